This is an optimization exercise on Yosys and OpenROAD, whose aim is small area, not a production implementation. Where RTL was checked, it was by simulation tests only, not by an equivalence proof against the original. Runs are listed by start time; runs that overlapped did not see each other's results, and the first one shown may already differ from the original design. The series may have gaps, and a smaller design here may also do less where the tests do not look. No functional check of the RTL was part of runs 3 and 4. Power is estimated from default activity; no workload was simulated.

$ cat design/flow/design.v
module pfiform_rotate #(
    parameter int LANES  = 32,
    parameter int LANE_W = 8,
    parameter int SH_W   = $clog2(LANES)
) (
    input  logic [SH_W-1:0]         shift,
    input  logic [LANES*LANE_W-1:0] din,
    output logic [LANES*LANE_W-1:0] dout
);
    localparam int W = LANES * LANE_W;
    always_comb begin
        dout = din;
        for (int b = 0; b < SH_W; b++) begin
            if (shift[b]) begin
                dout = (dout << ((1 << b) * LANE_W)) | (dout >> (W - (1 << b) * LANE_W));
            end
        end
    end
endmodule
module pfiform_gearbox #(
    parameter int LANES  = 32,
    parameter int LANE_W = 8,
    parameter int DEPTH  = 128
) (
    input  logic                       i_core_clk,
    input  logic                       i_rx_rst,
    input  logic                       i_flush,
    input  logic                       JoinEnable,
    output logic                       JoinPermit,
    input  logic [$clog2(LANES + 1)-1:0]    JoinAmount,
    input  logic [LANES*LANE_W-1:0]    JoinData,
    input  logic                       PopPermit,
    input  logic [$clog2(LANES + 1)-1:0]    PopAmount,
    output logic                       PopEnable,
    output logic [LANES*LANE_W-1:0]    PopData,
    output logic [$clog2(LANES + 1)-1:0]    PopCount,
    output logic [$clog2(DEPTH + 1)-1:0]    Level,
    output logic                       ProtErr
);
    localparam int W  = LANES * LANE_W;
    localparam int CW = $clog2(LANES + 1);
    localparam int LW = $clog2(DEPTH + 1);
    localparam int PW = $clog2(DEPTH);
    localparam int OW = $clog2(LANES);
    localparam int NB = DEPTH / LANES;
    localparam int BW = $clog2(NB);
    localparam logic [CW-1:0] LANES_C  = CW'(LANES);
    localparam logic [LW:0]   ROOM_MAX = (LW + 1)'(DEPTH - LANES);
    localparam logic IDLE  = 1'b0;
    localparam logic DRAIN = 1'b1;
    logic          state;
    logic [PW-1:0] wr_ptr;
    logic [PW-1:0] rd_ptr;
    logic          join_ok;
    logic          pop_ok;
    logic          join_fire;
    logic          pop_full;
    logic          pop_part;
    logic          pop_fire;
    logic          prot_hit;
    logic [CW-1:0] join_n;
    logic [CW-1:0] pop_n;
    assign JoinPermit = (state == IDLE) && ({1'b0, Level} <= ROOM_MAX);
    assign join_ok   = (JoinAmount != '0) && (JoinAmount <= LANES_C);
    assign pop_ok    = (PopAmount != '0) && (PopAmount <= LANES_C);
    assign join_fire = JoinEnable && JoinPermit && join_ok;
    assign pop_full  = PopPermit && pop_ok && (Level >= LW'(PopAmount));
    assign pop_part  = PopPermit && pop_ok && (state == DRAIN) && (Level != '0) &&
                       (Level < LW'(PopAmount));
    assign pop_fire  = pop_full || pop_part;
    assign pop_n  = pop_full ? PopAmount : (pop_part ? Level[CW-1:0] : '0);
    assign join_n = join_fire ? JoinAmount : '0;
    assign prot_hit = (JoinEnable && (!JoinPermit || !join_ok)) || (PopPermit && !pop_ok);
    logic [OW-1:0]              wr_off;
    logic [BW-1:0]              wr_bank;
    logic [W-1:0]               wr_rot_p0;
    logic [LANES-1:0]           wr_en_p0;
    logic [LANES-1:0][OW-1:0]   wr_k_p0;
    logic [LANES-1:0][BW-1:0]   wr_sel_p0;
    logic [LANE_W-1:0]          mem [NB][LANES];
    assign wr_off  = wr_ptr[OW-1:0];
    assign wr_bank = wr_ptr[PW-1:OW];
    pfiform_rotate #(
        .LANES  (LANES),
        .LANE_W (LANE_W),
        .SH_W   (OW)
    ) u_wr_rot (
        .shift (wr_off),
        .din   (JoinData),
        .dout  (wr_rot_p0)
    );
    always_comb begin
        wr_en_p0  = '0;
        wr_k_p0   = '0;
        wr_sel_p0 = '0;
        for (int l = 0; l < LANES; l++) begin
            wr_k_p0[l]   = OW'(l) - wr_off;
            wr_en_p0[l]  = join_fire && (int'(wr_k_p0[l]) < int'(JoinAmount));
            wr_sel_p0[l] = wr_bank + BW'(OW'(l) < wr_off);
        end
    end
    always_ff @(posedge i_core_clk) begin
        for (int l = 0; l < LANES; l++) begin
            if (wr_en_p0[l]) begin
                mem[wr_sel_p0[l]][l] <= wr_rot_p0[l*LANE_W +: LANE_W];
            end
        end
    end
    logic [OW-1:0]              rd_off;
    logic [BW-1:0]              rd_bank;
    logic [OW-1:0]              rd_shift;
    logic [LANES-1:0][BW-1:0]   rd_sel_p0;
    logic [W-1:0]               rd_phys_p0;
    logic [W-1:0]               rd_rot_p0;
    logic [W-1:0]               rd_word_p0;
    assign rd_off   = rd_ptr[OW-1:0];
    assign rd_bank  = rd_ptr[PW-1:OW];
    assign rd_shift = OW'(0) - rd_off;
    always_comb begin
        rd_sel_p0  = '0;
        rd_phys_p0 = '0;
        for (int l = 0; l < LANES; l++) begin
            rd_sel_p0[l] = rd_bank + BW'(OW'(l) < rd_off);
            rd_phys_p0[l*LANE_W +: LANE_W] = mem[rd_sel_p0[l]][l];
        end
    end
    pfiform_rotate #(
        .LANES  (LANES),
        .LANE_W (LANE_W),
        .SH_W   (OW)
    ) u_rd_rot (
        .shift (rd_shift),
        .din   (rd_phys_p0),
        .dout  (rd_rot_p0)
    );
    always_comb begin
        rd_word_p0 = '0;
        for (int k = 0; k < LANES; k++) begin
            if (k < int'(pop_n)) begin
                rd_word_p0[k*LANE_W +: LANE_W] = rd_rot_p0[k*LANE_W +: LANE_W];
            end
        end
    end
    always_ff @(posedge i_core_clk) begin
        if (i_rx_rst) begin
            PopEnable <= 1'b0;
            PopCount  <= '0;
            PopData   <= '0;
        end else begin
            PopEnable <= pop_fire;
            PopCount  <= pop_n;
            if (pop_fire) begin
                PopData <= rd_word_p0;
            end
        end
    end
    always_ff @(posedge i_core_clk) begin
        if (i_rx_rst) begin
            state   <= IDLE;
            wr_ptr  <= '0;
            rd_ptr  <= '0;
            Level   <= '0;
            ProtErr <= 1'b0;
        end else begin
            wr_ptr  <= wr_ptr + PW'(join_n);
            rd_ptr  <= rd_ptr + PW'(pop_n);
            Level   <= Level + LW'(join_n) - LW'(pop_n);
            ProtErr <= ProtErr | prot_hit;
            case (state)
                IDLE:    if (i_flush && (Level != '0)) state <= DRAIN;
                DRAIN:   if (Level == '0) state <= IDLE;
                default: state <= IDLE;
            endcase
        end
    end
endmodule
$ cat design/flow/run.sh
#!/bin/bash
# synth_recipe.tcl (not shown) runs the flow's synth.tcl, then flattens the netlist and writes it again
# the make line also repeats each setting of config.mk as NAME=value (left out here)
make -C /OpenROAD-flow-scripts/flow DESIGN_CONFIG=/design/flow/config.mk WORK_HOME=/design/flow/orfs CLKGATE_MAP_FILE= SYNTH_SCRIPT=/design/flow/synth_recipe.tcl finish
$ cat design/flow/config.mk
export PLATFORM = sky130hd
export DESIGN_NAME = pfiform_gearbox
export DESIGN_NICKNAME = pfiform_gearbox
export VERILOG_FILES = /design/flow/design.v
export SDC_FILE = /design/flow/constraint.sdc
export NUM_CORES = 4
export LEC_CHECK = 0
export CAP_MARGIN = 20
export CORE_MARGIN = 2
export CORE_UTILIZATION = 40
export SLEW_MARGIN = 20
$ cat design/flow/constraint.sdc
create_clock -name core_clock -period 5.0 [get_ports {i_core_clk}]
set_input_delay 1.0000 -clock core_clock [delete_from_list [all_inputs] [get_ports {i_core_clk}]]
set_output_delay 1.0000 -clock core_clock [all_outputs]
set_load 0.01 [all_outputs]
==> results.txt, run 1 <==
# TYPE chip_impl_metric gauge
chip_impl_info{name="outcome",value="timing/DRC/antenna clean"} 1
chip_impl_metric{name="worst_max_slew_pin_slew",unit="ns"} 1.33
chip_impl_metric{name="drt-pass1-iter-count",unit=""} 7
chip_impl_info{name="rsz0062_at_grt",value="false"} 1
chip_impl_metric{name="gpl.final_weighted_congestion",unit=""} 1.09
chip_impl_metric{name="cts.sinks",unit=""} 1311
chip_impl_metric{name="worstPathRequired",unit="ns"} 5.68
chip_impl_info{name="timing.critical_path.from_type",value="flip-flop"} 1
chip_impl_metric{name="hold_path_depth",unit=""} 2
chip_impl_metric{name="async_flop_share",unit=""} 0
chip_impl_metric{name="post_synth.cell_area_avg",unit="um^2"} 11.9
chip_impl_metric{name="initial_utilization",unit=""} 0.403
chip_impl_metric{name="setup_viol",unit=""} 0
chip_impl_metric{name="synth-seq-area-share",unit=""} 0.459
chip_impl_metric{name="critical_path_arrival",unit="ns"} 5.38
chip_impl_info{name="synthDominantAreaCellType",value="sky130_fd_sc_hd__edfxtp_1"} 1
chip_impl_metric{name="area_of_the_mapped_netlist",unit="mm^2"} 0.0796
chip_impl_info{name="yosysMostFrequentCell",value="sky130_fd_sc_hd__nand2_1"} 1
chip_impl_info{name="worstSetupEndpoint",value="PopData[203]$_SDFFE_PP0P_"} 1
chip_impl_metric{name="cts-buffers-inserted",unit=""} 141
chip_impl_metric{name="final_layout_size_suffix_gt1_frac",unit=""} 0.200
chip_impl_info{name="ys_dominant_reg_cell",value="sky130_fd_sc_hd__edfxtp_1"} 1
chip_impl_metric{name="routed_wire_length_per_instance",unit="um"} 37.0
chip_impl_metric{name="number_of_global_route_vias_before_repair",unit=""} 62161
chip_impl_metric{name="antenna_found_initial",unit=""} 24
chip_impl_metric{name="io_pins",unit=""} 546
chip_impl_metric{name="area_delta_synth_final",unit="%"} 20.8
chip_impl_metric{name="synth.ff_latch_count",unit=""} 1311
chip_impl_metric{name="drt.antenna.violating_nets",unit=""} 0
chip_impl_metric{name="syn_inst",unit=""} 6670
chip_impl_metric{name="synth_enable_flop_cells",unit=""} 1024
chip_impl_metric{name="multi_input_comb_area",unit="mm^2"} 0.0407
chip_impl_metric{name="setup_total_negative_slack",unit="ns"} 0
chip_impl_metric{name="slew_viol_final",unit=""} 0
chip_impl_info{name="worst-setup-path-type",value="flip-flop to flip-flop"} 1
chip_impl_metric{name="fill_count",unit=""} 17545
chip_impl_metric{name="die_w",unit="um"} 450
chip_impl_metric{name="vias_post_dr",unit=""} 67330
chip_impl_metric{name="ys_warn_count",unit=""} 2
chip_impl_metric{name="vias_per_cell",unit=""} 6.60
chip_impl_metric{name="postCtsResizedCells",unit=""} 0
chip_impl_metric{name="total_power",unit="uW"} 56400
chip_impl_metric{name="postSynthNetCount",unit=""} 7120
chip_impl_metric{name="worst-path-max-fanout",unit=""} 9
chip_impl_metric{name="floorplan_core_area",unit="mm^2"} 0.197
chip_impl_info{name="top_cells_by_instance_count_after_synthesis",value="1125 x sky130_fd_sc_hd__nand2_1, 1024 x sky130_fd_sc_hd__edfxtp_1, 544 x sky130_fd_sc_hd__mux4_2"} 1
chip_impl_info{name="hold_class",value="flip-flop to flip-flop"} 1
chip_impl_metric{name="seq_area",unit="mm^2"} 0.0365
chip_impl_metric{name="post-cts-setup-buffers",unit=""} 0
chip_impl_metric{name="max_freq",unit="MHz"} 213
chip_impl_info{name="tritoncts_clock_tree",value="done"} 1
chip_impl_metric{name="hold_violations_final",unit=""} 0
chip_impl_metric{name="cts.hold.buffers_added",unit=""} 0
chip_impl_metric{name="netlist.area_leader.share",unit=""} 0.386
chip_impl_metric{name="grt_pass1_wl",unit="um"} 511000
chip_impl_metric{name="die-height",unit="um"} 450
chip_impl_metric{name="clk_path_buf_depth",unit=""} 3
chip_impl_metric{name="p_leak",unit="uW"} 0.0358
chip_impl_metric{name="post-route-drc-count",unit=""} 0
chip_impl_metric{name="place.port_buffers",unit=""} 545
chip_impl_info{name="beginning_of_the_worst_register_to_register_path",value="rd_ptr[1]$_SDFF_PP0_"} 1
chip_impl_metric{name="final_net_count",unit=""} 7886
chip_impl_info{name="clock-root-buffer",value="sky130_fd_sc_hd__clkbuf_16"} 1
chip_impl_metric{name="clock_insertion_delay_worst_skew",unit="ns"} 0.84
chip_impl_metric{name="gr-usage-all-layers",unit=""} 0.363
chip_impl_metric{name="grt_max_degree",unit=""} 242
chip_impl_metric{name="layout_min_cycle_time",unit="ns"} 4.70
chip_impl_metric{name="die_area",unit="mm^2"} 0.203
chip_impl_metric{name="cts_max_level",unit=""} 4
chip_impl_info{name="crit_path_start",value="rd_ptr[1]$_SDFF_PP0_"} 1
chip_impl_metric{name="power.density",unit="mW/mm^2"} 587
chip_impl_metric{name="congestion_overflow_gr",unit=""} 0
chip_impl_info{name="crit-reg2reg-capture",value="PopData[203]$_SDFFE_PP0P_"} 1
chip_impl_metric{name="detailedRoute.firstIterationViolations",unit=""} 10826
chip_impl_info{name="worstSetupEndpointType",value="flip-flop"} 1
chip_impl_metric{name="timing.final.crit_share",unit=""} 0.941
chip_impl_metric{name="clkTransAtPathRegs",unit="ns"} 0.06
chip_impl_metric{name="row_count",unit=""} 163
chip_impl_metric{name="drv.max_cap_violation_count",unit=""} 0
chip_impl_metric{name="finClkSkew",unit="ns"} 0.0472
chip_impl_metric{name="reg2reg_setup_slack",unit="ns"} 0.30
chip_impl_metric{name="hpwl",unit="um"} 307000
chip_impl_metric{name="worst_supply_voltage_drop_on_vdd",unit="V"} 0.000409
chip_impl_metric{name="synthDistinctLibCells",unit=""} 83
chip_impl_metric{name="rr_worst_depth",unit=""} 13
chip_impl_info{name="ys_top_cells_by_area",value="sky130_fd_sc_hd__edfxtp_1 39%, sky130_fd_sc_hd__mux4_2 15%, sky130_fd_sc_hd__dfxtp_1 7.2%, sky130_fd_sc_hd__mux2i_1 6.7%, sky130_fd_sc_hd__nand2_1 5.3%"} 1
chip_impl_metric{name="slew-limit-headroom",unit=""} 0.107
chip_impl_metric{name="finalWirelength",unit="um"} 377000
-- power breakdown --
group | leakage [uW] | internal [uW] | total (uW) | switching [uW]
clock | 0.00227 | 5960 | 10600 | 4610
combinational | 0.0220 | 10600 | 31900 | 21300
sequential | 0.0116 | 13400 | 14000 | 529
-- final cells by class --
class                      count  area share
timing repair buffer        1154       0.109
inverter                      92     0.00380
clock inverter                77     0.00962
tap                         2640      0.0344
sequential                  1311       0.380
multi-input combinational   4736       0.424
clock buffer                 178      0.0392
antenna                       10    0.000260
-- stage by stage --
step	setup WS (ns)	hold WS [ns]	area, um^2	instances	util
after detailed placement	-0.155	0.443	91400	9932	0.463
after floorplan	0.0438	0.469	79600	6670	-
after global routing	0.274	0.462	96100	10197	0.487
after CTS	0.444	0.451	96100	10187	0.487
after global placement	-0.175	0.443	91400	9932	0.463
final	0.295	0.447	96200	10198	0.487
-- worst min-delay path by stage --
stage | from | endpoint | slack [ns]
finish | PopData[194]$_SDFFE_PP0P_ | PopData[194]$_SDFFE_PP0P_ | 0.45
detailed placement | PopData[194]$_SDFFE_PP0P_ | PopData[194]$_SDFFE_PP0P_ | 0.44
floorplan | PopData[174]$_SDFFE_PP0P_ | PopData[174]$_SDFFE_PP0P_ | 0.47
global placement | PopData[172]$_SDFFE_PP0P_ | PopData[172]$_SDFFE_PP0P_ | 0.44
CTS | PopData[194]$_SDFFE_PP0P_ | PopData[194]$_SDFFE_PP0P_ | 0.45
global route | PopData[172]$_SDFFE_PP0P_ | PopData[172]$_SDFFE_PP0P_ | 0.46
-- layout by cell type, fill, tap and decap left out, types with 49 or more instances in the layout --
cell type,Yosys,layout
sky130_fd_sc_hd__a22oi_1,474,474
sky130_fd_sc_hd__dfxtp_1,287,277
sky130_fd_sc_hd__mux4_2,544,544
sky130_fd_sc_hd__a21oi_1,149,148
sky130_fd_sc_hd__edfxtp_1,1024,1024
sky130_fd_sc_hd__clkbuf_16,0,142
sky130_fd_sc_hd__xnor2_1,62,59
sky130_fd_sc_hd__buf_4,4,570
sky130_fd_sc_hd__o21ai_0,347,339
sky130_fd_sc_hd__mux2_2,52,52
sky130_fd_sc_hd__xor2_1,51,49
sky130_fd_sc_hd__clkdlybuf4s50_1,0,544
sky130_fd_sc_hd__inv_1,85,85
sky130_fd_sc_hd__mux2i_1,535,535
sky130_fd_sc_hd__o21ai_1,48,56
sky130_fd_sc_hd__a221o_1,88,88
sky130_fd_sc_hd__nor3_1,106,106
sky130_fd_sc_hd__a21o_1,52,52
sky130_fd_sc_hd__nand2_1,1125,1125
sky130_fd_sc_hd__ha_1,169,168
sky130_fd_sc_hd__a22o_1,197,197
sky130_fd_sc_hd__nor2_1,189,183
-- flip-flops by register name, indices dropped and copies added, names as in the netlist --
signal / cells
PopData: 256
wr_ptr: 7
mem: 1024
ProtErr: 1
state: 1
PopEnable: 1
rd_ptr: 7
Level: 8
PopCount: 6
-- cells by family after synthesis --
logic type / count (synthesis) / synth area share
AO/OA/AOI/OAI: 1683 / 0.152
AND/OR/NAND/NOR: 1612 / 0.0845
flip-flops: 1311 / 0.459
multiplexers: 1131 / 0.229
buffers and inverters: 623 / 0.0313
adder cells (fa/ha/maj): 177 / 0.0286
XOR/XNOR: 133 / 0.0165
-- worst max-delay path, stage by stage (launching register included) --
cell and delay (ns):
sky130_fd_sc_hd__dfxtp_1 0.68, sky130_fd_sc_hd__a21oi_1 0.13, sky130_fd_sc_hd__buf_4 0.22, sky130_fd_sc_hd__nor2_1 0.17
sky130_fd_sc_hd__ha_1 0.19, sky130_fd_sc_hd__xor2_1 0.76, sky130_fd_sc_hd__mux4_2 0.56, sky130_fd_sc_hd__a22oi_1 0.40
sky130_fd_sc_hd__nand2_1 0.28, sky130_fd_sc_hd__a22o_1 0.29, sky130_fd_sc_hd__a221oi_1 0.44, sky130_fd_sc_hd__buf_4 0.22
sky130_fd_sc_hd__o22a_1 0.16, sky130_fd_sc_hd__o21ai_1 0.07
-- per-layer routing --
layer | global-route usage | up-vias | share of wire
met2 | 0.529 | 4875 | 0.42
li1 | - | 27762 | -
met1 | 0.481 | 33781 | 0.38
met4 | 0.260 | 8 | 0.087
met3 | 0.0774 | 904 | 0.11
met5 | 0 | - | 0.00015
==> run 2: changes to the inputs <==
==> design/flow/design.v (replaced) <==
module pfiform_rotate #(
    parameter int LANES  = 32,
    parameter int LANE_W = 8,
    parameter int SH_W   = $clog2(LANES),
    parameter int DIR    = 0
) (
    input  logic [SH_W-1:0]         shift,
    input  logic [LANES*LANE_W-1:0] din,
    output logic [LANES*LANE_W-1:0] dout_n
);
    logic [LANES*LANE_W-1:0] st [SH_W+1];
    assign st[0] = din;
    for (genvar b = 0; b < SH_W; b++) begin : g_st
        pfiform_rot_stage #(
            .LANES  (LANES),
            .LANE_W (LANE_W),
            .SH     (DIR ? (LANES - (1 << b)) : (1 << b))
        ) u_st (
            .sel   (shift[b]),
            .din   (st[b]),
            .dout  (st[b+1])
        );
    end
    if (SH_W % 2 == 1) begin : g_odd
        assign dout_n = st[SH_W];
    end else begin : g_even
        assign dout_n = ~st[SH_W];
    end
endmodule
module pfiform_rot_stage #(
    parameter int LANES  = 32,
    parameter int LANE_W = 8,
    parameter int SH     = 1
) (
    input  logic                    sel,
    input  logic [LANES*LANE_W-1:0] din,
    output logic [LANES*LANE_W-1:0] dout
);
    always_comb begin
        for (int l = 0; l < LANES; l++) begin
            dout[l*LANE_W +: LANE_W] = ~(sel ? din[((l - SH) % LANES + LANES) % LANES * LANE_W +: LANE_W]
                                             : din[l*LANE_W +: LANE_W]);
        end
    end
endmodule
module pfiform_bank_sel #(
    parameter int LANES  = 32,
    parameter int LANE_W = 8,
    parameter int NB     = 4
) (
    input  logic [LANES-1:0][NB-1:0]            hot_n,
    input  logic [NB-1:0][LANES*LANE_W-1:0]     q_n,
    output logic [LANES*LANE_W-1:0]             y_n
);
    logic [NB/2-1:0][LANES*LANE_W-1:0] pair;
    for (genvar p = 0; p < NB / 2; p++) begin : g_pair
        logic [LANES*LANE_W-1:0] h0_n;
        logic [LANES*LANE_W-1:0] h1_n;
        always_comb begin
            for (int l = 0; l < LANES; l++) begin
                h0_n[l*LANE_W +: LANE_W] = {LANE_W{hot_n[l][2*p]}};
                h1_n[l*LANE_W +: LANE_W] = {LANE_W{hot_n[l][2*p+1]}};
            end
        end
        pfiform_pair_sel #(
            .W (LANES * LANE_W)
        ) u_pair (
            .a_n (h0_n),
            .b_n (q_n[2*p]),
            .c_n (h1_n),
            .d_n (q_n[2*p+1]),
            .y   (pair[p])
        );
    end
    always_comb begin
        y_n = '1;
        for (int p = 0; p < NB / 2; p++) begin
            y_n = y_n & ~pair[p];
        end
    end
endmodule
module pfiform_pair_sel #(
    parameter int W = 256
) (
    input  logic [W-1:0] a_n,
    input  logic [W-1:0] b_n,
    input  logic [W-1:0] c_n,
    input  logic [W-1:0] d_n,
    output logic [W-1:0] y
);
    assign y = ~((a_n | b_n) & (c_n | d_n));
endmodule
module pfiform_lane_win #(
    parameter int LANES = 32,
    parameter int OW    = $clog2(LANES),
    parameter int CW    = $clog2(LANES + 1)
) (
    input  logic [OW-1:0]    off,
    input  logic [CW-1:0]    n,
    output logic [LANES-1:0] win,
    output logic [LANES-1:0] ge
);
    logic [OW:0]      e;
    logic [LANES-1:0] gt_off;
    logic [LANES-1:0] gt_end;
    assign e = {1'b0, off} + (OW + 1)'(n);
    function automatic logic [LANES-1:0] therm(input logic [OW-1:0] x);
        logic [LANES-1:0] g;
        logic [LANES-1:0] gn;
        g = '0;
        for (int k = 0; k < OW; k++) begin
            gn = '0;
            for (int l = 0; l < (2 << k); l++) begin
                if (l & (1 << k)) gn[l] = x[k] & g[l & ((1 << k) - 1)];
                else              gn[l] = x[k] | g[l];
            end
            g = gn;
        end
        therm = g;
    endfunction
    always_comb begin
        gt_off = therm(off);
        gt_end = therm(e[OW-1:0]);
        for (int l = 0; l < LANES; l++) begin
            ge[l]  = ~gt_off[l];
            win[l] = e[OW] ? (ge[l] | gt_end[l]) : (ge[l] & gt_end[l]);
        end
    end
endmodule
module pfiform_gearbox #(
    parameter int LANES  = 32,
    parameter int LANE_W = 8,
    parameter int DEPTH  = 128
) (
    input  logic                       i_core_clk,
    input  logic                       i_rx_rst,
    input  logic                       i_flush,
    input  logic                       JoinEnable,
    output logic                       JoinPermit,
    input  logic [$clog2(LANES + 1)-1:0]    JoinAmount,
    input  logic [LANES*LANE_W-1:0]    JoinData,
    input  logic                       PopPermit,
    input  logic [$clog2(LANES + 1)-1:0]    PopAmount,
    output logic                       PopEnable,
    output logic [LANES*LANE_W-1:0]    PopData,
    output logic [$clog2(LANES + 1)-1:0]    PopCount,
    output logic [$clog2(DEPTH + 1)-1:0]    Level,
    output logic                       ProtErr
);
    localparam int W  = LANES * LANE_W;
    localparam int CW = $clog2(LANES + 1);
    localparam int LW = $clog2(DEPTH + 1);
    localparam int PW = $clog2(DEPTH);
    localparam int OW = $clog2(LANES);
    localparam int NB = DEPTH / LANES;
    localparam int BW = $clog2(NB);
    localparam logic [CW-1:0] LANES_C  = CW'(LANES);
    localparam logic [LW:0]   ROOM_MAX = (LW + 1)'(DEPTH - LANES);
    localparam logic IDLE  = 1'b0;
    localparam logic DRAIN = 1'b1;
    logic          state;
    logic [PW-1:0] wr_ptr;
    logic [PW-1:0] pop_ptr;    
    logic          join_ok;
    logic          pop_ok;
    logic          join_fire;
    logic          pop_full;
    logic          pop_part;
    logic          prot_hit;
    logic [CW-1:0] join_n;
    logic [CW-1:0] pop_n;
    assign JoinPermit = (state == IDLE) && ({1'b0, Level} <= ROOM_MAX);
    assign join_ok   = (JoinAmount != '0) && (JoinAmount <= LANES_C);
    assign pop_ok    = (PopAmount != '0) && (PopAmount <= LANES_C);
    assign join_fire = JoinEnable && JoinPermit && join_ok;
    assign pop_full  = PopPermit && pop_ok && (Level >= LW'(PopAmount));
    assign pop_part  = PopPermit && pop_ok && (state == DRAIN) && (Level != '0) &&
                       (Level < LW'(PopAmount));
    assign pop_n  = pop_full ? PopAmount : (pop_part ? Level[CW-1:0] : '0);
    assign join_n = join_fire ? JoinAmount : '0;
    assign prot_hit = (JoinEnable && (!JoinPermit || !join_ok)) || (PopPermit && !pop_ok);
    assign PopEnable = (PopCount != '0);
    logic [OW-1:0]              wr_off;
    logic [BW-1:0]              wr_bank;
    logic [NB-1:0]              wr_bank_hot;
    logic [W-1:0]               wr_rot_n;
    logic [LANES-1:0]           wr_win;
    logic [LANES-1:0]           wr_ge;
    logic [NB-1:0][LANES-1:0]   wr_en;
    logic [NB-1:0][W-1:0]       mem_n;
    assign wr_off  = wr_ptr[OW-1:0];
    assign wr_bank = wr_ptr[PW-1:OW];
    pfiform_rotate #(
        .LANES  (LANES),
        .LANE_W (LANE_W),
        .SH_W   (OW),
        .DIR    (0)
    ) u_wr_rot (
        .shift  (wr_off),
        .din    (JoinData),
        .dout_n (wr_rot_n)
    );
    pfiform_lane_win #(
        .LANES (LANES)
    ) u_wr_win (
        .off (wr_off),
        .n   (join_n),
        .win (wr_win),
        .ge  (wr_ge)
    );
    always_comb begin
        for (int b = 0; b < NB; b++) begin
            wr_bank_hot[b] = (wr_bank == BW'(b));
        end
        for (int b = 0; b < NB; b++) begin
            for (int l = 0; l < LANES; l++) begin
                wr_en[b][l] = wr_win[l] && (wr_ge[l] ? wr_bank_hot[b] : wr_bank_hot[(b + NB - 1) % NB]);
            end
        end
    end
    always_ff @(posedge i_core_clk) begin
        for (int b = 0; b < NB; b++) begin
            for (int l = 0; l < LANES; l++) begin
                if (wr_en[b][l]) begin
                    mem_n[b][l*LANE_W +: LANE_W] <= wr_rot_n[l*LANE_W +: LANE_W];
                end
            end
        end
    end
    logic [OW-1:0]              rd_off;
    logic [BW-1:0]              rd_bank;
    logic [NB-1:0]              rd_bank_hot;
    logic [LANES-1:0]           rd_win;
    logic [LANES-1:0]           rd_ge;
    logic [LANES-1:0][NB-1:0]   rd_hot_n;
    logic [W-1:0]               rd_phys_n;
    assign rd_off  = pop_ptr[OW-1:0];
    assign rd_bank = pop_ptr[PW-1:OW];
    pfiform_lane_win #(
        .LANES (LANES)
    ) u_rd_win (
        .off (rd_off),
        .n   (PopCount),
        .win (rd_win),
        .ge  (rd_ge)
    );
    always_comb begin
        for (int b = 0; b < NB; b++) begin
            rd_bank_hot[b] = (rd_bank == BW'(b));
        end
        for (int l = 0; l < LANES; l++) begin
            for (int b = 0; b < NB; b++) begin
                rd_hot_n[l][b] = !(rd_win[l] && (rd_ge[l] ? rd_bank_hot[b] : rd_bank_hot[(b + NB - 1) % NB]));
            end
        end
    end
    pfiform_bank_sel #(
        .LANES  (LANES),
        .LANE_W (LANE_W),
        .NB     (NB)
    ) u_rd_sel (
        .hot_n (rd_hot_n),
        .q_n   (mem_n),
        .y_n   (rd_phys_n)
    );
    pfiform_rotate #(
        .LANES  (LANES),
        .LANE_W (LANE_W),
        .SH_W   (OW),
        .DIR    (1)
    ) u_rd_rot (
        .shift  (rd_off),
        .din    (rd_phys_n),
        .dout_n (PopData)
    );
    always_ff @(posedge i_core_clk) begin
        if (i_rx_rst) begin
            state    <= IDLE;
            wr_ptr   <= '0;
            pop_ptr  <= '0;
            PopCount <= '0;
            Level    <= '0;
            ProtErr  <= 1'b0;
        end else begin
            wr_ptr   <= wr_ptr + PW'(join_n);
            pop_ptr  <= pop_ptr + PW'(PopCount);
            PopCount <= pop_n;
            Level    <= Level + LW'(join_n) - LW'(pop_n);
            ProtErr  <= ProtErr | prot_hit;
            case (state)
                IDLE:    if (i_flush && (Level != '0)) state <= DRAIN;
                DRAIN:   if (Level == '0) state <= IDLE;
                default: state <= IDLE;
            endcase
        end
    end
endmodule
--- a/design/flow/config.mk
+++ b/design/flow/config.mk
@@ -8,4 +8,6 @@
 export CAP_MARGIN = 20
 export CORE_MARGIN = 2
-export CORE_UTILIZATION = 40
+export CORE_UTILIZATION = 55
 export SLEW_MARGIN = 20
+export SYNTH_HIERARCHICAL = 1
+export SYNTH_MINIMUM_KEEP_SIZE = 0
==> run 2 against run 1 <==
Net effect: now fails the layout checks on setup timing; cell area fell by 6.1%; via count fell by 12%; total power fell by 31%; synthesized cell count fell by 13%; non-clock buffer count rose by 510; die area fell by 34%; clock-buffer cell count fell by 51; sequential share of layout area fell by 3.2 points; synthesized area fell by 9.0%; sequential cell count fell by 257; largest cell class unchanged.
==> results.txt, run 2 <==
# TYPE chip_impl_metric gauge
chip_impl_info{name="rsz0062_at_grt",value="true"} 1
chip_impl_metric{name="finalWirelength",unit="um"} 305000
chip_impl_info{name="worst-setup-path-type",value="flip-flop to output pin"} 1
chip_impl_metric{name="syn_inst",unit=""} 5835
chip_impl_metric{name="final_layout_size_suffix_gt1_frac",unit=""} 0.261
chip_impl_metric{name="worst-path-max-fanout",unit=""} 6
chip_impl_metric{name="detailedRoute.firstIterationViolations",unit=""} 8617
chip_impl_metric{name="fill_count",unit=""} 9991
chip_impl_metric{name="setup_viol",unit=""} 262
chip_impl_metric{name="cts.sinks",unit=""} 1054
chip_impl_metric{name="power_switching",unit="uW"} 16000
chip_impl_info{name="ys_top_cells_by_area",value="sky130_fd_sc_hd__edfxtp_1 42%, sky130_fd_sc_hd__mux2i_1 37%, sky130_fd_sc_hd__o22ai_1 4.4%, sky130_fd_sc_hd__buf_6 3.6%, sky130_fd_sc_hd__nor2_1 2.0%"} 1
chip_impl_info{name="worstSetupEndpointType",value="output pin"} 1
chip_impl_metric{name="grt_pass1_wl",unit="um"} 410000
chip_impl_metric{name="worst_supply_voltage_drop_on_vdd",unit="V"} 0.000339
chip_impl_metric{name="clock_insertion_delay_worst_skew",unit="ns"} 0.74
chip_impl_metric{name="fin_ws",unit="ns"} -1.15
chip_impl_info{name="crit_path_start",value="pop_ptr[1]$_SDFF_PP0_"} 1
chip_impl_metric{name="internal_dissipation",unit="uW"} 23000
chip_impl_metric{name="drt.antenna.violating_nets",unit=""} 0
chip_impl_metric{name="placed_area",unit="mm^2"} 0.0846
chip_impl_info{name="dominant_combinational_cell_family_by_area_after_synthesis",value="multiplexers"} 1
chip_impl_metric{name="synth-seq-area-share",unit=""} 0.433
chip_impl_metric{name="post_synth_fa_ha_maj_area_fraction",unit=""} 0.0184
chip_impl_metric{name="gr-usage-all-layers",unit=""} 0.434
chip_impl_metric{name="grt_max_degree",unit=""} 162
chip_impl_metric{name="vias_per_cell",unit=""} 6.49
chip_impl_metric{name="initial_utilization",unit=""} 0.552
chip_impl_info{name="hold_class",value="flip-flop to flip-flop"} 1
chip_impl_info{name="violatedChecks",value="setup timing"} 1
chip_impl_info{name="most-common-layout-cells",value="2455 x sky130_fd_sc_hd__mux2i_1, 1024 x sky130_fd_sc_hd__edfxtp_1, 1020 x sky130_fd_sc_hd__buf_4"} 1
chip_impl_metric{name="floorplan_core_area",unit="mm^2"} 0.131
chip_impl_metric{name="post_synth.cell_area_avg",unit="um^2"} 12.4
chip_impl_metric{name="fin_area",unit="mm^2"} 0.0903
chip_impl_metric{name="synthXorXnorAreaFrac",unit=""} 0.00271
chip_impl_metric{name="ys_warn_count",unit=""} 24
chip_impl_metric{name="async_flop_share",unit=""} 0
chip_impl_info{name="top_cells_by_instance_count_after_synthesis",value="2690 x sky130_fd_sc_hd__mux2i_1, 1024 x sky130_fd_sc_hd__edfxtp_1, 512 x sky130_fd_sc_hd__o22ai_1"} 1
chip_impl_metric{name="congestion_overflow_gr",unit=""} 0
chip_impl_metric{name="hold_ws",unit="ns"} 0.521
chip_impl_metric{name="final_net_count",unit=""} 7553
chip_impl_metric{name="slew-limit-headroom",unit=""} 0.183
chip_impl_metric{name="die_area",unit="mm^2"} 0.135
chip_impl_metric{name="layout_min_cycle_time",unit="ns"} 6.15
chip_impl_metric{name="area_of_the_mapped_netlist",unit="mm^2"} 0.0724
chip_impl_metric{name="drv.max_cap_violation_count",unit=""} 0
chip_impl_metric{name="synth.area.mux_share",unit=""} 0.373
chip_impl_metric{name="routed_wire_length_per_instance",unit="um"} 33.6
chip_impl_metric{name="worstPathRequired",unit="ns"} 4.00
chip_impl_metric{name="gpl.final_weighted_congestion",unit=""} 1.10
chip_impl_metric{name="clk_path_buf_depth",unit=""} 3
chip_impl_metric{name="netlist.area_leader.share",unit=""} 0.425
chip_impl_metric{name="row_count",unit=""} 133
chip_impl_metric{name="drt-pass1-iter-count",unit=""} 8
chip_impl_info{name="tritoncts_clock_tree",value="done"} 1
chip_impl_metric{name="die_w",unit="um"} 367
chip_impl_info{name="timing.critical_path.from_type",value="flip-flop"} 1
chip_impl_metric{name="timing.final.crit_share",unit=""} 1.23
chip_impl_metric{name="grt_use_met1",unit=""} 0.570
chip_impl_metric{name="synth_enable_flop_cells",unit=""} 1024
chip_impl_metric{name="hold_violations_final",unit=""} 0
chip_impl_metric{name="cts-buffers-inserted",unit=""} 104
chip_impl_metric{name="area_delta_synth_final",unit="%"} 24.7
chip_impl_metric{name="power_switching_share",unit=""} 0.409
chip_impl_metric{name="critical_path_arrival",unit="ns"} 5.15
chip_impl_metric{name="grt_use_met2",unit=""} 0.648
chip_impl_info{name="ys_dominant_reg_cell",value="sky130_fd_sc_hd__edfxtp_1"} 1
chip_impl_metric{name="power.share.clock",unit=""} 0.202
chip_impl_metric{name="place.port_buffers",unit=""} 545
chip_impl_metric{name="post-route-drc-count",unit=""} 0
chip_impl_metric{name="antenna_found_initial",unit=""} 10
chip_impl_metric{name="cts.hold.buffers_added",unit=""} 0
chip_impl_info{name="outcome",value="finished with violations"} 1
chip_impl_metric{name="synth.ff_latch_count",unit=""} 1054
chip_impl_metric{name="synth_compound_area_frac",unit=""} 0.0565
chip_impl_info{name="synthDominantAreaCellType",value="sky130_fd_sc_hd__edfxtp_1"} 1
chip_impl_metric{name="finClkSkew",unit="ns"} 0.0543
chip_impl_metric{name="postSynthNetCount",unit=""} 6156
chip_impl_info{name="yosysMostFrequentCell",value="sky130_fd_sc_hd__mux2i_1"} 1
chip_impl_metric{name="io_pins",unit=""} 546
chip_impl_metric{name="power.density",unit="mW/mm^2"} 432
chip_impl_metric{name="power.share.sequential",unit=""} 0.309
chip_impl_metric{name="cts_max_level",unit=""} 3
chip_impl_metric{name="setup_total_negative_slack",unit="ns"} -249.76
chip_impl_metric{name="hpwl",unit="um"} 250000
chip_impl_metric{name="slew_viol_final",unit=""} 0
chip_impl_metric{name="clkTransAtPathRegs",unit="ns"} 0.06
chip_impl_metric{name="number_of_global_route_vias_before_repair",unit=""} 54281
chip_impl_metric{name="die-height",unit="um"} 367
chip_impl_info{name="min-delay-start",value="ProtErr$_SDFF_PP0_"} 1
chip_impl_info{name="layout.cells.most_common",value="sky130_fd_sc_hd__mux2i_1"} 1
chip_impl_metric{name="largest_register_ff_count",unit=""} 1024
chip_impl_metric{name="synthSimpleGateAreaFrac",unit=""} 0.0603
chip_impl_metric{name="synthDistinctLibCells",unit=""} 66
chip_impl_metric{name="power.share.combinational",unit=""} 0.489
chip_impl_metric{name="worst_max_slew_pin_slew",unit="ns"} 1.23
chip_impl_info{name="beginning_of_the_worst_register_to_register_path",value="Level[4]$_SDFF_PP0_"} 1
chip_impl_metric{name="vias_post_dr",unit=""} 58946
chip_impl_metric{name="max_freq",unit="MHz"} 163
chip_impl_info{name="clock-root-buffer",value="sky130_fd_sc_hd__clkbuf_16"} 1
chip_impl_metric{name="p_leak",unit="uW"} 0.0290
chip_impl_info{name="global_route.peak_usage_layer",value="met2"} 1
chip_impl_metric{name="global_route.usage.met3",unit=""} 0.110
==> run 2: cell count changes after synthesis, sizes merged, moves of 124 or more <==
cell / change
nor2: +186
a22o: -197
mux2i: +2155
o21ai: -380
a21oi: -124
mux4: -544
ha: -129
nand2: -1006
dfxtp: -257
a22oi: -468
clkbuf: -234
o22ai: +479
==> run 2: worst paths after layout <==
check                                            end  slack, ns  cells past startpoint
worst max-delay path                    PopData[148]      -1.15                     19
worst min-delay path              ProtErr$_SDFF_PP0_       0.52                      2
worst max register to register  mem_n[428]$_DFFE_PP_       0.36                     12
worst min register to register    ProtErr$_SDFF_PP0_       0.52                      2
==> run 2: what timing repair did <==
| action | in CTS | in global routing |
|---|---|---|
| endpoints found under the setup margin | 256 | 262 |
| gates cloned | 0 | 1 |
| setup buffers | 82 | 14 |
| pin swaps | 42 | 29 |
| resized for setup | 797 | 377 |
==> run 2: layout make-up <==
class                           instances  area, um^2  share of cell area
Inverter                               61         230             0.00255
Multi-Input combinational cell       4347       39000               0.432
Tap cell                             1755        2200              0.0243
Sequential cell                      1054       31400               0.348
Clock inverter                         68         739             0.00819
Antenna cell                            2        5.00           0.0000554
Clock buffer                          127        2730              0.0303
Timing Repair Buffer                 1664       14000               0.155
==> run 2: cells by family (layout without fill, tap and decap cells) <==
family                   after synthesis  in the layout
multiplexers                        2695           2695
flip-flops                          1054           1054
AND/OR/NAND/NOR                      890            890
AO/OA/AOI/OAI                        633            633
buffers and inverters                434           1920
adder cells (fa/ha/maj)              108            108
XOR/XNOR                              19             19
other                                  2              4
==> run 2: power by group through the flow <==
| stage | Clock (uW) | Combinational [uW] | Sequential (uW) |
|---|---|---|---|
| after CTS | 7920 | 18000 | 12000 |
| after floorplan | 0 | 8990 | 11900 |
| after global routing | 8240 | 19400 | 12100 |
| after detailed placement | 0 | 17700 | 12200 |
| after global placement | 0 | 17400 | 12200 |
| final | 7890 | 19100 | 12100 |
==> run 2: worst max-delay path: stages, from the launching register on <==
cell                            delay (ns)
sky130_fd_sc_hd__dfxtp_4              0.35
sky130_fd_sc_hd__ha_4                 0.25
sky130_fd_sc_hd__a21o_4               0.25
sky130_fd_sc_hd__buf_4                0.15
sky130_fd_sc_hd__buf_4                0.13
sky130_fd_sc_hd__o31ai_4              0.25
sky130_fd_sc_hd__buf_4                0.18
sky130_fd_sc_hd__a21oi_1              0.07
sky130_fd_sc_hd__maj3_2               0.35
sky130_fd_sc_hd__nand2_1              0.21
sky130_fd_sc_hd__buf_4                0.16
sky130_fd_sc_hd__o22ai_1              0.08
sky130_fd_sc_hd__nor2_2               0.37
sky130_fd_sc_hd__mux2i_1              0.20
sky130_fd_sc_hd__mux2i_1              0.39
sky130_fd_sc_hd__mux2i_1              0.23
sky130_fd_sc_hd__mux2i_1              0.26
sky130_fd_sc_hd__buf_4                0.15
sky130_fd_sc_hd__mux2i_1              0.05
sky130_fd_sc_hd__dlygate4sd2_1        0.32
==> run 2: through the flow <==
| step | power [uW] | setup WS (ns) | utilization | std cells |
|---|---|---|---|---|
| final | 39000 | -1.15 | 0.688 | 9078 |
| after global routing | 39800 | -1.18 | 0.688 | 9076 |
| after CTS | 37900 | -1.07 | 0.682 | 9061 |
| after detailed placement | 29900 | -1.20 | 0.645 | 8785 |
| after global placement | 29600 | -1.12 | 0.645 | 8785 |
| after floorplan | 20900 | 0.339 | - | 5835 |
==> run 2: routing by layer <==
layer,wire (um),vias up
met3,38000,622
met2,130000,3740
met4,22700,2
met5,13,-
li1,-,25497
met1,114000,29085
==> run 3: changes to the inputs <==
==> design/flow/design.v (replaced) <==
module pfiform_rotate #(
    parameter int LANES  = 32,
    parameter int LANE_W = 8,
    parameter int DIR    = 0
) (
    input  logic [4:0]              shift,
    input  logic [LANES*LANE_W-1:0] din,
    output logic [LANES*LANE_W-1:0] dout_n
);
    logic [LANES*LANE_W-1:0] s1_n;
    logic [LANES*LANE_W-1:0] s2_n;
    logic [3:0]              h1_n;
    logic [3:0]              h2_n;
    always_comb begin
        for (int j = 0; j < 4; j++) begin
            h1_n[j] = (shift[2:1] != 2'(j));
            h2_n[j] = (shift[4:3] != 2'(j));
        end
    end
    pfiform_rot2i #(.LANES(LANES), .LANE_W(LANE_W), .SH(1), .DIR(DIR)) u_s0 (
        .sel (shift[0]), .din (din), .dout_n (s1_n));
    pfiform_rot4n #(.LANES(LANES), .LANE_W(LANE_W), .SH(2), .DIR(DIR)) u_s1 (
        .h_n (h1_n), .x_n (s1_n), .y_n (s2_n));
    pfiform_rot4n #(.LANES(LANES), .LANE_W(LANE_W), .SH(8), .DIR(DIR)) u_s2 (
        .h_n (h2_n), .x_n (s2_n), .y_n (dout_n));
endmodule
module pfiform_rot2i #(
    parameter int LANES  = 32,
    parameter int LANE_W = 8,
    parameter int SH     = 1,
    parameter int DIR    = 0
) (
    input  logic                    sel,
    input  logic [LANES*LANE_W-1:0] din,
    output logic [LANES*LANE_W-1:0] dout_n
);
    localparam int OFS = DIR ? SH : (LANES - SH);
    always_comb begin
        for (int l = 0; l < LANES; l++) begin
            dout_n[l*LANE_W +: LANE_W] = ~(sel ? din[((l + OFS) % LANES)*LANE_W +: LANE_W]
                                               : din[l*LANE_W +: LANE_W]);
        end
    end
endmodule
module pfiform_rot4n #(
    parameter int LANES  = 32,
    parameter int LANE_W = 8,
    parameter int SH     = 1,
    parameter int DIR    = 0
) (
    input  logic [3:0]              h_n,
    input  logic [LANES*LANE_W-1:0] x_n,
    output logic [LANES*LANE_W-1:0] y_n
);
    localparam int W = LANES * LANE_W;
    logic [3:0][W-1:0] src_n;
    logic [3:0][W-1:0] hs_n;
    logic [1:0][W-1:0] pair;
    always_comb begin
        for (int j = 0; j < 4; j++) begin
            hs_n[j] = {W{h_n[j]}};
            for (int l = 0; l < LANES; l++) begin
                src_n[j][l*LANE_W +: LANE_W] =
                    x_n[((l + (DIR ? j * SH : LANES - j * SH)) % LANES)*LANE_W +: LANE_W];
            end
        end
    end
    pfiform_pair_sel #(.W(W)) u_p0 (
        .a_n (hs_n[0]), .b_n (src_n[0]), .c_n (hs_n[1]), .d_n (src_n[1]), .y (pair[0]));
    pfiform_pair_sel #(.W(W)) u_p1 (
        .a_n (hs_n[2]), .b_n (src_n[2]), .c_n (hs_n[3]), .d_n (src_n[3]), .y (pair[1]));
    assign y_n = ~(pair[0] | pair[1]);
endmodule
module pfiform_bank_sel #(
    parameter int LANES  = 32,
    parameter int LANE_W = 8
) (
    input  logic [LANES-1:0][3:0]           hot_n,
    input  logic [3:0][LANES*LANE_W-1:0]    q_n,
    output logic [LANES*LANE_W-1:0]         y_n
);
    localparam int W = LANES * LANE_W;
    logic [3:0][W-1:0] hs_n;
    logic [1:0][W-1:0] pair;
    always_comb begin
        for (int b = 0; b < 4; b++) begin
            for (int l = 0; l < LANES; l++) begin
                hs_n[b][l*LANE_W +: LANE_W] = {LANE_W{hot_n[l][b]}};
            end
        end
    end
    pfiform_pair_sel #(.W(W)) u_p0 (
        .a_n (hs_n[0]), .b_n (q_n[0]), .c_n (hs_n[1]), .d_n (q_n[1]), .y (pair[0]));
    pfiform_pair_sel #(.W(W)) u_p1 (
        .a_n (hs_n[2]), .b_n (q_n[2]), .c_n (hs_n[3]), .d_n (q_n[3]), .y (pair[1]));
    assign y_n = ~(pair[0] | pair[1]);
endmodule
module pfiform_rot_last #(
    parameter int LANES  = 32,
    parameter int LANE_W = 8
) (
    input  logic [LANES-1:0]        sel_lo_n,
    input  logic [LANES-1:0]        sel_hi_n,
    input  logic [LANES*LANE_W-1:0] x_n,
    output logic [LANES*LANE_W-1:0] dout
);
    localparam int W = LANES * LANE_W;
    logic [W-1:0] lo_n;
    logic [W-1:0] hi_n;
    logic [W-1:0] src_hi_n;
    always_comb begin
        for (int k = 0; k < LANES; k++) begin
            lo_n[k*LANE_W +: LANE_W]     = {LANE_W{sel_lo_n[k]}};
            hi_n[k*LANE_W +: LANE_W]     = {LANE_W{sel_hi_n[k]}};
            src_hi_n[k*LANE_W +: LANE_W] = x_n[((k + LANES / 2) % LANES)*LANE_W +: LANE_W];
        end
    end
    pfiform_pair_sel #(.W(W)) u_p (
        .a_n (lo_n), .b_n (x_n), .c_n (hi_n), .d_n (src_hi_n), .y (dout));
endmodule
module pfiform_pair_sel #(
    parameter int W = 256
) (
    input  logic [W-1:0] a_n,
    input  logic [W-1:0] b_n,
    input  logic [W-1:0] c_n,
    input  logic [W-1:0] d_n,
    output logic [W-1:0] y
);
    assign y = ~((a_n | b_n) & (c_n | d_n));
endmodule
module pfiform_therm (
    input  logic [4:0]  x,
    output logic [31:0] gt
);
    logic [31:0] g;
    logic [31:0] gn;
    always_comb begin
        g = '0;
        for (int k = 0; k < 5; k++) begin
            gn = '0;
            for (int l = 0; l < (2 << k); l++) begin
                if (l & (1 << k)) gn[l] = x[k] & g[l & ((1 << k) - 1)];
                else              gn[l] = x[k] | g[l];
            end
            g = gn;
        end
        gt = g;
    end
endmodule
module pfiform_gearbox #(
    parameter int LANES  = 32,
    parameter int LANE_W = 8,
    parameter int DEPTH  = 128
) (
    input  logic                       i_core_clk,
    input  logic                       i_rx_rst,
    input  logic                       i_flush,
    input  logic                       JoinEnable,
    output logic                       JoinPermit,
    input  logic [$clog2(LANES + 1)-1:0]    JoinAmount,
    input  logic [LANES*LANE_W-1:0]    JoinData,
    input  logic                       PopPermit,
    input  logic [$clog2(LANES + 1)-1:0]    PopAmount,
    output logic                       PopEnable,
    output logic [LANES*LANE_W-1:0]    PopData,
    output logic [$clog2(LANES + 1)-1:0]    PopCount,
    output logic [$clog2(DEPTH + 1)-1:0]    Level,
    output logic                       ProtErr
);
    localparam int W  = LANES * LANE_W;
    localparam int CW = $clog2(LANES + 1);
    localparam int LW = $clog2(DEPTH + 1);
    localparam int PW = $clog2(DEPTH);
    localparam int OW = $clog2(LANES);
    localparam int NB = DEPTH / LANES;
    localparam int BW = $clog2(NB);
    localparam int RG = 1;             
    localparam logic [CW-1:0] LANES_C  = CW'(LANES);
    localparam logic [LW:0]   ROOM_MAX = (LW + 1)'(DEPTH - LANES);
    localparam logic IDLE  = 1'b0;
    localparam logic DRAIN = 1'b1;
    logic          state;
    logic [PW-1:0] wr_ptr;
    logic [PW-1:0] pop_ptr;    
    logic          join_ok;
    logic          pop_ok;
    logic          join_fire;
    logic          pop_full;
    logic          pop_part;
    logic          prot_hit;
    logic [CW-1:0] join_n;
    logic [CW-1:0] pop_n;
    assign JoinPermit = (state == IDLE) && ({1'b0, Level} <= ROOM_MAX);
    assign join_ok   = (JoinAmount != '0) && (JoinAmount <= LANES_C);
    assign pop_ok    = (PopAmount != '0) && (PopAmount <= LANES_C);
    assign join_fire = JoinEnable && JoinPermit && join_ok;
    assign pop_full  = PopPermit && pop_ok && (Level >= LW'(PopAmount));
    assign pop_part  = PopPermit && pop_ok && (state == DRAIN) && (Level != '0) &&
                       (Level < LW'(PopAmount));
    assign pop_n  = pop_full ? PopAmount : (pop_part ? Level[CW-1:0] : '0);
    assign join_n = join_fire ? JoinAmount : '0;
    assign prot_hit = (JoinEnable && (!JoinPermit || !join_ok)) || (PopPermit && !pop_ok);
    assign PopEnable = (PopCount != '0);
    logic [OW-1:0]              wr_off;
    logic [BW-1:0]              wr_bank;
    logic [NB-1:0]              wr_bank_hot;
    logic [W-1:0]               wr_rot_n;
    logic [OW:0]                wr_end;
    logic [LANES-1:0]           wr_gt_off;
    logic [LANES-1:0]           wr_gt_end;
    logic [LANES-1:0]           wr_win;
    logic [NB-1:0][LANES-1:0]   wr_en;
    logic [NB-1:0][W-1:0]       mem_n;
    assign wr_off  = wr_ptr[OW-1:0];
    assign wr_bank = wr_ptr[PW-1:OW];
    assign wr_end  = {1'b0, wr_off} + (OW + 1)'(JoinAmount);
    pfiform_rotate #(
        .LANES  (LANES),
        .LANE_W (LANE_W),
        .DIR    (0)
    ) u_wr_rot (
        .shift  (wr_off),
        .din    (JoinData),
        .dout_n (wr_rot_n)
    );
    pfiform_therm u_wr_t0 (.x (wr_off),          .gt (wr_gt_off));
    pfiform_therm u_wr_t1 (.x (wr_end[OW-1:0]),  .gt (wr_gt_end));
    always_comb begin
        for (int b = 0; b < NB; b++) begin
            wr_bank_hot[b] = (wr_bank == BW'(b));
        end
        for (int l = 0; l < LANES; l++) begin
            wr_win[l] = join_fire &&
                        (wr_end[OW] ? (!wr_gt_off[l] || wr_gt_end[l]) : (!wr_gt_off[l] && wr_gt_end[l]));
        end
        for (int b = 0; b < NB; b++) begin
            for (int l = 0; l < LANES; l++) begin
                wr_en[b][l] = wr_win[l] &&
                              (wr_gt_off[l] ? wr_bank_hot[(b + NB - 1) % NB] : wr_bank_hot[b]);
            end
        end
    end
    always_ff @(posedge i_core_clk) begin
        for (int b = 0; b < NB; b++) begin
            for (int l = 0; l < LANES; l++) begin
                if (wr_en[b][l]) begin
                    mem_n[b][l*LANE_W +: LANE_W] <= wr_rot_n[l*LANE_W +: LANE_W];
                end
            end
        end
    end
    logic [OW-1:0]              rd_off;
    logic [BW-1:0]              rd_bank;
    logic [RG-1:0][NB-1:0]      rd_bank_hot;
    logic [LANES-1:0]           rd_gt_off;
    logic [LANES-1:0]           cnt_gt;
    logic [LANES-1:0][NB-1:0]   rd_hot_n;
    logic [3:0]                 rd_h1_n;
    logic [3:0]                 rd_h2_n;
    logic [LANES-1:0]           rd_lo_n;
    logic [LANES-1:0]           rd_hi_n;
    logic [W-1:0]               rd_s0_n;
    logic [W-1:0]               rd_s1_n;
    logic [W-1:0]               rd_s2_n;
    assign rd_off  = pop_ptr[OW-1:0];
    assign rd_bank = pop_ptr[PW-1:OW];
    logic [PW-1:0]              rd_ptr_now;
    logic [LANES-1:0]           rd_gt_nxt;
    assign rd_ptr_now = pop_ptr + PW'(PopCount);
    pfiform_therm u_rd_t0 (.x (rd_ptr_now[OW-1:0]), .gt (rd_gt_nxt));
    always_ff @(posedge i_core_clk) begin
        rd_gt_off <= rd_gt_nxt;
        for (int g = 0; g < RG; g++) begin
            for (int b = 0; b < NB; b++) begin
                rd_bank_hot[g][b] <= (rd_ptr_now[PW-1:OW] == BW'(b));
            end
        end
        for (int j = 0; j < 4; j++) begin
            rd_h1_n[j] <= (rd_ptr_now[1:0] != 2'(j));
            rd_h2_n[j] <= (rd_ptr_now[3:2] != 2'(j));
        end
    end
    pfiform_therm u_rd_t1 (.x (PopCount[OW-1:0]),   .gt (cnt_gt));
    always_comb begin
        for (int l = 0; l < LANES; l++) begin
            for (int b = 0; b < NB; b++) begin
                rd_hot_n[l][b] = !(rd_gt_off[l] ? rd_bank_hot[l / (LANES / RG)][(b + NB - 1) % NB]
                                                : rd_bank_hot[l / (LANES / RG)][b]);
            end
        end
        for (int k = 0; k < LANES; k++) begin
            rd_lo_n[k] = !((PopCount[OW] || cnt_gt[k]) && !rd_off[OW-1]);
            rd_hi_n[k] = !((PopCount[OW] || cnt_gt[k]) &&  rd_off[OW-1]);
        end
    end
    pfiform_bank_sel #(
        .LANES  (LANES),
        .LANE_W (LANE_W)
    ) u_rd_sel (
        .hot_n (rd_hot_n),
        .q_n   (mem_n),
        .y_n   (rd_s0_n)
    );
    pfiform_rot4n #(.LANES(LANES), .LANE_W(LANE_W), .SH(1), .DIR(1)) u_rd_s1 (
        .h_n (rd_h1_n), .x_n (rd_s0_n), .y_n (rd_s1_n));
    pfiform_rot4n #(.LANES(LANES), .LANE_W(LANE_W), .SH(4), .DIR(1)) u_rd_s2 (
        .h_n (rd_h2_n), .x_n (rd_s1_n), .y_n (rd_s2_n));
    pfiform_rot_last #(
        .LANES  (LANES),
        .LANE_W (LANE_W)
    ) u_rd_last (
        .sel_lo_n (rd_lo_n),
        .sel_hi_n (rd_hi_n),
        .x_n      (rd_s2_n),
        .dout     (PopData)
    );
    logic [LW-1:0] lvl_j;
    logic [LW-1:0] lvl_p;
    logic [LW-1:0] lvl_jp;
    logic [LW-1:0] lvl_nxt;
    assign lvl_j  = Level + LW'(JoinAmount);
    assign lvl_p  = Level - LW'(PopAmount);
    assign lvl_jp = Level + LW'(JoinAmount) - LW'(PopAmount);
    always_comb begin
        if (pop_part)
            lvl_nxt = LW'(join_n);
        else if (pop_full)
            lvl_nxt = join_fire ? lvl_jp : lvl_p;
        else
            lvl_nxt = join_fire ? lvl_j : Level;
    end
    always_ff @(posedge i_core_clk) begin
        if (i_rx_rst) begin
            state    <= IDLE;
            wr_ptr   <= '0;
            pop_ptr  <= '0;
            PopCount <= '0;
            Level    <= '0;
            ProtErr  <= 1'b0;
        end else begin
            wr_ptr   <= wr_ptr + PW'(join_n);
            pop_ptr  <= rd_ptr_now;
            PopCount <= pop_n;
            Level    <= lvl_nxt;
            ProtErr  <= ProtErr | prot_hit;
            case (state)
                IDLE:    if (i_flush && (Level != '0)) state <= DRAIN;
                DRAIN:   if (Level == '0) state <= IDLE;
                default: state <= IDLE;
            endcase
        end
    end
endmodule
==> design/flow/flow/run.sh (new file) <==
#!/bin/bash
# The standard layout (standard.sh: standard synthesis, then ORFS to finish), with one
# change: the buffers that ORFS puts on every input and output port are plain
# sky130_fd_sc_hd__buf_1 cells (the resizer may still upsize them) instead of the delay cell that
# buffer_ports picks by default. The full make output goes to standard_run.log.
set -euo pipefail
bash standard.sh BUFFER_PORTS_ARGS="-buffer_cell sky130_fd_sc_hd__buf_1" finish > standard_run.log 2>&1
==> design/flow/standard.sh (new file) <==
#!/bin/bash
# synth_recipe.tcl (not shown) runs the flow's synth.tcl, then flattens the netlist and writes it again
# the make line also repeats each setting of config.mk as NAME=value (left out here)
make -C /OpenROAD-flow-scripts/flow DESIGN_CONFIG=/design/flow/config.mk WORK_HOME=/design/flow/orfs CLKGATE_MAP_FILE= SYNTH_SCRIPT=/design/flow/synth_recipe.tcl "${@:-finish}"
--- a/design/flow/config.mk
+++ b/design/flow/config.mk
@@ -8,5 +8,5 @@
 export CAP_MARGIN = 20
 export CORE_MARGIN = 2
-export CORE_UTILIZATION = 55
+export CORE_UTILIZATION = 65
 export SLEW_MARGIN = 20
 export SYNTH_HIERARCHICAL = 1
removed: design/flow/run.sh
==> run 3 against run 2 <==
Net effect: the run now fails in 5_1_grt; synthesized area fell by 10%; synthesized cell count rose by 15%.
==> results.txt, run 3 <==
# TYPE chip_impl_metric gauge
chip_impl_metric{name="place.port_buffers",unit=""} 545
chip_impl_metric{name="row_count",unit=""} 116
chip_impl_metric{name="cts_max_level",unit=""} 3
chip_impl_metric{name="congestion_overflow_gr",unit=""} 4
chip_impl_metric{name="synth-seq-area-share",unit=""} 0.495
chip_impl_metric{name="gr-usage-all-layers",unit=""} 0.724
chip_impl_metric{name="cts.hold.buffers_added",unit=""} 0
chip_impl_metric{name="clk_path_buf_depth",unit=""} 3
chip_impl_metric{name="post-cts-setup-buffers",unit=""} 0
chip_impl_metric{name="place_inst",unit=""} 8883
chip_impl_info{name="top_cells_by_instance_count_after_synthesis",value="2817 x sky130_fd_sc_hd__o22ai_1, 1563 x sky130_fd_sc_hd__nor2_1, 1024 x sky130_fd_sc_hd__edfxtp_1"} 1
chip_impl_info{name="error_message",value="[ERROR GRT-0116] Global routing finished with congestion. Check the congestion regions in the DRC Viewer."} 1
chip_impl_metric{name="io_pins",unit=""} 546
chip_impl_metric{name="synthDistinctLibCells",unit=""} 67
chip_impl_info{name="yosysMostFrequentCell",value="sky130_fd_sc_hd__o22ai_1"} 1
chip_impl_metric{name="cts.sinks",unit=""} 1098
chip_impl_info{name="clock-root-buffer",value="sky130_fd_sc_hd__clkbuf_16"} 1
chip_impl_metric{name="initial_utilization",unit=""} 0.653
chip_impl_metric{name="grt_pass1_wl",unit="um"} 536000
chip_impl_metric{name="synth_enable_flop_cells",unit=""} 1024
chip_impl_info{name="outcome",value="stopped before the end"} 1
chip_impl_metric{name="number_of_global_route_vias_before_repair",unit=""} 77141
chip_impl_metric{name="netlist.area_leader.share",unit=""} 0.472
chip_impl_metric{name="hpwl",unit="um"} 257000
chip_impl_info{name="stop_stage",value="5_1_grt"} 1
chip_impl_metric{name="syn_inst",unit=""} 6701
chip_impl_metric{name="cts-buffers-inserted",unit=""} 103
chip_impl_info{name="ys_dominant_reg_cell",value="sky130_fd_sc_hd__edfxtp_1"} 1
chip_impl_info{name="synthDominantAreaCellType",value="sky130_fd_sc_hd__edfxtp_1"} 1
chip_impl_metric{name="die_w",unit="um"} 321
chip_impl_metric{name="post_synth.cell_area_avg",unit="um^2"} 9.72
chip_impl_metric{name="ys_warn_count",unit=""} 16
chip_impl_info{name="ys_top_cells_by_area",value="sky130_fd_sc_hd__edfxtp_1 47%, sky130_fd_sc_hd__o22ai_1 27%, sky130_fd_sc_hd__nor2_1 9.0%, sky130_fd_sc_hd__mux2i_1 5.9%, sky130_fd_sc_hd__dfxtp_1 2.3%"} 1
chip_impl_metric{name="async_flop_share",unit=""} 0
chip_impl_metric{name="grt_max_degree",unit=""} 168
chip_impl_metric{name="postSynthNetCount",unit=""} 7015
chip_impl_metric{name="die-height",unit="um"} 321
chip_impl_metric{name="area_of_the_mapped_netlist",unit="mm^2"} 0.0651
chip_impl_metric{name="synth.ff_latch_count",unit=""} 1098
chip_impl_metric{name="gpl.final_weighted_congestion",unit=""} 1.15
chip_impl_metric{name="post-place-ws",unit="ns"} 0.296
[run 3: power by group through the flow]
stage	clock network (uW)	logic, uW	registers, uW
after detailed placement	0	20800	12600
after global placement	0	20200	12500
after CTS	8050	21300	12400
after floorplan	0	10900	12700
[run 3: logic make-up after synthesis]
group / Yosys count / share of synthesized area
AO/OA/AOI/OAI: 3128 / 0.305
AND/OR/NAND/NOR: 1798 / 0.112
flip-flops: 1098 / 0.495
multiplexers: 387 / 0.0595
buffers and inverters: 226 / 0.0172
adder cells (fa/ha/maj): 41 / 0.00857
XOR/XNOR: 19 / 0.00255
other: 4 / 0.000230
[run 3: worst max path at each step]
stage                                start  depth (start not counted)              endpoint  slack (ns)
floorplan             wr_ptr[3]$_SDFF_PP0_                          3    mem_n[0]$_DFFE_PP_        0.06
global placement             JoinAmount[1]                         10  mem_n[995]$_DFFE_PP_        0.58
detailed placement           JoinAmount[1]                         10  mem_n[995]$_DFFE_PP_        0.30
CTS                 rd_bank_hot[2]$_DFF_P_                         10           PopData[39]       -0.02
[run 3: timing repair]
item                                    4_1_cts
resized for setup                            45
endpoints found under the setup margin      251
gates cloned                                  0
[run 3: metrics by stage]
stage / area, um^2 / hold WS [ns] / total power [uW]
4_1_cts: 76100 / 0.500 / 41800
3_5_place_dp: 72500 / 0.528 / 33400
3_3_place_gp: 72500 / 0.468 / 32700
2_1_floorplan: 65200 / 0.483 / 23600
[run 3: layer usage]
layer  GRT overflow  global-route usage
met1              0               0.733
met2              2               0.907
met3              0               0.527
met4              2               0.711
met5              0               0.348
[run 3: Yosys stat by module (local to each module, per instance), excerpt]
| module | cells inside | flip-flops and latches |
|---|---|---|
| pfiform_gearbox | 2084 | 1098 |
| pfiform_therm | 57 | 0 |
==> run 4: changes to the inputs <==
--- a/design/flow/design.v
+++ b/design/flow/design.v
@@ -176,5 +176,4 @@
     localparam int NB = DEPTH / LANES;
     localparam int BW = $clog2(NB);
-    localparam int RG = 1;             
     localparam logic [CW-1:0] LANES_C  = CW'(LANES);
     localparam logic [LW:0]   ROOM_MAX = (LW + 1)'(DEPTH - LANES);
@@ -252,7 +251,5 @@
     end
     logic [OW-1:0]              rd_off;
-    logic [BW-1:0]              rd_bank;
-    logic [RG-1:0][NB-1:0]      rd_bank_hot;
-    logic [LANES-1:0]           rd_gt_off;
+    logic [LANES-1:0][BW-1:0]   rd_lane_bank;
     logic [LANES-1:0]           cnt_gt;
     logic [LANES-1:0][NB-1:0]   rd_hot_n;
@@ -265,5 +262,4 @@
     logic [W-1:0]               rd_s2_n;
     assign rd_off  = pop_ptr[OW-1:0];
-    assign rd_bank = pop_ptr[PW-1:OW];
     logic [PW-1:0]              rd_ptr_now;
     logic [LANES-1:0]           rd_gt_nxt;
@@ -271,9 +267,6 @@
     pfiform_therm u_rd_t0 (.x (rd_ptr_now[OW-1:0]), .gt (rd_gt_nxt));
     always_ff @(posedge i_core_clk) begin
-        rd_gt_off <= rd_gt_nxt;
-        for (int g = 0; g < RG; g++) begin
-            for (int b = 0; b < NB; b++) begin
-                rd_bank_hot[g][b] <= (rd_ptr_now[PW-1:OW] == BW'(b));
-            end
+        for (int l = 0; l < LANES; l++) begin
+            rd_lane_bank[l] <= rd_ptr_now[PW-1:OW] + BW'(rd_gt_nxt[l]);
         end
         for (int j = 0; j < 4; j++) begin
@@ -286,6 +279,5 @@
         for (int l = 0; l < LANES; l++) begin
             for (int b = 0; b < NB; b++) begin
-                rd_hot_n[l][b] = !(rd_gt_off[l] ? rd_bank_hot[l / (LANES / RG)][(b + NB - 1) % NB]
-                                                : rd_bank_hot[l / (LANES / RG)][b]);
+                rd_hot_n[l][b] = (rd_lane_bank[l] != BW'(b));
             end
         end
--- a/design/flow/config.mk
+++ b/design/flow/config.mk
@@ -8,5 +8,6 @@
 export CAP_MARGIN = 20
 export CORE_MARGIN = 2
-export CORE_UTILIZATION = 65
+export CORE_UTILIZATION = 55
+export SETUP_SLACK_MARGIN = 0.1
 export SLEW_MARGIN = 20
 export SYNTH_HIERARCHICAL = 1
==> run 4 against run 3 <==
Net effect: the layout now fails its checks (setup timing); synthesized cell count is 0.13% lower; synthesized area increased by 0.48%.
==> results.txt, run 4 <==
# TYPE chip_impl_metric gauge
chip_impl_info{name="clock-root-buffer",value="sky130_fd_sc_hd__clkbuf_16"} 1
chip_impl_metric{name="clkTransAtPathRegs",unit="ns"} 0.07
chip_impl_metric{name="clk_path_buf_depth",unit=""} 3
chip_impl_metric{name="largest_register_ff_count",unit=""} 1024
chip_impl_metric{name="detailedRoute.firstIterationViolations",unit=""} 16324
chip_impl_info{name="yosysMostFrequentCell",value="sky130_fd_sc_hd__o22ai_1"} 1
chip_impl_metric{name="hold_violations_final",unit=""} 0
chip_impl_metric{name="ys_warn_count",unit=""} 16
chip_impl_metric{name="syn_inst",unit=""} 6692
chip_impl_metric{name="synth.ff_latch_count",unit=""} 1126
chip_impl_metric{name="hpwl",unit="um"} 268000
chip_impl_metric{name="initial_utilization",unit=""} 0.554
chip_impl_metric{name="drt-pass1-iter-count",unit=""} 13
chip_impl_metric{name="cts_max_level",unit=""} 3
chip_impl_metric{name="cts.sinks",unit=""} 1126
chip_impl_info{name="highest-signal-layer",value="met5"} 1
chip_impl_metric{name="setup_viol",unit=""} 8
chip_impl_metric{name="placed_area",unit="mm^2"} 0.0726
chip_impl_metric{name="worstPathRequired",unit="ns"} 4.00
chip_impl_metric{name="worst_max_slew_pin_slew",unit="ns"} 1.30
chip_impl_metric{name="route.met2.wl",unit="um"} 135000
chip_impl_info{name="timing.critical_path.from_type",value="flip-flop"} 1
chip_impl_metric{name="fill_count",unit=""} 9342
chip_impl_metric{name="clock_insertion_delay_worst_skew",unit="ns"} 0.76
chip_impl_metric{name="area_delta_synth_final",unit="%"} 16.7
chip_impl_metric{name="netlist.area_leader.share",unit=""} 0.470
chip_impl_metric{name="synth-seq-area-share",unit=""} 0.501
chip_impl_metric{name="p_leak",unit="uW"} 0.0246
chip_impl_metric{name="gr-usage-all-layers",unit=""} 0.543
chip_impl_metric{name="final_layout_size_suffix_gt1_frac",unit=""} 0.0930
chip_impl_metric{name="setup_total_negative_slack",unit="ns"} -0.245
chip_impl_metric{name="dr_wl_met3",unit="um"} 60600
chip_impl_metric{name="postSynthNetCount",unit=""} 7038
chip_impl_metric{name="synth_enable_flop_cells",unit=""} 1024
chip_impl_info{name="hold_class",value="flip-flop to flip-flop"} 1
chip_impl_metric{name="gpl.final_weighted_congestion",unit=""} 1.15
chip_impl_metric{name="cts.hold.buffers_added",unit=""} 0
chip_impl_metric{name="layout_min_cycle_time",unit="ns"} 5.05
chip_impl_info{name="tritoncts_clock_tree",value="done"} 1
chip_impl_metric{name="place.port_buffers",unit=""} 545
chip_impl_metric{name="drv.max_cap_violation_count",unit=""} 0
chip_impl_info{name="ys_top_cells_by_area",value="sky130_fd_sc_hd__edfxtp_1 47%, sky130_fd_sc_hd__o22ai_1 27%, sky130_fd_sc_hd__nor2_1 8.3%, sky130_fd_sc_hd__mux2i_1 4.0%, sky130_fd_sc_hd__dfxtp_1 3.1%"} 1
chip_impl_info{name="worstSetupEndpointType",value="output pin"} 1
chip_impl_metric{name="fin_ws",unit="ns"} -0.0485
chip_impl_metric{name="max_freq",unit="MHz"} 198
chip_impl_info{name="ys_dominant_reg_cell",value="sky130_fd_sc_hd__edfxtp_1"} 1
chip_impl_metric{name="vias_post_dr",unit=""} 73445
chip_impl_info{name="violatedChecks",value="setup timing"} 1
chip_impl_metric{name="place_inst",unit=""} 9084
chip_impl_metric{name="post_layout_nonfiller_instances",unit=""} 9300
chip_impl_metric{name="worst-path-max-fanout",unit=""} 8
chip_impl_metric{name="routed_wire_length_per_instance",unit="um"} 37.2
chip_impl_info{name="rsz0062_at_grt",value="true"} 1
chip_impl_metric{name="number_of_global_route_vias_before_repair",unit=""} 63290
chip_impl_metric{name="critical_path_arrival",unit="ns"} 4.05
chip_impl_metric{name="power.density",unit="mW/mm^2"} 667
chip_impl_metric{name="fin_area",unit="mm^2"} 0.0764
chip_impl_metric{name="post_synth.cell_area_avg",unit="um^2"} 9.78
chip_impl_metric{name="grt_max_degree",unit=""} 164
chip_impl_info{name="layout.cells.most_common",value="sky130_fd_sc_hd__o22ai_1"} 1
chip_impl_metric{name="io_pins",unit=""} 546
chip_impl_metric{name="die_w",unit="um"} 349
chip_impl_metric{name="worst_supply_voltage_drop_on_vdd",unit="V"} 0.000598
chip_impl_metric{name="finalWirelength",unit="um"} 346000
chip_impl_metric{name="final_net_count",unit=""} 8004
chip_impl_metric{name="timing.final.crit_share",unit=""} 1.01
chip_impl_metric{name="drt.antenna.violating_nets",unit=""} 0
chip_impl_metric{name="die-height",unit="um"} 349
chip_impl_metric{name="row_count",unit=""} 126
chip_impl_info{name="outcome",value="finished with violations"} 1
chip_impl_metric{name="met1Wirelength",unit="um"} 111000
chip_impl_metric{name="floorplan_core_area",unit="mm^2"} 0.118
chip_impl_metric{name="finClkSkew",unit="ns"} 0.0778
chip_impl_metric{name="cts-buffers-inserted",unit=""} 107
chip_impl_metric{name="slew-limit-headroom",unit=""} 0.133
chip_impl_metric{name="antenna_found_initial",unit=""} 13
chip_impl_info{name="synthDominantAreaCellType",value="sky130_fd_sc_hd__edfxtp_1"} 1
chip_impl_metric{name="synthDistinctLibCells",unit=""} 66
chip_impl_metric{name="die_area",unit="mm^2"} 0.122
chip_impl_info{name="top_cells_by_instance_count_after_synthesis",value="2816 x sky130_fd_sc_hd__o22ai_1, 1441 x sky130_fd_sc_hd__nor2_1, 1024 x sky130_fd_sc_hd__edfxtp_1"} 1
chip_impl_metric{name="post-route-drc-count",unit=""} 0
chip_impl_metric{name="vias_per_cell",unit=""} 7.90
chip_impl_metric{name="area_of_the_mapped_netlist",unit="mm^2"} 0.0654
chip_impl_metric{name="grt_pass1_wl",unit="um"} 468000
chip_impl_metric{name="congestion_overflow_gr",unit=""} 0
chip_impl_metric{name="async_flop_share",unit=""} 0
chip_impl_metric{name="slew_viol_final",unit=""} 0
chip_impl_info{name="worst-setup-path-type",value="flip-flop to output pin"} 1
chip_impl_info{name="most-common-layout-cells",value="2816 x sky130_fd_sc_hd__o22ai_1, 1403 x sky130_fd_sc_hd__nor2_1, 1024 x sky130_fd_sc_hd__edfxtp_1"} 1
-- run 4: changes by cell type after synthesis, sizes merged, moves of 30 or more --
cell    delta
mux2i    -126
nor2     -122
a32oi     -94
nand2b    +65
nand2     +63
o32a      +62
clkbuf    -50
a21oi     +34
ha        +32
nand4b    -30
or2       +30
or3       +30
xor2      +30
-- run 4: per-module statistics from Yosys (local to each module, per instance), a selection --
module           times used  cells inside  area (um^2)  flops+latches
pfiform_gearbox           1          2075        38900           1126
pfiform_therm             4            57          295              0
-- run 4: critical path, cell delays in order (launching register included) --
cell and delay (ns):
sky130_fd_sc_hd__dfxtp_1 0.38, sky130_fd_sc_hd__nand2b_1 0.34, sky130_fd_sc_hd__o22ai_1 0.13, sky130_fd_sc_hd__nor2_1 0.75
sky130_fd_sc_hd__o22ai_1 0.24, sky130_fd_sc_hd__nor2_1 0.66, sky130_fd_sc_hd__o22ai_1 0.18, sky130_fd_sc_hd__nor2_1 0.30
sky130_fd_sc_hd__o22ai_1 0.15, sky130_fd_sc_hd__buf_1 0.17
-- run 4: worst paths after layout --
check | start | endpoint | slack (ns) | cells after the start
max reg2reg | wr_ptr[0]$_SDFF_PP0_ | mem_n[940]$_DFFE_PP_ | 0.54 | 7
min | ProtErr$_SDFF_PP0_ | ProtErr$_SDFF_PP0_ | 0.49 | 2
max | rd_lane_bank[47]$_DFF_P_ | PopData[82] | -0.05 | 9
min reg2reg | ProtErr$_SDFF_PP0_ | ProtErr$_SDFF_PP0_ | 0.49 | 2
-- run 4: through the flow --
stage	utilization	hold WS (ns)	power (uW)	setup WS [ns]
finish	0.647	0.494	50900	-0.0485
global route	0.646	0.532	50900	0.0623
CTS	0.645	0.496	48100	0.163
detailed placement	0.615	0.477	39900	0.297
global placement	0.615	0.467	39500	0.394
floorplan	-	0.498	27500	0.582
-- run 4: cell families (layout without fill, tap and decap cells) --
| kind of cell | count (synthesis) | count (layout) | synth area share |
|---|---|---|---|
| AOI/OAI and AO/OA | 3130 | 3130 | 0.303 |
| xor gates and xnor gates | 51 | 51 | 0.00682 |
| adders and majority gates | 73 | 73 | 0.0146 |
| buffers and inverters | 164 | 1223 | 0.0138 |
| DFF | 1126 | 1126 | 0.501 |
| muxes | 262 | 262 | 0.0403 |
| other | 4 | 17 | 0.000229 |
| and+or+nand+nor | 1882 | 1882 | 0.120 |
-- run 4: metal layers --
metal	track usage	vias to the layer above
li1	-	29906
met1	0.648	34774
met2	0.748	7050
met3	0.244	1709
met4	0.452	6
met5	0	-
-- run 4: cell type report --
type                            instances  area, um^2  area share
Timing Repair Buffer                  985        5810      0.0761
Multi-Input combinational cell       5402       32000       0.419
Tap cell                             1536        1920      0.0252
Clock buffer                          145        2940      0.0385
Clock inverter                         57         679     0.00890
Antenna cell                           13        32.5    0.000426
Inverter                               36         135     0.00177
Sequential cell                      1126       32800       0.430
-- run 4: repair_timing --
action / 4_1_cts / 5_1_grt
resized for setup: 0 / 37
endpoints found under the setup margin: 0 / 90
setup buffers: 0 / 0
-- run 4: power by group --
| group | switching [uW] | internal, uW | total, uW |
|---|---|---|---|
| clock | 3630 | 4640 | 8260 |
| sequential | 574 | 12800 | 13300 |
| combinational | 22000 | 7340 | 29300 |
| total | 26200 | 24700 | 50900 |
==> run 5: changes to the inputs <==
--- a/design/flow/design.v
+++ b/design/flow/design.v
@@ -264,9 +264,11 @@
     logic [PW-1:0]              rd_ptr_now;
     logic [LANES-1:0]           rd_gt_nxt;
-    assign rd_ptr_now = pop_ptr + PW'(PopCount);
+    logic [BW-1:0]              rd_bank_inc;
+    assign rd_ptr_now  = pop_ptr + PW'(PopCount);
+    assign rd_bank_inc = rd_ptr_now[PW-1:OW] + BW'(1);
     pfiform_therm u_rd_t0 (.x (rd_ptr_now[OW-1:0]), .gt (rd_gt_nxt));
     always_ff @(posedge i_core_clk) begin
         for (int l = 0; l < LANES; l++) begin
-            rd_lane_bank[l] <= rd_ptr_now[PW-1:OW] + BW'(rd_gt_nxt[l]);
+            rd_lane_bank[l] <= rd_gt_nxt[l] ? rd_bank_inc : rd_ptr_now[PW-1:OW];
         end
         for (int j = 0; j < 4; j++) begin
--- a/design/flow/config.mk
+++ b/design/flow/config.mk
@@ -6,9 +6,9 @@
 export NUM_CORES = 4
 export LEC_CHECK = 0
-export CAP_MARGIN = 20
+export CAP_MARGIN = 30
 export CORE_MARGIN = 2
 export CORE_UTILIZATION = 55
-export SETUP_SLACK_MARGIN = 0.1
-export SLEW_MARGIN = 20
+export SETUP_SLACK_MARGIN = 0.35
+export SLEW_MARGIN = 30
 export SYNTH_HIERARCHICAL = 1
 export SYNTH_MINIMUM_KEEP_SIZE = 0
==> run 5 against run 4 <==
Net effect: now clean on timing, DRC and antenna; non-clock buffer count fell by 50; register-to-register slack got worse by 0.05 ns; sequential share of layout area fell by 0.12 points; critical path type unchanged; hold slack barely moved; fmax rose by 4.8%; clock skew fell by 0.0045 ns.
==> results.txt, run 5 <==
# TYPE chip_impl_metric gauge
chip_impl_metric{name="placed_area",unit="mm^2"} 0.0722
chip_impl_metric{name="gr-usage-all-layers",unit=""} 0.549
chip_impl_metric{name="die_area",unit="mm^2"} 0.122
chip_impl_metric{name="hpwl",unit="um"} 268000
chip_impl_metric{name="area_delta_synth_final",unit="%"} 17.0
chip_impl_info{name="crit-reg2reg-capture",value="mem_n[960]$_DFFE_PP_"} 1
chip_impl_metric{name="io_pins",unit=""} 546
chip_impl_metric{name="antenna_found_initial",unit=""} 21
chip_impl_metric{name="cts-buffers-inserted",unit=""} 105
chip_impl_metric{name="place.port_buffers",unit=""} 545
chip_impl_metric{name="drv.max_cap_violation_count",unit=""} 0
chip_impl_metric{name="cts.sinks",unit=""} 1126
chip_impl_info{name="yosysMostFrequentCell",value="sky130_fd_sc_hd__o22ai_1"} 1
chip_impl_info{name="worstSetupEndpointType",value="output pin"} 1
chip_impl_info{name="tritoncts_clock_tree",value="done"} 1
chip_impl_metric{name="post-route-drc-count",unit=""} 0
chip_impl_metric{name="grt_max_degree",unit=""} 168
chip_impl_metric{name="timing.final.crit_share",unit=""} 0.964
chip_impl_info{name="rsz0062_at_grt",value="true"} 1
chip_impl_metric{name="grt_use_met1",unit=""} 0.650
chip_impl_metric{name="final_net_count",unit=""} 7970
chip_impl_info{name="ys_dominant_reg_cell",value="sky130_fd_sc_hd__edfxtp_1"} 1
chip_impl_metric{name="cts.hold.buffers_added",unit=""} 0
chip_impl_info{name="most-common-layout-cells",value="2806 x sky130_fd_sc_hd__o22ai_1, 1237 x sky130_fd_sc_hd__nor2_1, 1024 x sky130_fd_sc_hd__edfxtp_1"} 1
chip_impl_info{name="global_route.peak_usage_layer",value="met2"} 1
chip_impl_metric{name="slew-limit-headroom",unit=""} 0.132
chip_impl_metric{name="congestion_overflow_gr",unit=""} 0
chip_impl_metric{name="finClkSkew",unit="ns"} 0.0733
chip_impl_metric{name="die-height",unit="um"} 349
chip_impl_info{name="timing.critical_path.from_type",value="flip-flop"} 1
chip_impl_metric{name="number_of_global_route_vias_before_repair",unit=""} 63949
chip_impl_info{name="clock-root-buffer",value="sky130_fd_sc_hd__clkbuf_16"} 1
chip_impl_metric{name="gpl.final_weighted_congestion",unit=""} 1.12
chip_impl_info{name="top_cells_by_instance_count_after_synthesis",value="2816 x sky130_fd_sc_hd__o22ai_1, 1446 x sky130_fd_sc_hd__nor2_1, 1024 x sky130_fd_sc_hd__edfxtp_1"} 1
chip_impl_metric{name="worstPathRequired",unit="ns"} 4.00
chip_impl_metric{name="synth.ff_latch_count",unit=""} 1126
chip_impl_metric{name="multi_input_comb_area",unit="mm^2"} 0.0325
chip_impl_metric{name="detailedRoute.firstIterationViolations",unit=""} 16179
chip_impl_info{name="min-delay-start",value="i_flush"} 1
chip_impl_metric{name="area_of_the_mapped_netlist",unit="mm^2"} 0.0654
chip_impl_metric{name="power.density",unit="mW/mm^2"} 537
chip_impl_metric{name="final_layout_size_suffix_gt1_frac",unit=""} 0.110
chip_impl_metric{name="cts_max_level",unit=""} 3
chip_impl_metric{name="synth_enable_flop_cells",unit=""} 1024
chip_impl_metric{name="synthDistinctLibCells",unit=""} 68
chip_impl_metric{name="seq_area",unit="mm^2"} 0.0328
chip_impl_metric{name="drt.antenna.violating_nets",unit=""} 0
chip_impl_metric{name="grt_use_met2",unit=""} 0.752
chip_impl_metric{name="drt-pass1-iter-count",unit=""} 11
chip_impl_metric{name="grt_pass1_wl",unit="um"} 473000
chip_impl_metric{name="hold_path_depth",unit=""} 3
chip_impl_metric{name="hold_ws",unit="ns"} 0.493
chip_impl_info{name="beginning_of_the_worst_register_to_register_path",value="wr_ptr[0]$_SDFF_PP0_"} 1
chip_impl_info{name="ys_top_cells_by_area",value="sky130_fd_sc_hd__edfxtp_1 47%, sky130_fd_sc_hd__o22ai_1 27%, sky130_fd_sc_hd__nor2_1 8.3%, sky130_fd_sc_hd__mux2i_1 4.0%, sky130_fd_sc_hd__dfxtp_1 3.1%"} 1
chip_impl_metric{name="setup_viol",unit=""} 0
chip_impl_metric{name="initial_utilization",unit=""} 0.554
chip_impl_metric{name="routed_wire_length_per_instance",unit="um"} 37.5
chip_impl_metric{name="clkTransAtPathRegs",unit="ns"} 0.07
chip_impl_metric{name="die_w",unit="um"} 349
chip_impl_metric{name="rr_worst_depth",unit=""} 8
chip_impl_info{name="layout.cells.most_common",value="sky130_fd_sc_hd__o22ai_1"} 1
chip_impl_metric{name="postCtsResizedCells",unit=""} 75
chip_impl_metric{name="max_freq",unit="MHz"} 207
chip_impl_metric{name="worst-path-max-fanout",unit=""} 8
chip_impl_metric{name="fin_area",unit="mm^2"} 0.0766
chip_impl_metric{name="hold_violations_final",unit=""} 0
chip_impl_metric{name="row_count",unit=""} 126
chip_impl_metric{name="setup_total_negative_slack",unit="ns"} 0
chip_impl_metric{name="postSynthNetCount",unit=""} 7058
chip_impl_metric{name="async_flop_share",unit=""} 0
chip_impl_metric{name="vias_post_dr",unit=""} 73776
chip_impl_metric{name="clock_insertion_delay_worst_skew",unit="ns"} 0.76
chip_impl_metric{name="netlist.area_leader.share",unit=""} 0.470
chip_impl_metric{name="worst_supply_voltage_drop_on_vdd",unit="V"} 0.000390
chip_impl_metric{name="reg2reg_setup_slack",unit="ns"} 0.49
chip_impl_metric{name="global_route.usage.met3",unit=""} 0.259
chip_impl_info{name="outcome",value="timing/DRC/antenna clean"} 1
chip_impl_metric{name="vias_per_cell",unit=""} 7.92
chip_impl_metric{name="clk_path_buf_depth",unit=""} 3
chip_impl_info{name="hold_end",value="state$_SDFF_PP0_"} 1
chip_impl_metric{name="finalWirelength",unit="um"} 350000
chip_impl_info{name="crit_path_start",value="rd_lane_bank[45]$_DFF_P_"} 1
chip_impl_metric{name="post_synth.cell_area_avg",unit="um^2"} 9.70
chip_impl_info{name="hold_class",value="primary input to flip-flop"} 1
chip_impl_metric{name="syn_inst",unit=""} 6744
chip_impl_metric{name="slew_viol_final",unit=""} 0
chip_impl_metric{name="ys_warn_count",unit=""} 16
chip_impl_metric{name="largest_register_ff_count",unit=""} 1024
chip_impl_info{name="synthDominantAreaCellType",value="sky130_fd_sc_hd__edfxtp_1"} 1
chip_impl_metric{name="synth-seq-area-share",unit=""} 0.501
chip_impl_info{name="worst-setup-path-type",value="flip-flop to output pin"} 1
chip_impl_metric{name="post-cts-setup-buffers",unit=""} 0
chip_impl_metric{name="fill_count",unit=""} 9090
chip_impl_metric{name="layout_min_cycle_time",unit="ns"} 4.82
chip_impl_metric{name="worst_max_slew_pin_slew",unit="ns"} 1.30
chip_impl_metric{name="p_leak",unit="uW"} 0.0243
chip_impl_metric{name="floorplan_core_area",unit="mm^2"} 0.118
chip_impl_metric{name="total_power",unit="uW"} 41200
chip_impl_metric{name="critical_path_arrival",unit="ns"} 3.82
-- run 5: changes by cell type after synthesis, sizes merged, moves of 21 or more --
cell    change
nand3      +30
nand2      +29
clkbuf     -21
or3        +31
buf        +23
nor4       -32
xnor2      +31
o32a       -30
a21oi      +35
ha         -32
-- run 5: report_power, final --
group	internal (uW)	switching, uW	total (uW)
Combinational	5060	15600	20600
Clock	4570	3630	8200
Sequential	12000	370	12300
-- run 5: final cells by class --
class / instances / area share
antenna: 30 / 0.000980
clock buffer: 147 / 0.0385
clock inverter: 52 / 0.00823
inverter: 37 / 0.00181
multi-input combinational: 5451 / 0.424
sequential: 1126 / 0.429
tap: 1536 / 0.0251
timing repair buffer: 935 / 0.0728
-- run 5: worst max-delay path: stages (launching register included) --
cell,delay [ns]
sky130_fd_sc_hd__dfxtp_1,0.36
sky130_fd_sc_hd__nand2b_1,0.36
sky130_fd_sc_hd__o22ai_1,0.17
sky130_fd_sc_hd__nor2_1,0.52
sky130_fd_sc_hd__o22ai_1,0.30
sky130_fd_sc_hd__nor2_1,0.49
sky130_fd_sc_hd__o22ai_1,0.17
sky130_fd_sc_hd__nor2_1,0.32
sky130_fd_sc_hd__o22ai_1,0.19
sky130_fd_sc_hd__buf_1,0.19
-- run 5: logic make-up (layout without fill, tap and decap cells) --
family	Yosys count	after routing	share of synthesized area
buffers and inverters	167	1171	0.0150
other	4	34	0.000229
AO/OA/AOI/OAI	3118	3118	0.299
XOR/XNOR	85	85	0.0114
adder cells (fa/ha/maj)	41	41	0.00853
multiplexers	262	262	0.0401
AND/OR/NAND/NOR	1941	1941	0.124
flip-flops	1126	1126	0.501
-- run 5: how the worst max path moves through the flow --
stage,to,cells after the start
after floorplan,PopData[0],5
after global placement,mem_n[576]$_DFFE_PP_,14
after detailed placement,mem_n[996]$_DFFE_PP_,14
after CTS,PopData[233],10
after global routing,PopData[149],9
final,PopData[161],9
-- run 5: per-module statistics from Yosys, one instance, submodules excluded, a selection --
| module | cells inside | area, um^2 |
|---|---|---|
| pfiform_therm | 57 | 295 |
| pfiform_gearbox | 2127 | 38900 |
-- run 5: routing by layer --
| layer | vias to the layer above | wire length [um] |
|---|---|---|
| li1 | 29888 | - |
| met1 | 34811 | 113000 |
| met2 | 7254 | 137000 |
| met3 | 1813 | 61600 |
| met4 | 10 | 38700 |
| met5 | - | 88 |
-- run 5: through the flow --
stage,setup WS (ns),std cells,utilization
2_1_floorplan,0.582,6744,-
6_report,0.181,9314,0.649
4_1_cts,0.350,9278,0.643
3_3_place_gp,0.524,9079,0.611
3_5_place_dp,0.511,9079,0.611
5_1_grt,0.198,9287,0.648
==> run 6: changes to the inputs <==
--- a/design/flow/config.mk
+++ b/design/flow/config.mk
@@ -9,5 +9,8 @@
 export CORE_MARGIN = 2
 export CORE_UTILIZATION = 55
-export SETUP_SLACK_MARGIN = 0.35
+export CTS_CLUSTER_DIAMETER = 80
+export CTS_CLUSTER_SIZE = 25
+export GPL_TIMING_DRIVEN = 0
+export SETUP_SLACK_MARGIN = 0.7
 export SLEW_MARGIN = 30
 export SYNTH_HIERARCHICAL = 1
==> run 6 against run 5 <==
Net effect: non-clock buffer count is 153 lower; register-to-register slack better by 0.05 ns; clock skew is 0.0010 ns higher; sequential power hardly changed; synthesized cell count stayed put; synthesized area stayed put; final cell count is 2.7% lower; sequential cell count stayed put; cell area is 0.33% lower; via count is 1.8% lower; critical path depth stayed put; global-route usage is 1.5 points lower; largest power group unchanged.
==> results.txt, run 6 <==
# TYPE chip_impl_metric gauge
chip_impl_metric{name="grt_max_degree",unit=""} 98
chip_impl_info{name="critical_path.slowest_cell",value="sky130_fd_sc_hd__dfxtp_1"} 1
chip_impl_metric{name="cts.sinks",unit=""} 1126
chip_impl_info{name="ys_top_cells_by_area",value="sky130_fd_sc_hd__edfxtp_1 47%, sky130_fd_sc_hd__o22ai_1 27%, sky130_fd_sc_hd__nor2_1 8.3%, sky130_fd_sc_hd__mux2i_1 4.0%, sky130_fd_sc_hd__dfxtp_1 3.1%"} 1
chip_impl_metric{name="hold_violations_final",unit=""} 0
chip_impl_metric{name="rr_worst_depth",unit=""} 8
chip_impl_metric{name="finalWirelength",unit="um"} 346000
chip_impl_metric{name="reg2reg_setup_slack",unit="ns"} 0.54
chip_impl_info{name="hold_end",value="ProtErr$_SDFF_PP0_"} 1
chip_impl_info{name="beginning_of_the_worst_register_to_register_path",value="wr_ptr[4]$_SDFF_PP0_"} 1
chip_impl_info{name="worstSetupEndpointType",value="output pin"} 1
chip_impl_metric{name="gpl.final_weighted_congestion",unit=""} 1.09
chip_impl_metric{name="routed_wire_length_per_instance",unit="um"} 38.2
chip_impl_metric{name="worstPathRequired",unit="ns"} 4.00
chip_impl_metric{name="synth-seq-area-share",unit=""} 0.501
chip_impl_metric{name="synth.ff_latch_count",unit=""} 1126
chip_impl_metric{name="post-route-drc-count",unit=""} 0
chip_impl_metric{name="io_pins",unit=""} 546
chip_impl_metric{name="worst_supply_voltage_drop_on_vdd",unit="V"} 0.000357
chip_impl_metric{name="worst_path_largest_cell_delay",unit="ns"} 0.42
chip_impl_metric{name="final_net_count",unit=""} 7765
chip_impl_info{name="timing.critical_path.from_type",value="flip-flop"} 1
chip_impl_metric{name="synth_enable_flop_cells",unit=""} 1024
chip_impl_info{name="tritoncts_clock_tree",value="done"} 1
chip_impl_metric{name="critical_path_arrival",unit="ns"} 3.47
chip_impl_metric{name="setup_viol",unit=""} 0
chip_impl_metric{name="setup_total_negative_slack",unit="ns"} 0
chip_impl_metric{name="die_w",unit="um"} 349
chip_impl_info{name="crit-reg2reg-capture",value="mem_n[588]$_DFFE_PP_"} 1
chip_impl_metric{name="power.density",unit="mW/mm^2"} 499
chip_impl_info{name="rsz0062_at_grt",value="true"} 1
chip_impl_metric{name="hold_path_depth",unit=""} 2
chip_impl_info{name="worst-setup-path-type",value="flip-flop to output pin"} 1
chip_impl_info{name="ys_dominant_reg_cell",value="sky130_fd_sc_hd__edfxtp_1"} 1
chip_impl_metric{name="number_of_global_route_vias_before_repair",unit=""} 60671
chip_impl_info{name="top_cells_by_instance_count_after_synthesis",value="2816 x sky130_fd_sc_hd__o22ai_1, 1446 x sky130_fd_sc_hd__nor2_1, 1024 x sky130_fd_sc_hd__edfxtp_1"} 1
chip_impl_metric{name="hold_ws",unit="ns"} 0.513
chip_impl_metric{name="slew-limit-headroom",unit=""} 0.174
chip_impl_metric{name="largest_register_ff_count",unit=""} 1024
chip_impl_metric{name="die_area",unit="mm^2"} 0.122
chip_impl_metric{name="post-route-util",unit=""} 0.646
chip_impl_metric{name="netlist.area_leader.share",unit=""} 0.470
chip_impl_info{name="yosysMostFrequentCell",value="sky130_fd_sc_hd__o22ai_1"} 1
chip_impl_metric{name="initial_utilization",unit=""} 0.554
chip_impl_info{name="cell_type_with_the_highest_occurrence_count_on_the_critical_path",value="sky130_fd_sc_hd__o22ai_1"} 1
chip_impl_metric{name="timing.final.crit_share",unit=""} 0.893
chip_impl_metric{name="place.port_buffers",unit=""} 545
chip_impl_info{name="worst_path_dominant_cell_family",value="simple AND/OR/NAND/NOR gates"} 1
chip_impl_metric{name="post_synth.cell_area_avg",unit="um^2"} 9.70
chip_impl_metric{name="worst-path-max-fanout",unit=""} 8
chip_impl_metric{name="worst_max_slew_pin_slew",unit="ns"} 1.23
chip_impl_metric{name="row_count",unit=""} 126
chip_impl_info{name="outcome",value="timing/DRC/antenna clean"} 1
chip_impl_metric{name="layout_min_cycle_time",unit="ns"} 4.47
chip_impl_metric{name="cts_max_level",unit=""} 2
chip_impl_metric{name="clkTransAtPathRegs",unit="ns"} 0.10
chip_impl_metric{name="area_delta_synth_final",unit="%"} 16.6
chip_impl_metric{name="synthDistinctLibCells",unit=""} 68
chip_impl_info{name="most-common-layout-cells",value="2806 x sky130_fd_sc_hd__o22ai_1, 1024 x sky130_fd_sc_hd__edfxtp_1, 933 x sky130_fd_sc_hd__nor2_1"} 1
chip_impl_metric{name="async_flop_share",unit=""} 0
chip_impl_info{name="min-delay-start",value="ProtErr$_SDFF_PP0_"} 1
chip_impl_metric{name="drt-pass1-iter-count",unit=""} 14
chip_impl_metric{name="area_of_the_mapped_netlist",unit="mm^2"} 0.0654
chip_impl_metric{name="max_freq",unit="MHz"} 224
chip_impl_metric{name="clk_path_buf_depth",unit=""} 3
chip_impl_info{name="hold_class",value="flip-flop to flip-flop"} 1
chip_impl_info{name="critical_path.cell_chain",value="nand2b_2, o22ai_1, nor2_2, o22ai_1, nor2_2, o22ai_1, nor2_1, o22ai_1, buf_1"} 1
chip_impl_metric{name="antenna_found_initial",unit=""} 23
chip_impl_info{name="clock-root-buffer",value="sky130_fd_sc_hd__clkbuf_16"} 1
chip_impl_metric{name="hpwl",unit="um"} 268000
chip_impl_metric{name="slew_viol_final",unit=""} 0
chip_impl_metric{name="congestion_overflow_gr",unit=""} 0
chip_impl_metric{name="ys_warn_count",unit=""} 16
chip_impl_metric{name="vias_per_cell",unit=""} 7.99
chip_impl_metric{name="cp.buffers_inverters",unit=""} 1
chip_impl_metric{name="clock_insertion_delay_worst_skew",unit="ns"} 0.73
chip_impl_metric{name="drt.antenna.violating_nets",unit=""} 0
chip_impl_metric{name="drv.max_cap_violation_count",unit=""} 0
chip_impl_metric{name="postSynthNetCount",unit=""} 7058
chip_impl_metric{name="p_leak",unit="uW"} 0.0231
chip_impl_metric{name="detailedRoute.firstIterationViolations",unit=""} 16193
chip_impl_info{name="layout.cells.most_common",value="sky130_fd_sc_hd__o22ai_1"} 1
chip_impl_metric{name="syn_inst",unit=""} 6744
chip_impl_metric{name="final_layout_size_suffix_gt1_frac",unit=""} 0.134
chip_impl_metric{name="grt_pass1_wl",unit="um"} 457000
chip_impl_metric{name="finClkSkew",unit="ns"} 0.0743
chip_impl_info{name="synthDominantAreaCellType",value="sky130_fd_sc_hd__edfxtp_1"} 1
chip_impl_metric{name="gr-usage-all-layers",unit=""} 0.534
chip_impl_metric{name="vias_post_dr",unit=""} 72423
chip_impl_metric{name="die-height",unit="um"} 349
chip_impl_metric{name="cts-buffers-inserted",unit=""} 53
chip_impl_metric{name="floorplan_core_area",unit="mm^2"} 0.118
## run 6: repair_timing
action | CTS | global route
pin swaps | 4 | 19
setup endpoints to repair | 1240 | 932
setup buffers | 6 | 26
gates cloned | 0 | 5
hold buffers | 0 | 0
resized for setup | 316 | 526
## run 6: cells by family after synthesis
family / Yosys count / synth area share
flip-flops: 1126 / 0.501
XOR/XNOR: 85 / 0.0114
adder cells (fa/ha/maj): 41 / 0.00853
other: 4 / 0.000229
AND/OR/NAND/NOR: 1941 / 0.124
multiplexers: 262 / 0.0401
AO/OA/AOI/OAI: 3118 / 0.299
buffers and inverters: 167 / 0.0150
## run 6: power by group
group	internal [uW]	switching, uW	leakage [uW]
Sequential	11900	327	0.0100
Clock	2140	2960	0.000787
Combinational	5030	15700	0.0123
Total	19100	19000	0.0231
## run 6: tightest hold or removal path, cell delays in order, from the launching register on
cell	delay (ns)
sky130_fd_sc_hd__dfxtp_1	0.36
sky130_fd_sc_hd__a221oi_1	0.05
sky130_fd_sc_hd__nor2_1	0.08
## run 6: per-module statistics from Yosys, one instance, submodules excluded, excerpt
module | cell area [um^2] | times used | cells inside | flops+latches
pfiform_gearbox | 38900 | 1 | 2127 | 1126
pfiform_therm | 295 | 4 | 57 | 0
## run 6: layer usage
layer	GRT usage	routed length, um	vias up
li1	-	-	29451
met1	0.647	110000	34333
met2	0.724	134000	6977
met3	0.245	63500	1648
met4	0.438	38600	14
met5	0	351	-
## run 6: area by class of cell
| class | instances | area [um^2] |
|---|---|---|
| antenna | 32 | 80.1 |
| buffer | 130 | 867 |
| clock buffer | 91 | 1480 |
| clock inverter | 9 | 186 |
| fill | 9606 | 41800 |
| inverter | 37 | 139 |
| multi-input combinational | 5451 | 34700 |
| sequential | 1126 | 32800 |
| tap | 1536 | 1920 |
| timing repair buffer | 652 | 4130 |
## run 6: how the worst max path moves through the flow
stage,start,to,slack [ns],depth (start not counted)
6_report,rd_lane_bank[10]$_DFF_P_,PopData[227],0.53,9
2_1_floorplan,JoinAmount[0],mem_n[640]$_DFFE_PP_,0.99,13
3_5_place_dp,JoinAmount[0],mem_n[690]$_DFFE_PP_,-1.32,15
3_3_place_gp,wr_ptr[2]$_SDFF_PP0_,mem_n[1006]$_DFFE_PP_,-2.08,5
4_1_cts,rd_lane_bank[54]$_DFF_P_,PopData[227],0.41,9
5_1_grt,rd_lane_bank[13]$_DFF_P_,PopData[227],0.61,9
## run 6: metrics by stage
stage                     cells  setup slack, ns  power, uW  area [um^2]
after floorplan            6744            0.986      22000        65500
after global placement     8825            -2.08      29600        69400
after detailed placement   8893            -1.32      30100        71200
after CTS                  8999            0.411      35300        73900
after global routing       9033            0.608      38000        76300
final                      9064            0.534      38100        76300
==> run 7: changes to the inputs <==
--- a/design/flow/config.mk
+++ b/design/flow/config.mk
@@ -11,5 +11,4 @@
 export CTS_CLUSTER_DIAMETER = 80
 export CTS_CLUSTER_SIZE = 25
-export GPL_TIMING_DRIVEN = 0
 export SETUP_SLACK_MARGIN = 0.7
 export SLEW_MARGIN = 30
==> run 7 against run 6 <==
Net effect: setup slack improved by 0.043 ns; first-iteration DRC count decreased by 6.4%; register-to-register slack improved by 0.37 ns; sequential share of layout area up 0.62 points; still clean on timing, DRC and antenna.
==> results.txt, run 7 <==
# TYPE chip_impl_metric gauge
chip_impl_info{name="rsz0062_at_grt",value="true"} 1
chip_impl_metric{name="die_w",unit="um"} 349
chip_impl_metric{name="clk_path_buf_depth",unit=""} 3
chip_impl_metric{name="slew-limit-headroom",unit=""} 0.147
chip_impl_info{name="critical_path.cell_chain",value="nor2_1, nand2_1, o21bai_1, o22ai_1, buf_1"} 1
chip_impl_metric{name="synth-seq-area-share",unit=""} 0.501
chip_impl_info{name="critical_path.slowest_cell",value="sky130_fd_sc_hd__o21bai_1"} 1
chip_impl_info{name="worst-setup-path-type",value="flip-flop to output pin"} 1
chip_impl_metric{name="vias_per_cell",unit=""} 7.79
chip_impl_metric{name="drv.max_cap_violation_count",unit=""} 0
chip_impl_info{name="most-common-layout-cells",value="2805 x sky130_fd_sc_hd__o22ai_1, 1090 x sky130_fd_sc_hd__nor2_1, 1024 x sky130_fd_sc_hd__edfxtp_1"} 1
chip_impl_info{name="top_cells_by_instance_count_after_synthesis",value="2816 x sky130_fd_sc_hd__o22ai_1, 1446 x sky130_fd_sc_hd__nor2_1, 1024 x sky130_fd_sc_hd__edfxtp_1"} 1
chip_impl_metric{name="ys_warn_count",unit=""} 16
chip_impl_metric{name="slew_viol_final",unit=""} 0
chip_impl_metric{name="die_area",unit="mm^2"} 0.122
chip_impl_metric{name="p_leak",unit="uW"} 0.0233
chip_impl_metric{name="hold_violations_final",unit=""} 0
chip_impl_metric{name="cts.sinks",unit=""} 1126
chip_impl_metric{name="power.density",unit="mW/mm^2"} 497
chip_impl_metric{name="layout_min_cycle_time",unit="ns"} 4.42
chip_impl_info{name="outcome",value="timing/DRC/antenna clean"} 1
chip_impl_metric{name="cts.hold.buffers_added",unit=""} 0
chip_impl_info{name="ys_dominant_reg_cell",value="sky130_fd_sc_hd__edfxtp_1"} 1
chip_impl_metric{name="postSynthNetCount",unit=""} 7058
chip_impl_metric{name="largest_register_ff_count",unit=""} 1024
chip_impl_metric{name="worstPathRequired",unit="ns"} 4.00
chip_impl_metric{name="routed_wire_length_per_instance",unit="um"} 35.6
chip_impl_metric{name="fill_count",unit=""} 9690
chip_impl_metric{name="timing.final.crit_share",unit=""} 0.885
chip_impl_metric{name="syn_inst",unit=""} 6744
chip_impl_metric{name="fin_area",unit="mm^2"} 0.0752
chip_impl_metric{name="worst_path_largest_cell_delay",unit="ns"} 0.85
chip_impl_metric{name="initial_utilization",unit=""} 0.554
chip_impl_metric{name="finalWirelength",unit="um"} 326000
chip_impl_metric{name="hold_ws",unit="ns"} 0.520
chip_impl_metric{name="final_net_count",unit=""} 7873
chip_impl_metric{name="synth_enable_flop_cells",unit=""} 1024
chip_impl_metric{name="worst_supply_voltage_drop_on_vdd",unit="V"} 0.000359
chip_impl_metric{name="antenna_found_initial",unit=""} 15
chip_impl_metric{name="drt-pass1-iter-count",unit=""} 10
chip_impl_metric{name="area_delta_synth_final",unit="%"} 15.0
chip_impl_metric{name="grt_max_degree",unit=""} 182
chip_impl_metric{name="gr-usage-all-layers",unit=""} 0.507
chip_impl_info{name="clock-root-buffer",value="sky130_fd_sc_hd__clkbuf_16"} 1
chip_impl_info{name="timing.critical_path.from_type",value="flip-flop"} 1
chip_impl_metric{name="area_of_the_mapped_netlist",unit="mm^2"} 0.0654
chip_impl_metric{name="post-route-util",unit=""} 0.637
chip_impl_metric{name="cts-buffers-inserted",unit=""} 52
chip_impl_metric{name="fin_ws",unit="ns"} 0.577
chip_impl_metric{name="die-height",unit="um"} 349
chip_impl_metric{name="setup_total_negative_slack",unit="ns"} 0
chip_impl_metric{name="synth.ff_latch_count",unit=""} 1126
chip_impl_metric{name="detailedRoute.firstIterationViolations",unit=""} 15163
chip_impl_metric{name="floorplan_core_area",unit="mm^2"} 0.118
chip_impl_metric{name="gpl.final_weighted_congestion",unit=""} 1.12
chip_impl_metric{name="async_flop_share",unit=""} 0
chip_impl_metric{name="post-route-drc-count",unit=""} 0
chip_impl_metric{name="number_of_global_route_vias_before_repair",unit=""} 59406
chip_impl_info{name="tritoncts_clock_tree",value="done"} 1
chip_impl_metric{name="grt_pass1_wl",unit="um"} 439000
chip_impl_metric{name="cts_max_level",unit=""} 2
chip_impl_metric{name="vias_post_dr",unit=""} 71376
chip_impl_info{name="worstSetupEndpointType",value="output pin"} 1
chip_impl_metric{name="clkTransAtPathRegs",unit="ns"} 0.09
chip_impl_metric{name="clock_insertion_delay_worst_skew",unit="ns"} 0.71
chip_impl_metric{name="post-place-ws",unit="ns"} 0.475
chip_impl_metric{name="row_count",unit=""} 126
chip_impl_metric{name="final_layout_size_suffix_gt1_frac",unit=""} 0.119
chip_impl_metric{name="io_pins",unit=""} 546
chip_impl_metric{name="congestion_overflow_gr",unit=""} 0
chip_impl_metric{name="place.port_buffers",unit=""} 545
chip_impl_metric{name="worst_max_slew_pin_slew",unit="ns"} 1.27
chip_impl_metric{name="finClkSkew",unit="ns"} 0.0381
chip_impl_metric{name="post_synth.cell_area_avg",unit="um^2"} 9.70
chip_impl_info{name="hold_class",value="flip-flop to flip-flop"} 1
chip_impl_info{name="layout.cells.most_common",value="sky130_fd_sc_hd__o22ai_1"} 1
chip_impl_metric{name="netlist.area_leader.share",unit=""} 0.470
chip_impl_metric{name="placed_area",unit="mm^2"} 0.0718
chip_impl_metric{name="synthDistinctLibCells",unit=""} 68
chip_impl_info{name="yosysMostFrequentCell",value="sky130_fd_sc_hd__o22ai_1"} 1
chip_impl_metric{name="hpwl",unit="um"} 255000
chip_impl_metric{name="max_freq",unit="MHz"} 226
chip_impl_info{name="ys_top_cells_by_area",value="sky130_fd_sc_hd__edfxtp_1 47%, sky130_fd_sc_hd__o22ai_1 27%, sky130_fd_sc_hd__nor2_1 8.3%, sky130_fd_sc_hd__mux2i_1 4.0%, sky130_fd_sc_hd__dfxtp_1 3.1%"} 1
chip_impl_metric{name="setup_viol",unit=""} 0
chip_impl_metric{name="drt.antenna.violating_nets",unit=""} 0
chip_impl_info{name="synthDominantAreaCellType",value="sky130_fd_sc_hd__edfxtp_1"} 1
chip_impl_metric{name="critical_path_arrival",unit="ns"} 3.42
chip_impl_metric{name="worst-path-max-fanout",unit=""} 17
## run 7: cell types whose count changed in the layout (fill, tap and decap cells not counted), sizes merged
cell,before,now
clkbuf,152,91
bufinv,1,0
inv,39,40
clkinv,6,5
buf,721,890
diode,32,23
## run 7: final timing paths
path | from | end | slack, ns | cells past startpoint
min reg2reg | ProtErr$_SDFF_PP0_ | ProtErr$_SDFF_PP0_ | 0.52 | 2
max | PopCount[4]$_SDFF_PP0_ | PopData[32] | 0.58 | 5
max reg2reg | wr_ptr[0]$_SDFF_PP0_ | mem_n[499]$_DFFE_PP_ | 0.91 | 14
min | ProtErr$_SDFF_PP0_ | ProtErr$_SDFF_PP0_ | 0.52 | 2
## run 7: cell type report
type / instances / area [um^2] / share of cell area
flip-flops and latches: 1126 / 32800 / 0.436
repair buffers: 891 / 5270 / 0.0700
clock inverters: 8 / 124 / 0.00165
multi-input cells: 5451 / 33400 / 0.444
clock buffers: 90 / 1450 / 0.0193
well taps: 1536 / 1920 / 0.0255
diodes: 23 / 57.6 / 0.000765
inverters: 37 / 139 / 0.00185
## run 7: critical path: cells and delay by family, from the launching register on
kind | cells | cell delay, ns
buffers and inverters | 1 | 0.22
DFF | 1 | 0.62
and+or+nand+nor | 2 | 0.65
AOI/OAI and AO/OA | 2 | 1.23
## run 7: logic make-up (layout without fill, tap and decap cells)
| group | Yosys count | count (layout) | share of synthesized area |
|---|---|---|---|
| compound gates | 3118 | 3118 | 0.299 |
| simple gates | 1941 | 1941 | 0.124 |
| flops | 1126 | 1126 | 0.501 |
| mux | 262 | 262 | 0.0401 |
| buf+inv | 167 | 1026 | 0.0150 |
| xor+xnor | 85 | 85 | 0.0114 |
| fa+ha+maj | 41 | 41 | 0.00853 |
| other cells | 4 | 27 | 0.000229 |
## run 7: per-layer routing
metal,global-route usage,routed length (um),part of all wire
met5,0.00840,215,0.00066
met4,0.365,31800,0.097
met3,0.185,55200,0.17
met2,0.715,130000,0.40
met1,0.642,109000,0.33
## run 7: per-module statistics from Yosys, one instance, submodules excluded, a selection
module           cells  times used  flops+latches
pfiform_gearbox   2127           1           1126
pfiform_therm       57           4              0
## run 7: where the power goes
| part | switching, uW | internal [uW] |
|---|---|---|
| sequential | 381 | 11900 |
| combinational | 15000 | 5070 |
| clock | 2880 | 2040 |
## run 7: metrics by stage
| stage | total power, uW | cells |
|---|---|---|
| after CTS | 35400 | 9131 |
| after global placement | 30000 | 9033 |
| after detailed placement | 30300 | 9033 |
| after floorplan | 22000 | 6744 |
| after global routing | 37500 | 9139 |
| final | 37300 | 9162 |
## run 7: repair_timing
| item | in CTS | in global routing |
|---|---|---|
| endpoints found under the setup margin | 256 | 299 |
| gates resized for setup | 301 | 221 |
| setup buffers | 0 | 4 |
| pin swaps | 0 | 1 |
| gates cloned | 0 | 1 |
==> run 8: changes to the inputs <==
--- a/design/flow/config.mk
+++ b/design/flow/config.mk
@@ -8,8 +8,8 @@
 export CAP_MARGIN = 30
 export CORE_MARGIN = 2
-export CORE_UTILIZATION = 55
+export CORE_UTILIZATION = 60
 export CTS_CLUSTER_DIAMETER = 80
-export CTS_CLUSTER_SIZE = 25
-export SETUP_SLACK_MARGIN = 0.7
+export CTS_CLUSTER_SIZE = 30
+export SETUP_SLACK_MARGIN = 0.4
 export SLEW_MARGIN = 30
 export SYNTH_HIERARCHICAL = 1
==> run 8 against run 7 <==
Net effect: still clean; non-clock buffer count is 35 lower; total power shrank 1.6%; combinational power is 2% lower; register-to-register slack got worse by 0.51 ns; cell area is 2.4% lower; fmax down 6.9%; sequential power hardly changed; clock-buffer cell count shrank 16; critical path depth rose by 4; hold slack improved by 0.013 ns.
==> results.txt, run 8 <==
# TYPE chip_impl_metric gauge
chip_impl_info{name="outcome",value="timing/DRC/antenna clean"} 1
chip_impl_metric{name="post-cts-setup-buffers",unit=""} 0
chip_impl_info{name="worstSetupEndpointType",value="output pin"} 1
chip_impl_metric{name="die_w",unit="um"} 334
chip_impl_metric{name="row_count",unit=""} 121
chip_impl_metric{name="io_pins",unit=""} 546
chip_impl_metric{name="finalWirelength",unit="um"} 327000
chip_impl_metric{name="layout_min_cycle_time",unit="ns"} 4.75
chip_impl_metric{name="timing.final.crit_share",unit=""} 0.950
chip_impl_metric{name="antenna_found_initial",unit=""} 8
chip_impl_metric{name="postSynthNetCount",unit=""} 7058
chip_impl_metric{name="hold_path_depth",unit=""} 2
chip_impl_metric{name="gr-usage-all-layers",unit=""} 0.558
chip_impl_metric{name="setup_total_negative_slack",unit="ns"} 0
chip_impl_metric{name="postCtsResizedCells",unit=""} 49
chip_impl_metric{name="slew_viol_final",unit=""} 0
chip_impl_metric{name="slew-limit-headroom",unit=""} 0.189
chip_impl_metric{name="worst_supply_voltage_drop_on_vdd",unit="V"} 0.000392
chip_impl_metric{name="area_of_the_mapped_netlist",unit="mm^2"} 0.0654
chip_impl_metric{name="clk_path_buf_depth",unit=""} 3
chip_impl_metric{name="initial_utilization",unit=""} 0.603
chip_impl_info{name="synthDominantAreaCellType",value="sky130_fd_sc_hd__edfxtp_1"} 1
chip_impl_metric{name="vias_per_cell",unit=""} 8.04
chip_impl_info{name="tritoncts_clock_tree",value="done"} 1
chip_impl_metric{name="finClkSkew",unit="ns"} 0.0481
chip_impl_metric{name="synth.ff_latch_count",unit=""} 1126
chip_impl_metric{name="max_freq",unit="MHz"} 211
chip_impl_metric{name="p_leak",unit="uW"} 0.0228
chip_impl_metric{name="grt_pass1_wl",unit="um"} 443000
chip_impl_info{name="ys_dominant_reg_cell",value="sky130_fd_sc_hd__edfxtp_1"} 1
chip_impl_metric{name="drv.max_cap_violation_count",unit=""} 0
chip_impl_info{name="beginning_of_the_worst_register_to_register_path",value="wr_ptr[0]$_SDFF_PP0_"} 1
chip_impl_metric{name="detailedRoute.firstIterationViolations",unit=""} 16240
chip_impl_metric{name="final_layout_size_suffix_gt1_frac",unit=""} 0.0831
chip_impl_metric{name="critical_path_arrival",unit="ns"} 3.75
chip_impl_metric{name="setup_viol",unit=""} 0
chip_impl_metric{name="grt_max_degree",unit=""} 154
chip_impl_metric{name="hpwl",unit="um"} 254000
chip_impl_metric{name="hold_violations_final",unit=""} 0
chip_impl_metric{name="area_delta_synth_final",unit="%"} 12.2
chip_impl_metric{name="reg2reg_setup_slack",unit="ns"} 0.40
chip_impl_metric{name="final_net_count",unit=""} 7831
chip_impl_metric{name="floorplan_core_area",unit="mm^2"} 0.109
chip_impl_metric{name="post_synth.cell_area_avg",unit="um^2"} 9.70
chip_impl_metric{name="worstPathRequired",unit="ns"} 4.00
chip_impl_metric{name="ys_warn_count",unit=""} 16
chip_impl_metric{name="netlist.area_leader.share",unit=""} 0.470
chip_impl_metric{name="worst_max_slew_pin_slew",unit="ns"} 1.21
chip_impl_metric{name="die_area",unit="mm^2"} 0.112
chip_impl_metric{name="async_flop_share",unit=""} 0
chip_impl_metric{name="routed_wire_length_per_instance",unit="um"} 36.5
chip_impl_metric{name="post-route-drc-count",unit=""} 0
chip_impl_metric{name="synth_enable_flop_cells",unit=""} 1024
chip_impl_info{name="min-delay-start",value="ProtErr$_SDFF_PP0_"} 1
chip_impl_info{name="hold_class",value="flip-flop to flip-flop"} 1
chip_impl_metric{name="cts.hold.buffers_added",unit=""} 0
chip_impl_metric{name="die-height",unit="um"} 334
chip_impl_metric{name="clock_insertion_delay_worst_skew",unit="ns"} 0.72
chip_impl_info{name="yosysMostFrequentCell",value="sky130_fd_sc_hd__o22ai_1"} 1
chip_impl_metric{name="worst-path-max-fanout",unit=""} 8
chip_impl_metric{name="drt-pass1-iter-count",unit=""} 11
chip_impl_metric{name="synthDistinctLibCells",unit=""} 68
chip_impl_metric{name="cts_max_level",unit=""} 2
chip_impl_metric{name="place.port_buffers",unit=""} 545
chip_impl_metric{name="power.density",unit="mW/mm^2"} 500
chip_impl_info{name="most-common-layout-cells",value="2816 x sky130_fd_sc_hd__o22ai_1, 1270 x sky130_fd_sc_hd__nor2_1, 1024 x sky130_fd_sc_hd__edfxtp_1"} 1
chip_impl_info{name="ys_top_cells_by_area",value="sky130_fd_sc_hd__edfxtp_1 47%, sky130_fd_sc_hd__o22ai_1 27%, sky130_fd_sc_hd__nor2_1 8.3%, sky130_fd_sc_hd__mux2i_1 4.0%, sky130_fd_sc_hd__dfxtp_1 3.1%"} 1
chip_impl_metric{name="synth-seq-area-share",unit=""} 0.501
chip_impl_metric{name="vias_post_dr",unit=""} 72201
chip_impl_metric{name="drt.antenna.violating_nets",unit=""} 0
chip_impl_info{name="crit-reg2reg-capture",value="mem_n[694]$_DFFE_PP_"} 1
chip_impl_metric{name="syn_inst",unit=""} 6744
chip_impl_info{name="clock-root-buffer",value="sky130_fd_sc_hd__clkbuf_16"} 1
chip_impl_metric{name="rr_worst_depth",unit=""} 7
chip_impl_info{name="hold_end",value="ProtErr$_SDFF_PP0_"} 1
chip_impl_metric{name="cts-buffers-inserted",unit=""} 45
chip_impl_metric{name="largest_register_ff_count",unit=""} 1024
chip_impl_metric{name="post-place-ws",unit="ns"} 0.343
chip_impl_info{name="layout.cells.most_common",value="sky130_fd_sc_hd__o22ai_1"} 1
chip_impl_metric{name="cts.sinks",unit=""} 1126
chip_impl_metric{name="gpl.final_weighted_congestion",unit=""} 1.14
chip_impl_info{name="worst-setup-path-type",value="flip-flop to output pin"} 1
chip_impl_info{name="timing.critical_path.from_type",value="flip-flop"} 1
chip_impl_metric{name="fin_ws",unit="ns"} 0.249
chip_impl_info{name="rsz0062_at_grt",value="false"} 1
chip_impl_info{name="top_cells_by_instance_count_after_synthesis",value="2816 x sky130_fd_sc_hd__o22ai_1, 1446 x sky130_fd_sc_hd__nor2_1, 1024 x sky130_fd_sc_hd__edfxtp_1"} 1
chip_impl_metric{name="clkTransAtPathRegs",unit="ns"} 0.11
chip_impl_metric{name="number_of_global_route_vias_before_repair",unit=""} 61737
chip_impl_metric{name="congestion_overflow_gr",unit=""} 0
-- run 8: cell counts after synthesis --
No cell type changed its count.
-- run 8: worst max path at each step --
stage                                   startpoint                   end  slack [ns]  depth (start not counted)
final                     rd_lane_bank[18]$_DFF_P_           PopData[91]        0.25                          9
after floorplan                 rd_h1_n[2]$_DFF_P_            PopData[0]        0.58                          5
after CTS                 rd_lane_bank[51]$_DFF_P_          PopData[220]        0.40                          9
after detailed placement             JoinAmount[1]  mem_n[578]$_DFFE_PP_        0.34                         13
after global routing      rd_lane_bank[17]$_DFF_P_          PopData[145]        0.34                          9
after global placement               JoinAmount[1]  mem_n[577]$_DFFE_PP_        0.45                         13
-- run 8: cell type report --
type,count,area [um^2]
multi-input combinational,5451,32400
clock inverter,10,173
antenna,13,32.5
inverter,37,139
sequential,1126,32800
fill,8215,35100
timing repair buffer,856,4870
tap,1414,1770
clock buffer,74,1240
-- run 8: kinds of logic (layout without fill, tap and decap cells) --
family	after synthesis	count (layout)	share of synthesized area
AOI/OAI and AO/OA	3118	3118	0.299
and+or+nand+nor	1941	1941	0.124
DFF	1126	1126	0.501
muxes	262	262	0.0401
buffers and inverters	167	977	0.0150
xor gates and xnor gates	85	85	0.0114
adders and majority gates	41	41	0.00853
other	4	17	0.000229
-- run 8: per-module statistics from Yosys, one instance, submodules excluded, a selection --
module | area, um^2 | flops+latches | cells | times used
pfiform_gearbox | 38900 | 1126 | 2127 | 1
pfiform_therm | 295 | 0 | 57 | 4
-- run 8: worst max-delay path, cell delays in order (launching register included) --
cell and delay (ns):
sky130_fd_sc_hd__dfxtp_1 0.37, sky130_fd_sc_hd__nand2b_1 0.37, sky130_fd_sc_hd__o22ai_1 0.18, sky130_fd_sc_hd__nor2_2 0.50, sky130_fd_sc_hd__o22ai_1 0.17, sky130_fd_sc_hd__nor2_1 0.57
sky130_fd_sc_hd__o22ai_1 0.20, sky130_fd_sc_hd__nor2_1 0.27, sky130_fd_sc_hd__o22ai_1 0.19, sky130_fd_sc_hd__buf_1 0.20
-- run 8: power by group --
group,internal (uW),leakage [uW],total [uW],switching [uW]
logic,4830,0.0121,19700,14900
registers,11900,0.0100,12300,390
clock network,1850,0.000677,4720,2880
total,18600,0.0228,36700,18100
-- run 8: per-stage QoR --
stage	instances	instance area, um^2	utilization	hold slack, ns	total power, uW
floorplan	6744	65500	-	0.503	22000
global placement	8882	71300	0.657	0.474	29600
detailed placement	8882	71400	0.657	0.497	30000
CTS	8966	72900	0.672	0.524	34600
global route	8969	73400	0.676	0.551	36700
finish	8981	73400	0.677	0.533	36700
-- run 8: layer usage --
metal	vias up	part of all wire	global-route usage
met3	1675	0.19	0.262
met5	-	0.00076	0.0148
met1	33852	0.31	0.664
met4	8	0.11	0.452
met2	7151	0.39	0.766
li1	29515	-	-
==> run 9: changes to the inputs <==
--- a/design/flow/config.mk
+++ b/design/flow/config.mk
@@ -8,7 +8,7 @@
 export CAP_MARGIN = 30
 export CORE_MARGIN = 2
-export CORE_UTILIZATION = 60
+export CORE_UTILIZATION = 55
 export CTS_CLUSTER_DIAMETER = 80
-export CTS_CLUSTER_SIZE = 30
+export CTS_CLUSTER_SIZE = 25
 export SETUP_SLACK_MARGIN = 0.4
 export SLEW_MARGIN = 30
==> run 9 against run 8 <==
Net effect: setup slack worse by 0.067 ns; first-iteration DRC count is 0.75% lower; via count is 0.54% higher; hold slack worse by 0.0010 ns; still clean on timing, DRC and antenna; sequential cell count stayed put; clock skew is 0.00083 ns lower; register-to-register slack better by 0.21 ns; combinational power is 4% higher; global-route usage is 2.1 points lower; clock-buffer cell count is 13 higher.
==> results.txt, run 9 <==
# TYPE chip_impl_metric gauge
chip_impl_info{name="ys_dominant_reg_cell",value="sky130_fd_sc_hd__edfxtp_1"} 1
chip_impl_metric{name="setup_total_negative_slack",unit="ns"} 0
chip_impl_metric{name="clkTransAtPathRegs",unit="ns"} 0.10
chip_impl_metric{name="detailedRoute.firstIterationViolations",unit=""} 16118
chip_impl_metric{name="cts-buffers-inserted",unit=""} 53
chip_impl_info{name="min-delay-start",value="ProtErr$_SDFF_PP0_"} 1
chip_impl_metric{name="cts_max_level",unit=""} 2
chip_impl_metric{name="congestion_overflow_gr",unit=""} 0
chip_impl_metric{name="slew_viol_final",unit=""} 0
chip_impl_info{name="ys_top_cells_by_area",value="sky130_fd_sc_hd__edfxtp_1 47%, sky130_fd_sc_hd__o22ai_1 27%, sky130_fd_sc_hd__nor2_1 8.3%, sky130_fd_sc_hd__mux2i_1 4.0%, sky130_fd_sc_hd__dfxtp_1 3.1%"} 1
chip_impl_metric{name="hold_violations_final",unit=""} 0
chip_impl_metric{name="setup_viol",unit=""} 0
chip_impl_metric{name="grt_max_degree",unit=""} 168
chip_impl_metric{name="drv.max_cap_violation_count",unit=""} 0
chip_impl_metric{name="critical_path_arrival",unit="ns"} 3.82
chip_impl_metric{name="worst-path-max-fanout",unit=""} 8
chip_impl_info{name="yosysMostFrequentCell",value="sky130_fd_sc_hd__o22ai_1"} 1
chip_impl_metric{name="worst_supply_voltage_drop_on_vdd",unit="V"} 0.000468
chip_impl_metric{name="cts.hold.buffers_added",unit=""} 0
chip_impl_metric{name="drt.antenna.violating_nets",unit=""} 0
chip_impl_metric{name="synth_enable_flop_cells",unit=""} 1024
chip_impl_info{name="cell_type_with_the_highest_occurrence_count_on_the_critical_path",value="sky130_fd_sc_hd__o22ai_1"} 1
chip_impl_metric{name="synth-seq-area-share",unit=""} 0.501
chip_impl_metric{name="finalWirelength",unit="um"} 343000
chip_impl_metric{name="p_leak",unit="uW"} 0.0234
chip_impl_metric{name="worst_path_largest_cell_delay",unit="ns"} 0.40
chip_impl_metric{name="netlist.area_leader.share",unit=""} 0.470
chip_impl_metric{name="floorplan_core_area",unit="mm^2"} 0.118
chip_impl_metric{name="vias_per_cell",unit=""} 7.88
chip_impl_metric{name="fin_area",unit="mm^2"} 0.0747
chip_impl_metric{name="worst_max_slew_pin_slew",unit="ns"} 1.33
chip_impl_metric{name="die_w",unit="um"} 349
chip_impl_metric{name="post_synth.cell_area_avg",unit="um^2"} 9.70
chip_impl_metric{name="drt-pass1-iter-count",unit=""} 12
chip_impl_metric{name="die-height",unit="um"} 349
chip_impl_info{name="clock-root-buffer",value="sky130_fd_sc_hd__clkbuf_16"} 1
chip_impl_info{name="rsz0062_at_grt",value="true"} 1
chip_impl_metric{name="antenna_found_initial",unit=""} 20
chip_impl_metric{name="area_of_the_mapped_netlist",unit="mm^2"} 0.0654
chip_impl_metric{name="cts.sinks",unit=""} 1126
chip_impl_metric{name="largest_register_ff_count",unit=""} 1024
chip_impl_metric{name="routed_wire_length_per_instance",unit="um"} 37.2
chip_impl_metric{name="final_net_count",unit=""} 7919
chip_impl_info{name="hold_class",value="flip-flop to flip-flop"} 1
chip_impl_metric{name="power.density",unit="mW/mm^2"} 506
chip_impl_metric{name="worstPathRequired",unit="ns"} 4.00
chip_impl_metric{name="initial_utilization",unit=""} 0.554
chip_impl_metric{name="vias_post_dr",unit=""} 72589
chip_impl_metric{name="row_count",unit=""} 126
chip_impl_metric{name="die_area",unit="mm^2"} 0.122
chip_impl_metric{name="ys_warn_count",unit=""} 16
chip_impl_info{name="beginning_of_the_worst_register_to_register_path",value="wr_ptr[0]$_SDFF_PP0_"} 1
chip_impl_info{name="outcome",value="timing/DRC/antenna clean"} 1
chip_impl_info{name="worst-setup-path-type",value="flip-flop to output pin"} 1
chip_impl_metric{name="gpl.final_weighted_congestion",unit=""} 1.12
chip_impl_metric{name="io_pins",unit=""} 546
chip_impl_metric{name="slew-limit-headroom",unit=""} 0.110
chip_impl_metric{name="area_delta_synth_final",unit="%"} 14.1
chip_impl_metric{name="finClkSkew",unit="ns"} 0.0473
chip_impl_info{name="top_cells_by_instance_count_after_synthesis",value="2816 x sky130_fd_sc_hd__o22ai_1, 1446 x sky130_fd_sc_hd__nor2_1, 1024 x sky130_fd_sc_hd__edfxtp_1"} 1
chip_impl_info{name="critical_path.cell_chain",value="nand2b_1, o22ai_1, nor2_2, o22ai_1, nor2_4, o22ai_1, nor2_2, o22ai_1, clkbuf_4, buf_1"} 1
chip_impl_metric{name="hold_ws",unit="ns"} 0.532
chip_impl_info{name="synthDominantAreaCellType",value="sky130_fd_sc_hd__edfxtp_1"} 1
chip_impl_info{name="worstSetupEndpointType",value="output pin"} 1
chip_impl_info{name="layout.cells.most_common",value="sky130_fd_sc_hd__o22ai_1"} 1
chip_impl_info{name="timing.critical_path.from_type",value="flip-flop"} 1
chip_impl_metric{name="timing.final.crit_share",unit=""} 0.964
chip_impl_metric{name="clk_path_buf_depth",unit=""} 3
chip_impl_metric{name="final_layout_size_suffix_gt1_frac",unit=""} 0.101
chip_impl_metric{name="grt_pass1_wl",unit="um"} 463000
chip_impl_info{name="critical_path.slowest_cell",value="sky130_fd_sc_hd__dfxtp_1"} 1
chip_impl_metric{name="layout_min_cycle_time",unit="ns"} 4.82
chip_impl_metric{name="clock_insertion_delay_worst_skew",unit="ns"} 0.71
chip_impl_metric{name="max_freq",unit="MHz"} 208
chip_impl_info{name="tritoncts_clock_tree",value="done"} 1
chip_impl_metric{name="synthDistinctLibCells",unit=""} 68
chip_impl_metric{name="async_flop_share",unit=""} 0
chip_impl_metric{name="synth.ff_latch_count",unit=""} 1126
chip_impl_metric{name="placed_area",unit="mm^2"} 0.0722
chip_impl_info{name="crit_path_start",value="rd_lane_bank[34]$_DFF_P_"} 1
chip_impl_metric{name="total_power",unit="uW"} 37800
chip_impl_metric{name="place.port_buffers",unit=""} 545
chip_impl_metric{name="post-route-drc-count",unit=""} 0
chip_impl_metric{name="gr-usage-all-layers",unit=""} 0.537
chip_impl_metric{name="syn_inst",unit=""} 6744
chip_impl_metric{name="hpwl",unit="um"} 268000
chip_impl_metric{name="number_of_global_route_vias_before_repair",unit=""} 62647
chip_impl_info{name="most-common-layout-cells",value="2807 x sky130_fd_sc_hd__o22ai_1, 1221 x sky130_fd_sc_hd__nor2_1, 1024 x sky130_fd_sc_hd__edfxtp_1"} 1
chip_impl_metric{name="postSynthNetCount",unit=""} 7058
-- run 9: cell counts after synthesis --
No cell type changed its count.
-- run 9: worst paths after layout --
path                            slack (ns)  cells past startpoint              endpoint
worst max-delay path                  0.18                     10          PopData[149]
worst max register to register        0.61                      8  mem_n[940]$_DFFE_PP_
worst min register to register        0.53                      2    ProtErr$_SDFF_PP0_
worst min-delay path                  0.53                      2    ProtErr$_SDFF_PP0_
-- run 9: modules after synthesis, one instance, submodules excluded, a selection --
module | cells | area, um^2 | times used | flip-flops and latches
pfiform_gearbox | 2127 | 38900 | 1 | 1126
pfiform_therm | 57 | 295 | 4 | 0
-- run 9: through the flow --
stage               setup WS [ns]  std cells   util
floorplan                   0.582       6744      -
global placement            0.524       9079  0.611
detailed placement          0.511       9079  0.611
CTS                         0.348       9177  0.627
global route                0.263       9187  0.632
finish                      0.182       9209  0.632
-- run 9: kinds of logic after synthesis --
family,Yosys count,synth area share
AOI/OAI and AO/OA,3118,0.299
and+or+nand+nor,1941,0.124
DFF,1126,0.501
muxes,262,0.0401
buffers and inverters,167,0.0150
xor gates and xnor gates,85,0.0114
adders and majority gates,41,0.00853
other,4,0.000229
-- run 9: timing repair --
item	in CTS	in global routing
endpoints found under the setup margin	175	208
gates resized for setup	86	153
setup buffers	0	0
cloned	0	0
-- run 9: worst max-delay path, delay by kind of cell (launching register included) --
family	cells	cell delay, ns
buf+inv	2	0.45
flops	1	0.40
compound gates	4	0.87
simple gates	4	1.37
-- run 9: area by class of cell --
type                    count  area, um^2
diodes                     25        62.6
flip-flops and latches   1126       32800
well taps                1536        1920
clock buffers              87        1450
repair buffers            936        5580
clock inverters            11         168
inverters                  37         139
fillers                  9434       43400
multi-input cells        5451       32500
-- run 9: metal layers --
metal,track usage,up-vias,routed length (um)
met4,0.418,20,35300
met3,0.234,1619,60400
met5,0.00680,-,274
li1,-,29728,-
met1,0.652,34313,111000
met2,0.746,6909,135000
-- run 9: where the power goes --
group / switching [uW] / internal, uW / total, uW
Clock: 2930 / 2060 / 4990
Combinational: 15400 / 5050 / 20500
Sequential: 360 / 11900 / 12300
Total: 18700 / 19100 / 37800

port drivers added, routing unchanged:
How much do the figures lean on ideal ports? The routed layouts below were timed once more, with nothing changed but the port constraints.
Step 1 (the two cells are an assumption about what drives the block):
set clk [get_ports {i_core_clk}]
set_driving_cell -lib_cell sky130_fd_sc_hd__clkbuf_16 $clk
set_driving_cell -lib_cell sky130_fd_sc_hd__buf_2 [delete_from_list [all_inputs] $clk]
Step 2, shift: input delay + t, output delay - t, t = (earliest + latest rising clock arrival at the registers) / 2. This alone moves slack from input paths to output paths.
Slacks: ideal ports / drivers / drivers and shift; pairs: ideal ports / drivers.
run	shift t [ns]	slack for setup (ns)	worst data-port slew with drivers (ns)
run 1	0.899	0.295 / 0.295 / -0.184	0.19
run 2	0.795	-1.152 / -1.235 / -0.746	0.06
run 4	0.802	-0.048 / -0.133 / 0.051	0.08
run 5	0.809	0.181 / 0.097 / 0.282	0.09
run 6	0.774	0.534 / 0.455 / -0.046	0.11
run 7	0.770	0.577 / 0.495 / 0.328	0.07
run 8	0.772	0.249 / 0.169 / 0.193	0.08
run 9	0.775	0.182 / 0.097 / 0.340	0.09
With both steps, setup timing fails in run 1 and run 6, where it was met with ideal ports. The setup slack of run 6, which loses most, moves by -0.079 ns with the drivers and by -0.580 ns with both steps.
